This is an optimization exercise on Yosys and OpenROAD, whose aim is small area, not a production implementation.
RTL that was checked went through simulation tests only; none was proved equivalent to the original.
Runs are listed by start time; runs that overlapped did not see each other's results, and the first one shown may already differ from the original design.
Not every run is shown, and edits may drop behaviour that the tests do not exercise.
Only the layout flow was run in run 8; the RTL was not checked for function there. The clock port is modelled as an ideal driver; clocking choices that lean on that would not hold on a real chip.

### flow/run.sh
#!/bin/bash
# synth_recipe.tcl (not shown) runs the flow's synth.tcl, then flattens the netlist and writes it again
# the make line also repeats each setting of config.mk as NAME=value (left out here)
make -C /OpenROAD-flow-scripts/flow DESIGN_CONFIG=/design/flow/config.mk WORK_HOME=/design/flow/orfs CLKGATE_MAP_FILE= SYNTH_SCRIPT=/design/flow/synth_recipe.tcl finish
### flow/config.mk
export PLATFORM = sky130hd
export DESIGN_NAME = fcp_link_top
export DESIGN_NICKNAME = fcp_link_top
export VERILOG_FILES = /design/flow/design.v
export SDC_FILE = /design/flow/constraint.sdc
export NUM_CORES = 4
export LEC_CHECK = 0
export CAP_MARGIN = 20
export CORE_MARGIN = 2
export CORE_UTILIZATION = 45
export PLACE_DENSITY = 0.6
export SLEW_MARGIN = 20
export SYNTH_MEMORY_MAX_BITS = 16384
### flow/constraint.sdc
create_clock -name core_clock -period 4.0 [get_ports {user_clk}]
set_input_delay 0.8000 -clock core_clock [delete_from_list [all_inputs] [get_ports {user_clk}]]
set_output_delay 0.8000 -clock core_clock [all_outputs]
set_load 0.01 [all_outputs]
### flow/design.v
package fcp_link_pkg;
    localparam int VC_W    = 16;
    localparam int STAT_W  = 32;
    localparam int BEAT_W  = 112;
    localparam int COUNT_W = 32;
    localparam int TOTAL_W = 64;
    typedef logic [VC_W-1:0]    vc_t;
    typedef logic [STAT_W-1:0]  stat_t;
    typedef logic [BEAT_W-1:0]  beat_t;
    typedef logic [COUNT_W-1:0] count_t;
    typedef logic [TOTAL_W-1:0] total_t;
    typedef struct packed {
        logic  valid;
        vc_t   vc;
        stat_t fccl;
        stat_t qlen;
        stat_t fccr;
    } fcp_msg_t;
    localparam int BEAT_VC_LSB   = 0;
    localparam int BEAT_FCCL_LSB = 16;
    localparam int BEAT_QLEN_LSB = 48;
    localparam int BEAT_FCCR_LSB = 80;
    localparam int QUEUE_DEPTH = 16;
    localparam int QADDR_W     = $clog2(QUEUE_DEPTH);
    localparam int QCOUNT_W    = QADDR_W + 1;
    typedef logic [QADDR_W-1:0]  qaddr_t;
    typedef logic [QCOUNT_W-1:0] qcount_t;
    localparam int HOLDOFF_CYCLES     = 64;
    localparam int HOLDOFF_W          = $clog2(HOLDOFF_CYCLES);
    localparam int RATE_WINDOW_CYCLES = 256;
    localparam int WINDOW_W           = $clog2(RATE_WINDOW_CYCLES);
    typedef logic [HOLDOFF_W-1:0] holdoff_cnt_t;
    typedef logic [WINDOW_W-1:0]  window_cnt_t;
    typedef enum logic {
        HOLDOFF,
        RUN
    } packer_state_e;
endpackage
module fcp_ingress_packer (
    input  logic                  user_clk,
    input  logic                  rst_user_300,
    input  fcp_link_pkg::fcp_msg_t fcp_in,
    input  logic                  full,
    output fcp_link_pkg::beat_t   wr_beat,
    output logic                  wr_en,
    output logic                  link_up,
    output fcp_link_pkg::count_t  drop_count
);
    fcp_link_pkg::packer_state_e state_q;
    fcp_link_pkg::holdoff_cnt_t  holdoff_q;
    fcp_link_pkg::beat_t         beat_q;
    logic          beat_valid_q;
    fcp_link_pkg::count_t        drop_q;
    always_ff @(posedge user_clk) begin
        if (rst_user_300) begin
            state_q   <= fcp_link_pkg::HOLDOFF;
            holdoff_q <= '0;
        end else begin
            case (state_q)
                fcp_link_pkg::HOLDOFF: begin
                    holdoff_q <= holdoff_q + fcp_link_pkg::holdoff_cnt_t'(1);
                    if (holdoff_q == fcp_link_pkg::holdoff_cnt_t'(fcp_link_pkg::HOLDOFF_CYCLES - 1)) begin
                        state_q <= fcp_link_pkg::RUN;
                    end
                end
                default: begin
                    state_q <= fcp_link_pkg::RUN;
                end
            endcase
        end
    end
    assign link_up = (state_q == fcp_link_pkg::RUN);
    always_ff @(posedge user_clk) begin
        if (rst_user_300) begin
            beat_valid_q <= 1'b0;
        end else begin
            beat_valid_q <= fcp_in.valid && (state_q == fcp_link_pkg::RUN);
        end
    end
    always_ff @(posedge user_clk) begin
        if (fcp_in.valid) begin
            beat_q                                <= '0;
            beat_q[fcp_link_pkg::BEAT_VC_LSB   +: fcp_link_pkg::VC_W]         <= fcp_in.vc;
            beat_q[fcp_link_pkg::BEAT_FCCL_LSB +: fcp_link_pkg::STAT_W]       <= fcp_in.fccl;
            beat_q[fcp_link_pkg::BEAT_QLEN_LSB +: fcp_link_pkg::STAT_W]       <= fcp_in.qlen;
            beat_q[fcp_link_pkg::BEAT_FCCR_LSB +: fcp_link_pkg::STAT_W]       <= fcp_in.fccr;
        end
    end
    assign wr_beat = beat_q;
    assign wr_en   = beat_valid_q && !full;
    always_ff @(posedge user_clk) begin
        if (rst_user_300) begin
            drop_q <= '0;
        end else if (beat_valid_q && full) begin
            drop_q <= drop_q + fcp_link_pkg::count_t'(1);
        end
    end
    assign drop_count = drop_q;
endmodule
module fcp_beat_queue (
    input  logic                user_clk,
    input  logic                rst_user_300,
    input  fcp_link_pkg::beat_t wr_beat,
    input  logic                wr_en,
    input  logic                rd_en,
    output fcp_link_pkg::beat_t rd_beat,
    output logic                full,
    output logic                empty
);
    fcp_link_pkg::beat_t   mem [fcp_link_pkg::QUEUE_DEPTH];
    fcp_link_pkg::qaddr_t  wr_ptr_q;
    fcp_link_pkg::qaddr_t  rd_ptr_q;
    fcp_link_pkg::qcount_t count_q;
    always_ff @(posedge user_clk) begin
        if (wr_en) begin
            mem[wr_ptr_q] <= wr_beat;
        end
    end
    always_ff @(posedge user_clk) begin
        if (rst_user_300) begin
            wr_ptr_q <= '0;
        end else if (wr_en) begin
            wr_ptr_q <= wr_ptr_q + fcp_link_pkg::qaddr_t'(1);
        end
    end
    always_ff @(posedge user_clk) begin
        if (rst_user_300) begin
            rd_ptr_q <= '0;
        end else if (rd_en) begin
            rd_ptr_q <= rd_ptr_q + fcp_link_pkg::qaddr_t'(1);
        end
    end
    always_ff @(posedge user_clk) begin
        if (rst_user_300) begin
            count_q <= '0;
        end else begin
            case ({wr_en, rd_en})
                2'b10: begin
                    count_q <= count_q + fcp_link_pkg::qcount_t'(1);
                end
                2'b01: begin
                    count_q <= count_q - fcp_link_pkg::qcount_t'(1);
                end
                default: begin
                    count_q <= count_q;
                end
            endcase
        end
    end
    assign full  = (count_q == fcp_link_pkg::qcount_t'(fcp_link_pkg::QUEUE_DEPTH));
    assign empty = (count_q == '0);
    assign rd_beat = mem[rd_ptr_q];
endmodule
module fcp_egress_unpacker (
    input  logic                   user_clk,
    input  logic                   rst_user_300,
    input  fcp_link_pkg::beat_t    rd_beat,
    input  logic                   empty,
    input  logic                   drain_en,
    output logic                   rd_en,
    output fcp_link_pkg::fcp_msg_t fcp_out
);
    fcp_link_pkg::fcp_msg_t msg_q;
    fcp_link_pkg::fcp_msg_t msg_d;
    assign rd_en = drain_en && !empty;
    always_comb begin
        msg_d.valid = rd_en;
        msg_d.vc    = rd_beat[fcp_link_pkg::BEAT_VC_LSB   +: fcp_link_pkg::VC_W];
        msg_d.fccl  = rd_beat[fcp_link_pkg::BEAT_FCCL_LSB +: fcp_link_pkg::STAT_W];
        msg_d.qlen  = rd_beat[fcp_link_pkg::BEAT_QLEN_LSB +: fcp_link_pkg::STAT_W];
        msg_d.fccr  = rd_beat[fcp_link_pkg::BEAT_FCCR_LSB +: fcp_link_pkg::STAT_W];
    end
    always_ff @(posedge user_clk) begin
        if (rd_en) begin
            msg_q.vc   <= msg_d.vc;
            msg_q.fccl <= msg_d.fccl;
            msg_q.qlen <= msg_d.qlen;
            msg_q.fccr <= msg_d.fccr;
        end
        if (rst_user_300) begin
            msg_q.valid <= 1'b0;
        end else begin
            msg_q.valid <= msg_d.valid;
        end
    end
    assign fcp_out = msg_q;
endmodule
module fcp_rate_meter (
    input  logic                 user_clk,
    input  logic                 rst_user_300,
    input  logic                 msg_valid,
    output fcp_link_pkg::total_t total_count,
    output fcp_link_pkg::count_t msg_rate
);
    fcp_link_pkg::total_t      total_q;
    fcp_link_pkg::window_cnt_t window_q;
    fcp_link_pkg::count_t      in_window_q;
    fcp_link_pkg::count_t      rate_q;
    logic        window_end;
    always_ff @(posedge user_clk) begin
        if (rst_user_300) begin
            total_q <= '0;
        end else if (msg_valid) begin
            total_q <= total_q + fcp_link_pkg::total_t'(1);
        end
    end
    always_ff @(posedge user_clk) begin
        if (rst_user_300) begin
            window_q <= '0;
        end else if (window_end) begin
            window_q <= '0;
        end else begin
            window_q <= window_q + fcp_link_pkg::window_cnt_t'(1);
        end
    end
    assign window_end = (window_q == fcp_link_pkg::window_cnt_t'(fcp_link_pkg::RATE_WINDOW_CYCLES - 1));
    always_ff @(posedge user_clk) begin
        if (rst_user_300) begin
            in_window_q <= '0;
            rate_q      <= '0;
        end else if (window_end) begin
            rate_q      <= in_window_q + fcp_link_pkg::count_t'(msg_valid);
            in_window_q <= '0;
        end else begin
            in_window_q <= in_window_q + fcp_link_pkg::count_t'(msg_valid);
        end
    end
    assign total_count = total_q;
    assign msg_rate    = rate_q;
endmodule
module fcp_link_top (
    input  logic                   user_clk,
    input  logic                   rst_user_300,
    input  fcp_link_pkg::fcp_msg_t fcp_in,
    input  logic                   drain_en,
    output fcp_link_pkg::fcp_msg_t fcp_out,
    output logic                   link_up,
    output fcp_link_pkg::count_t   drop_count,
    output fcp_link_pkg::total_t   total_count,
    output fcp_link_pkg::count_t   msg_rate
);
    fcp_link_pkg::beat_t wr_beat;
    logic  wr_en;
    logic  full;
    fcp_link_pkg::beat_t rd_beat;
    logic  rd_en;
    logic  empty;
    fcp_ingress_packer u_packer (
        .user_clk     (user_clk),
        .rst_user_300 (rst_user_300),
        .fcp_in       (fcp_in),
        .full         (full),
        .wr_beat      (wr_beat),
        .wr_en        (wr_en),
        .link_up      (link_up),
        .drop_count   (drop_count)
    );
    fcp_beat_queue u_queue (
        .user_clk     (user_clk),
        .rst_user_300 (rst_user_300),
        .wr_beat      (wr_beat),
        .wr_en        (wr_en),
        .rd_en        (rd_en),
        .rd_beat      (rd_beat),
        .full         (full),
        .empty        (empty)
    );
    fcp_egress_unpacker u_unpacker (
        .user_clk     (user_clk),
        .rst_user_300 (rst_user_300),
        .rd_beat      (rd_beat),
        .empty        (empty),
        .drain_en     (drain_en),
        .rd_en        (rd_en),
        .fcp_out      (fcp_out)
    );
    fcp_rate_meter u_meter (
        .user_clk     (user_clk),
        .rst_user_300 (rst_user_300),
        .msg_valid    (fcp_out.valid),
        .total_count  (total_count),
        .msg_rate     (msg_rate)
    );
endmodule
==> impl_metrics.json, run 1 <==
{
  "setup_viol": 0,
  "ant_nets": 0,
  "yosysSeqAreaShare_pct": 78.3,
  "hold_buffers": 0,
  "gp_congestion": 0.782,
  "antenna_found_initial": 5,
  "min_from": "rst_user_300",
  "grt_max_degree": 90,
  "clock_latency_ps": 850,
  "maxCapViolCount": 0,
  "drc": 0,
  "cp_data_arrival_time_ps": 3760,
  "fin_ws_ps": 1010,
  "synth_area_um2": 82100,
  "path_max_fanout": 5,
  "finalNonFillerCells": 6717,
  "synth_top_cell_by_area": "edfxtp_1",
  "startpoint": "u_queue.count_q[0]",
  "place.port_buffers": 357,
  "cp-end-kind": "register",
  "cts_tree": "built",
  "cts_resized": 0,
  "grt.overflow.total": 0,
  "grtUsageTotal_pct": 20.6,
  "dieArea_um2": 186000,
  "wl_per_cell_um": 28.4,
  "reg2reg_depth": 9,
  "cts_made_buffers": 220,
  "hold_path_end": "u_meter.total_q[6]",
  "max_freq_mhz": 334,
  "num_vias": 38500,
  "clock_sinks": 2206,
  "yosysTopAreaCellShare_pct": 73.7,
  "synth_area_leaders": "edfxtp_1 74%, mux4_2 15%, dfxtp_1 4.6%, nor2_1 0.87%, xor2_1 0.73%",
  "ys_seq_elements": 2206,
  "hold_path_depth": 2,
  "critPathKind": "reg2reg",
  "critPathRequiredTime_ps": 4770,
  "fp.dieW_um": 431,
  "die_h_um": 431,
  "relSlewSlack_pct": 37.1,
  "cts_buffer_depth": 3,
  "cts-root-buf": "clkbuf_16",
  "rsz0062_at_grt": "no",
  "hold_violations": 0,
  "cp-start-kind": "register",
  "drv_slew": 0,
  "synth_cell_types": 47,
  "post_cts_buffers": 0,
  "synth-edff-count": 2016,
  "areaGrowthSynthToFinish_pct": 17.2,
  "dr.pass1.iters": 5,
  "synthFlopType": "edfxtp_1",
  "synthArstFlopShare_pct": 0,
  "period_share_pct": 74.8,
  "worstMarginPinSlew_ps": 942,
  "grt_pass1_vias": 39500,
  "ioPinCount": 358,
  "status": "no timing/DRC/antenna violations",
  "fin_nets": 4300,
  "drive_above_1_share_pct": 22.7,
  "synth.avg_cell_area_um2": 22.3,
  "min_path_type": "in2reg",
  "dpl.hpwl_um": 96400,
  "fin_skew_ps": 26.3,
  "dpl_worst_slack_ps": 638,
  "r2r_slack_ps": 1010,
  "synth_warnings": 4,
  "num_rows": 156,
  "core_area_um2": 181000,
  "initial_core_util_pct": 45.3,
  "grt_pass1_wl_um": 277000,
  "avgViaCountPerCell": 5.73,
  "post-route-min-period_ps": 2990,
  "placedCellCount": 6316,
  "synthCells": 3681,
  "regToRegStartpoint": "u_queue.count_q[0]",
  "first_iter_violations": 3662,
  "h-tree-depth": 4,
  "wirelength_um": 191000,
  "timing.rr.end": "u_queue.count_q[4]",
  "clkTransAtPathRegs_ps": 60
}
[worst max-delay path: stages (launching register included)]
cell     delay (ps)
dfxtp_2         350
or4_1           640
o21a_4          250
ha_1            240
ha_1            330
nor2b_1         150
o21ai_0         200
a21oi_1         120
or4_1           480
a21oi_1         140
[cell families after synthesis]
family	count (synthesis)	synth area share (%)
compound gates	89	0.711
xor+xnor	115	1.23
fa+ha+maj	16	0.253
buf+inv	197	0.963
flops	2206	78.3
mux	569	15.5
simple gates	489	3.04
[Yosys cell counts, types with 23 or more instances]
cell,n
clkbuf_1,104
nand4_1,50
mux4_2,560
buf_2,25
xnor2_1,47
a211oi_1,30
buf_1,44
and4_1,23
nand3_1,45
a21oi_1,30
dfxtp_1,190
nor3_1,26
nand2_1,56
edfxtp_1,2016
nor2_1,190
xor2_1,68
[how the worst max path moves through the flow]
stage               depth (start not counted)            endpoint
floorplan                                   3  u_queue.mem[13][0]
global placement                           10  u_queue.count_q[4]
detailed placement                         10  u_queue.count_q[4]
CTS                                         9  u_queue.count_q[4]
global route                                9  u_queue.count_q[4]
finish                                      9  u_queue.count_q[4]
[metrics by stage]
step                hold WS, ps  cell area (um2)  setup TNS (ps)  utilization, %
floorplan                   430            82200         -511760               -
global placement            439            89500               0            49.4
detailed placement          457            89500               0            49.4
CTS                         297            96200               0            53.1
global route                360            96200               0            53.1
finish                      372            96200               0            53.1
[state kept, by name (all words and copies together), names as in the netlist]
| register | cells |
|---|---|
| u_meter.in_window_q | 32 |
| u_meter.rate_q | 32 |
| u_meter.total_q | 64 |
| u_meter.window_q | 8 |
| u_packer.beat_q | 112 |
| u_packer.beat_valid_q | 1 |
| u_packer.drop_q | 32 |
| u_packer.holdoff_q | 6 |
| u_packer.state_q | 1 |
| u_queue.count_q | 5 |
| u_queue.mem | 1792 |
| u_queue.rd_ptr_q | 4 |
| u_queue.wr_ptr_q | 4 |
| u_unpacker.msg_q | 113 |
[metal layers]
metal	GRT usage, %	up-vias	wire, um
met3	3.37	279	10400
met5	0	-	52
met4	5.80	8	4560
met2	33.2	1138	93500
met1	29.5	20700	82500
li1	-	16300	-
[cell usage in the layout (no fill, tap or decap), drive strengths merged, types with 8 or more instances in the layout]
cell type,netlist,final
o41ai,8,8
nand3,45,45
or3,10,10
and3,19,19
clkbuf,105,277
edfxtp,2016,2016
mux4,560,560
and4,23,23
nor2,190,190
nand4,52,52
nor4,21,21
nor2b,9,9
and2,11,11
xnor2,47,47
xor2,68,68
nand2,56,56
buf,73,88
or4,11,11
bufinv,0,10
clkdlybuf4s50,0,355
nor3,26,26
o21ai,8,8
ha,15,15
a21oi,30,30
dfxtp,190,190
clkinv,0,104
a211oi,30,30
inv,19,26
[final cells by class]
type / count / area (um2)
antenna: 1 / 2.50
timing repair buffer: 443 / 4890
multi-input combinational: 1278 / 17200
clock buffer: 277 / 5720
inverter: 19 / 71.3
tap: 2370 / 2970
fill: 13900 / 84900
sequential: 2206 / 64400
clock inverter: 123 / 1030
Power of run 1 is not shown: the default activity estimate is doubtful for this run.
==> run 2: changes to the inputs <==
==> flow/design.v (replaced) <==
package fcp_link_pkg;
    localparam int VC_W    = 16;
    localparam int STAT_W  = 32;
    localparam int BEAT_W  = 112;
    localparam int COUNT_W = 32;
    localparam int TOTAL_W = 64;
    typedef logic [VC_W-1:0]    vc_t;
    typedef logic [STAT_W-1:0]  stat_t;
    typedef logic [BEAT_W-1:0]  beat_t;
    typedef logic [COUNT_W-1:0] count_t;
    typedef logic [TOTAL_W-1:0] total_t;
    typedef struct packed {
        logic  valid;
        vc_t   vc;
        stat_t fccl;
        stat_t qlen;
        stat_t fccr;
    } fcp_msg_t;
    localparam int QUEUE_DEPTH = 16;
    localparam int QADDR_W     = $clog2(QUEUE_DEPTH);
    localparam int QCOUNT_W    = QADDR_W + 1;
    typedef logic [QADDR_W-1:0]  qaddr_t;
    typedef logic [QCOUNT_W-1:0] qcount_t;
    localparam int HOLDOFF_CYCLES     = 64;
    localparam int RATE_WINDOW_CYCLES = 256;
    localparam int WINDOW_W           = $clog2(RATE_WINDOW_CYCLES);
    localparam int RATE_W             = WINDOW_W + 1;
    typedef logic [WINDOW_W-1:0] window_cnt_t;
    typedef logic [RATE_W-1:0]   rate_t;
endpackage
module fcp_ingress_packer (
    input  logic                  user_clk,
    input  logic                  rst_user_300,
    input  logic                  in_valid,
    input  logic                  holdoff_end,
    input  logic                  full,
    output logic                  pend_valid,
    output logic                  commit,
    output logic                  capture,
    output logic                  link_up,
    output fcp_link_pkg::count_t  drop_count
);
    logic                 link_up_q;
    logic                 pend_q;
    fcp_link_pkg::count_t drop_q;
    always_ff @(posedge user_clk) begin
        if (rst_user_300) begin
            link_up_q <= 1'b0;
        end else if (holdoff_end) begin
            link_up_q <= 1'b1;
        end
    end
    assign link_up = link_up_q;
    assign capture = in_valid && link_up_q;
    always_ff @(posedge user_clk) begin
        if (rst_user_300) begin
            pend_q <= 1'b0;
        end else begin
            pend_q <= capture;
        end
    end
    assign pend_valid = pend_q;
    assign commit     = pend_q && !full;
    always_ff @(posedge user_clk) begin
        if (rst_user_300) begin
            drop_q <= '0;
        end else if (pend_q && full) begin
            drop_q <= drop_q + fcp_link_pkg::count_t'(1);
        end
    end
    assign drop_count = drop_q;
endmodule
module fcp_beat_queue (
    input  logic                user_clk,
    input  logic                rst_user_300,
    input  fcp_link_pkg::beat_t in_beat,
    input  logic                capture,
    input  logic                commit,
    input  logic                rd_en,
    output fcp_link_pkg::beat_t head_q,
    output logic                full,
    output logic                empty
);
    localparam int D = fcp_link_pkg::QUEUE_DEPTH;
    logic [D-1:0][fcp_link_pkg::BEAT_W-1:0] mem_q;
    fcp_link_pkg::qaddr_t  wr_ptr_q;
    fcp_link_pkg::qaddr_t  wr_ptr_d;
    fcp_link_pkg::qcount_t count_q;
    fcp_link_pkg::qcount_t count_d;
    logic [D-1:0]          rd_oh_q;
    logic                  store;
    assign full  = count_q[fcp_link_pkg::QADDR_W];
    assign empty = (count_q == '0);
    always_comb begin
        count_d = count_q;
        if (commit && !rd_en) count_d = count_q + fcp_link_pkg::qcount_t'(1);
        if (!commit && rd_en) count_d = count_q - fcp_link_pkg::qcount_t'(1);
    end
    assign wr_ptr_d = wr_ptr_q + fcp_link_pkg::qaddr_t'(commit);
    assign store    = capture && !count_d[fcp_link_pkg::QADDR_W];
    always_ff @(posedge user_clk) begin
        if (rst_user_300) begin
            count_q  <= '0;
            wr_ptr_q <= '0;
        end else begin
            count_q  <= count_d;
            wr_ptr_q <= wr_ptr_d;
        end
    end
    always_ff @(posedge user_clk) begin
        if (rst_user_300) begin
            rd_oh_q <= D'(1);
        end else if (rd_en) begin
            rd_oh_q <= {rd_oh_q[D-2:0], rd_oh_q[D-1]};
        end
    end
    for (genvar i = 0; i < D; i++) begin : g_row
        always_ff @(posedge user_clk) begin
            if (store && wr_ptr_d == fcp_link_pkg::qaddr_t'(i)) begin
                mem_q[i] <= in_beat;
            end
        end
    end
    fcp_link_pkg::beat_t head_d;
    always_comb begin
        head_d = '0;
        for (int i = 0; i < D; i++) begin
            head_d = head_d | (mem_q[i] & {fcp_link_pkg::BEAT_W{rd_oh_q[i]}});
        end
    end
    always_ff @(posedge user_clk) begin
        head_q <= head_d;
    end
endmodule
module fcp_egress_unpacker (
    input  logic                   user_clk,
    input  logic                   rst_user_300,
    input  fcp_link_pkg::beat_t    head_q,
    input  logic                   empty,
    input  logic                   drain_en,
    output logic                   rd_en,
    output fcp_link_pkg::fcp_msg_t fcp_out
);
    logic valid_q;
    assign rd_en = drain_en && !empty;
    always_ff @(posedge user_clk) begin
        if (rst_user_300) begin
            valid_q <= 1'b0;
        end else begin
            valid_q <= rd_en;
        end
    end
    assign fcp_out = {valid_q, head_q};
endmodule
module fcp_rate_meter (
    input  logic                 user_clk,
    input  logic                 rst_user_300,
    input  logic                 msg_valid,
    output logic                 holdoff_end,
    output fcp_link_pkg::total_t total_count,
    output fcp_link_pkg::count_t msg_rate
);
    fcp_link_pkg::total_t      total_q;
    fcp_link_pkg::window_cnt_t window_q;
    fcp_link_pkg::window_cnt_t in_window_q;
    fcp_link_pkg::rate_t       rate_q;
    logic                      window_end;
    always_ff @(posedge user_clk) begin
        if (rst_user_300) begin
            total_q <= '0;
        end else if (msg_valid) begin
            total_q <= total_q + fcp_link_pkg::total_t'(1);
        end
    end
    always_ff @(posedge user_clk) begin
        if (rst_user_300) begin
            window_q <= '0;
        end else begin
            window_q <= window_q + fcp_link_pkg::window_cnt_t'(1);
        end
    end
    assign window_end  = (window_q == fcp_link_pkg::window_cnt_t'(fcp_link_pkg::RATE_WINDOW_CYCLES - 1));
    assign holdoff_end = (window_q == fcp_link_pkg::window_cnt_t'(fcp_link_pkg::HOLDOFF_CYCLES - 1));
    always_ff @(posedge user_clk) begin
        if (rst_user_300) begin
            in_window_q <= '0;
            rate_q      <= '0;
        end else if (window_end) begin
            rate_q      <= fcp_link_pkg::rate_t'(in_window_q) + fcp_link_pkg::rate_t'(msg_valid);
            in_window_q <= '0;
        end else begin
            in_window_q <= in_window_q + fcp_link_pkg::window_cnt_t'(msg_valid);
        end
    end
    assign total_count = total_q;
    assign msg_rate    = fcp_link_pkg::count_t'(rate_q);
endmodule
module fcp_link_top (
    input  logic                   user_clk,
    input  logic                   rst_user_300,
    input  fcp_link_pkg::fcp_msg_t fcp_in,
    input  logic                   drain_en,
    output fcp_link_pkg::fcp_msg_t fcp_out,
    output logic                   link_up,
    output fcp_link_pkg::count_t   drop_count,
    output fcp_link_pkg::total_t   total_count,
    output fcp_link_pkg::count_t   msg_rate
);
    logic                capture;
    logic                commit;
    logic                pend_valid;
    logic                full;
    logic                empty;
    logic                rd_en;
    logic                holdoff_end;
    fcp_link_pkg::beat_t head_q;
    fcp_ingress_packer u_packer (
        .user_clk     (user_clk),
        .rst_user_300 (rst_user_300),
        .in_valid     (fcp_in.valid),
        .holdoff_end  (holdoff_end),
        .full         (full),
        .pend_valid   (pend_valid),
        .commit       (commit),
        .capture      (capture),
        .link_up      (link_up),
        .drop_count   (drop_count)
    );
    fcp_beat_queue u_queue (
        .user_clk     (user_clk),
        .rst_user_300 (rst_user_300),
        .in_beat      (fcp_in[fcp_link_pkg::BEAT_W-1:0]),
        .capture      (capture),
        .commit       (commit),
        .rd_en        (rd_en),
        .head_q       (head_q),
        .full         (full),
        .empty        (empty)
    );
    fcp_egress_unpacker u_unpacker (
        .user_clk     (user_clk),
        .rst_user_300 (rst_user_300),
        .head_q       (head_q),
        .empty        (empty),
        .drain_en     (drain_en),
        .rd_en        (rd_en),
        .fcp_out      (fcp_out)
    );
    fcp_rate_meter u_meter (
        .user_clk     (user_clk),
        .rst_user_300 (rst_user_300),
        .msg_valid    (fcp_out.valid),
        .holdoff_end  (holdoff_end),
        .total_count  (total_count),
        .msg_rate     (msg_rate)
    );
endmodule
==> run 2 against run 1 <==
  * Still clean
  * Via count up 8.3%
  * Sequential share of layout area is 1.2 points higher
  * Clock skew up 34 ps
  * Critical path depth increased by 5
  * Synthesized cell count rose by 6.8%
  * Wire length increased by 9.7%
==> impl_metrics.json, run 2 <==
{
  "synth_area_leaders": "edfxtp_1 74%, dfxtp_1 7.2%, a221oi_1 5.4%, a22o_1 5.4%, nand4_1 1.3%",
  "num_vias": 41700,
  "die_h_um": 405,
  "cts_made_buffers": 205,
  "worstMarginPinSlew_ps": 1040,
  "max_flop_register": "u_queue.mem_q",
  "hold_buffers": 0,
  "cp-start-kind": "register",
  "dpl.hpwl_um": 121000,
  "fp.dieW_um": 405,
  "drive_above_1_share_pct": 12.1,
  "placedCellCount": 6291,
  "yosysSeqAreaShare_pct": 81.7,
  "yosysMostFrequentCell": "edfxtp_1",
  "reg.largest.list": "u_queue.mem_q x1792, u_queue.head_q x112, u_meter.total_q x64",
  "critPathRequiredTime_ps": 4500,
  "synthFlopType": "edfxtp_1",
  "fin_nets": 4539,
  "ant_nets": 0,
  "dieArea_um2": 164000,
  "synth_top_cell_by_area": "edfxtp_1",
  "post-route-min-period_ps": 3390,
  "grt_max_degree": 74,
  "finalNonFillerCells": 6676,
  "synth.avg_cell_area_um2": 18.4,
  "mostFrequentLayoutCells": "1792 x edfxtp_1, 448 x a22o_1, 448 x a221oi_1",
  "wirelength_um": 209000,
  "grt.overflow.total": 0,
  "maxCapViolCount": 0,
  "synth_area_um2": 72300,
  "rsz0062_at_grt": "no",
  "max_freq_mhz": 295,
  "synthArstFlopShare_pct": 0,
  "antenna_found_initial": 10,
  "layout_commonest_cell": "edfxtp_1",
  "status": "no timing/DRC/antenna violations",
  "ys_seq_elements": 2053,
  "synth_cell_types": 49,
  "synth_common_cells": "1792 x edfxtp_1, 448 x a221oi_1, 448 x a22o_1",
  "num_rows": 147,
  "cts-root-buf": "clkbuf_16",
  "cp_data_arrival_time_ps": 3890,
  "use_met1_pct": 36.1,
  "fin_skew_ps": 60.5,
  "cts_resized": 0,
  "yosysTopAreaCellShare_pct": 74.4,
  "cp-end-kind": "register",
  "drv_slew": 0,
  "grt_busiest_layer": "met2",
  "setup_viol": 0,
  "dpl_worst_slack_ps": 60.6,
  "path_max_fanout": 22,
  "hold_violations": 0,
  "gp_congestion": 0.818,
  "clock_sinks": 2053,
  "dr.pass1.iters": 6,
  "synthCells": 3931,
  "drc": 0,
  "grt_pass1_wl_um": 298000,
  "cts_tree": "built",
  "synth_warnings": 4,
  "largest_reg_flops": 1792,
  "met3_usage_pct": 5.16,
  "critPathKind": "reg2reg",
  "clkTransAtPathRegs_ps": 60,
  "synth-edff-count": 1792,
  "h-tree-depth": 4,
  "ioPinCount": 358,
  "place.port_buffers": 334,
  "core_area_um2": 160000,
  "grtUsageTotal_pct": 25.3,
  "grt_pass1_vias": 40800,
  "fin_ws_ps": 611,
  "setup-tns-final_ps": 0,
  "grt_use_met2_pct": 39.7,
  "relSlewSlack_pct": 30.6,
  "first_iter_violations": 4913,
  "initial_core_util_pct": 45.2,
  "min_path_type": "reg2reg",
  "clock_latency_ps": 850,
  "areaGrowthSynthToFinish_pct": 20.1,
  "cts_buffer_depth": 3,
  "post_cts_buffers": 0,
  "avgViaCountPerCell": 6.24,
  "period_share_pct": 84.7,
  "wl_per_cell_um": 31.4
}
[run 2: path summary, 6_finish.rpt]
path	from	end	slack [ps]	depth (start not counted)
setup / recovery	u_queue.count_q[1]	u_queue.mem_q[98]	610	14
hold / removal	u_meter.rate_q[8]	u_meter.rate_q[8]	470	2
setup reg to reg	u_queue.count_q[1]	u_queue.mem_q[98]	610	14
hold reg to reg	u_meter.rate_q[8]	u_meter.rate_q[8]	470	2
[run 2: logic make-up (layout without fill, tap and decap cells)]
group                    count (synthesis)  count (layout)  synth area share, %
AO/OA/AOI/OAI                          985             985                 11.6
XOR/XNOR                                84              84                 1.02
adder cells (fa/ha/maj)                 11              11                0.190
buffers and inverters                  278             910                 1.59
flip-flops                            2053            2053                 81.7
multiplexers                             3               3               0.0415
other                                    1              28              0.00519
AND/OR/NAND/NOR                        516             516                 3.95
[run 2: through the flow]
stage	instance area (um2)	util [%]	hold slack, ps
6_report	86800	54.3	472
5_1_grt	86800	54.2	499
4_1_cts	86800	54.2	469
3_5_place_dp	80000	50.0	452
3_3_place_gp	80000	50.0	445
2_1_floorplan	72600	-	430
[run 2: worst max-delay path, stage by stage (launching register included)]
cell      delay [ps]
dfxtp_2          350
inv_2             80
ha_4             170
nand2b_4          60
o31ai_4          270
inv_2             90
ha_4             200
nor4bb_1         130
a41oi_1          240
xor2_1           180
buf_4            170
nand3b_1         320
nor2_4           300
buf_12           280
buf_12           230
[run 2: layout make-up]
class | count | area, um2
antenna | 5 | 12.5
timing repair buffer | 516 | 5870
tap | 2086 | 2610
inverter | 14 | 52.6
sequential | 2053 | 59100
clock inverter | 112 | 1220
clock buffer | 268 | 5590
fill | 12400 | 73200
multi-input combinational | 1622 | 12400
[run 2: per-layer routing]
| metal | up-vias | wire [um] |
|---|---|---|
| li1 | 17400 | - |
| met1 | 21600 | 87300 |
| met2 | 2269 | 97900 |
| met3 | 338 | 19000 |
| met4 | 8 | 5160 |
| met5 | - | 55 |
Power of run 2 is not shown: the default activity estimate is doubtful for this run.
==> run 3: changes to the inputs <==
==> flow/flow/run.sh (new file) <==
#!/bin/bash
# Standard ORFS layout (standard synthesis unchanged), with lighter port buffers
# and a clock tree without dummy loads. Each tool's output goes to a log here.
set -euo pipefail
export BUFFER_PORTS_ARGS="-buffer_cell sky130_fd_sc_hd__buf_1"
export CTS_ARGS="-sink_clustering_enable -repair_clock_nets -dont_use_dummy_load -buf_list {sky130_fd_sc_hd__clkbuf_4 sky130_fd_sc_hd__clkbuf_8}"
bash standard.sh > standard_flow.log 2>&1
==> flow/standard.sh (new file) <==
#!/bin/bash
# synth_recipe.tcl (not shown) runs the flow's synth.tcl, then flattens the netlist and writes it again
# the make line also repeats each setting of config.mk as NAME=value (left out here)
make -C /OpenROAD-flow-scripts/flow DESIGN_CONFIG=/design/flow/config.mk WORK_HOME=/design/flow/orfs CLKGATE_MAP_FILE= SYNTH_SCRIPT=/design/flow/synth_recipe.tcl "${@:-finish}"
removed: flow/run.sh
==> run 3 against run 2 <==
  * Still clean on timing, DRC and antenna
  * Critical path depth is 1 lower
  * Non-clock buffer count down 67
  * Wire length fell by 2.3%
  * Global-route usage decreased by 0.70 points
  * Worst setup slack got worse by 310 ps
  * Critical path type unchanged
==> impl_metrics.json, run 3 <==
{
  "status": "no timing/DRC/antenna violations",
  "synth.avg_cell_area_um2": 18.4,
  "max_flop_register": "u_queue.mem_q",
  "startpoint": "u_queue.count_q[1]",
  "yosysMostFrequentCell": "edfxtp_1",
  "fin_skew_ps": 93.3,
  "critPathRequiredTime_ps": 4660,
  "dpl.hpwl_um": 111000,
  "timing.rr.end": "u_queue.mem_q[357]",
  "dpl_cell_area_um2": 76900,
  "rsz0062_at_grt": "no",
  "synth_area_leaders": "edfxtp_1 74%, dfxtp_1 7.2%, a221oi_1 5.4%, a22o_1 5.4%, nand4_1 1.3%",
  "synth_common_cells": "1792 x edfxtp_1, 448 x a221oi_1, 448 x a22o_1",
  "cts_resized": 0,
  "design_area_um2": 81700,
  "synth_cell_types": 49,
  "cp_data_arrival_time_ps": 4360,
  "antenna_found_initial": 18,
  "fin_nets": 4612,
  "cp-end-kind": "register",
  "ys_seq_elements": 2053,
  "synth-edff-count": 1792,
  "cpMaxStageDelayCell": "nor2_4",
  "dieArea_um2": 164000,
  "grt_pass1_vias": 41000,
  "reg.largest.list": "u_queue.mem_q x1792, u_queue.head_q x112, u_meter.total_q x64",
  "fin_ws_ps": 298,
  "die_h_um": 405,
  "worstMarginPinSlew_ps": 1120,
  "min_from": "fcp_in[7]",
  "synth_area_um2": 72300,
  "min_path_type": "in2reg",
  "synth_top_cell_by_area": "edfxtp_1",
  "setup_viol": 0,
  "yosysTopAreaCellShare_pct": 74.4,
  "wl_per_cell_um": 31.1,
  "gp_congestion": 0.806,
  "regToRegStartpoint": "u_queue.count_q[1]",
  "cts_buffer_depth": 4,
  "drc": 0,
  "place.port_buffers": 334,
  "cp-start-kind": "register",
  "dr.pass1.iters": 5,
  "h-tree-depth": 5,
  "use_met1_pct": 33.8,
  "avgViaCountPerCell": 6.32,
  "relSlewSlack_pct": 25.3,
  "synthCells": 3931,
  "met3_usage_pct": 6.09,
  "max_stage_delay_ps": 800,
  "cts-root-buf": "clkbuf_8",
  "drv_slew": 0,
  "grt_max_degree": 74,
  "hold_violations": 0,
  "grt_busiest_layer": "met2",
  "critPathKind": "reg2reg",
  "clock_sinks": 2053,
  "cts_tree": "built",
  "first_iter_violations": 4868,
  "drive_above_1_share_pct": 11.6,
  "reg2reg_depth": 13,
  "hold_path_depth": 1,
  "areaGrowthSynthToFinish_pct": 13.0,
  "num_rows": 147,
  "period_share_pct": 92.6,
  "num_vias": 41600,
  "grtUsageTotal_pct": 24.6,
  "mostFrequentLayoutCells": "1792 x edfxtp_1, 448 x a22o_1, 448 x a221oi_1",
  "post-route-min-period_ps": 3700,
  "grt_pass1_wl_um": 291000,
  "crit_chain": "inv_2 > ha_4 > nand2b_4 > o31ai_4 > inv_2 > ha_4 > nor4bb_1 > a41oi_1 > xor2_1 > buf_4 > nand3_1 > nor2_4 > buf_12",
  "wirelength_um": 205000,
  "grt_use_met2_pct": 38.6,
  "synth_warnings": 4,
  "cts_made_buffers": 345,
  "dpl_worst_slack_ps": 118,
  "r2r_slack_ps": 300,
  "maxCapViolCount": 0,
  "fillCellCount": 12900,
  "max_freq_mhz": 270,
  "ant_nets": 0,
  "path_max_fanout": 22,
  "ioPinCount": 358,
  "core_area_um2": 160000,
  "crit_cells": 13,
  "clock_latency_ps": 1030,
  "grt.overflow.total": 0,
  "initial_core_util_pct": 45.2,
  "layout_commonest_cell": "edfxtp_1",
  "path_buf_inv": 4,
  "clkTransAtPathRegs_ps": 60,
  "crit_family": "simple AND/OR/NAND/NOR gates",
  "largest_reg_flops": 1792,
  "synthArstFlopShare_pct": 0,
  "finalNonFillerCells": 6574,
  "crit_end": "u_queue.mem_q[357]",
  "synthFlopType": "edfxtp_1",
  "fp.dieW_um": 405,
  "hold_buffers": 0,
  "post_cts_buffers": 0,
  "placedCellCount": 6224,
  "yosysSeqAreaShare_pct": 81.7
}
## run 3: area by class of cell
class	instances	area [um2]	area share (%)
sequential	2053	59100	72.3
multi-input combinational	1622	12400	15.1
antenna	5	12.5	0.0153
inverter	14	52.6	0.0643
clock buffer	345	4750	5.81
timing repair buffer	449	2800	3.42
tap	2086	2610	3.20
## run 3: worst min path at each step
stage / slack, ps / end
finish: 290 / u_queue.mem_q[903]
CTS: 210 / u_queue.mem_q[137]
global placement: 440 / u_meter.window_q[0]
floorplan: 430 / u_meter.window_q[0]
detailed placement: 460 / u_meter.window_q[0]
global route: 290 / u_queue.mem_q[10]
## run 3: cells by family after synthesis
group / Yosys count / share of synthesized area, %
compound gates: 985 / 11.6
mux: 3 / 0.0415
buf+inv: 278 / 1.59
simple gates: 516 / 3.95
flops: 2053 / 81.7
fa+ha+maj: 11 / 0.190
xor+xnor: 84 / 1.02
other cells: 1 / 0.00519
## run 3: stage by stage
stage	utilization (%)	hold WS [ps]	setup TNS, ps
after detailed placement	48.1	460	0
final	51.1	293	0
after CTS	51.0	207	0
after floorplan	-	430	-1009980
after global placement	48.1	445	0
after global routing	51.0	293	0
## run 3: worst reg2reg max path: stages, from the launching register on
cell and delay [ps]:
dfxtp_2 350, inv_2 90, ha_4 170, nand2b_4 60, o31ai_4 270, inv_2 90
ha_4 200, nor4bb_1 130, a41oi_1 210, xor2_1 190, buf_4 200, nand3_1 320
nor2_4 800, buf_12 290
## run 3: metal layers
metal | vias up | wire [um]
li1 | 17300 | -
met1 | 21600 | 83200
met2 | 2294 | 96100
met3 | 353 | 20000
met4 | 20 | 5160
met5 | - | 122
Power of run 3 is not shown: the default activity estimate is doubtful for this run.
==> run 4: changes to the inputs <==
==> flow/flow/run.sh (replaced) <==
#!/bin/bash
# Standard ORFS layout (standard synthesis unchanged), with lighter port buffers
# and a clock tree of large clusters without dummy loads. Each tool's output goes to a log here.
set -euo pipefail
B=sky130_fd_sc_hd
export BUFFER_PORTS_ARGS="-buffer_cell ${B}__buf_1"
export CTS_ARGS="-sink_clustering_enable -repair_clock_nets -dont_use_dummy_load -buf_list {${B}__clkbuf_16} -sink_clustering_size 30 -sink_clustering_max_diameter 100"
bash standard.sh > standard_flow.log 2>&1
--- a/flow/config.mk
+++ b/flow/config.mk
@@ -7,7 +7,7 @@
 export LEC_CHECK = 0
-export CAP_MARGIN = 20
+export CAP_MARGIN = 5
 export CORE_MARGIN = 2
-export CORE_UTILIZATION = 45
-export PLACE_DENSITY = 0.6
-export SLEW_MARGIN = 20
+export CORE_UTILIZATION = 55
+export PLACE_DENSITY = 0.7
+export SLEW_MARGIN = 5
 export SYNTH_MEMORY_MAX_BITS = 16384
==> run 4 against run 3 <==
  * Global-route usage increased by 3.2 points
  * Clock skew down 12 ps
  * Worst hold slack improved by 180 ps
  * Register-to-register slack better by 150 ps
  * Critical path type unchanged
  * Non-clock buffer count shrank 4
  * Synthesized cell count unchanged
  * Flip-flop and latch count did not move
  * Via count is 2.6% lower
  * Still clean
  * Utilization increased by 8.8 points
  * Sequential share of layout area is 3.0 points higher
  * First-iteration DRC count grew 8.1%
  * Die area down 18%
==> impl_metrics.json, run 4 <==
{
  "yosysSeqAreaShare_pct": 81.7,
  "h-tree-depth": 3,
  "period_share_pct": 88.8,
  "layout_commonest_cell": "edfxtp_1",
  "drc": 0,
  "cp_data_arrival_time_ps": 3870,
  "worstMarginPinSlew_ps": 1220,
  "path_max_fanout": 75,
  "critPathRequiredTime_ps": 4310,
  "synthArstFlopShare_pct": 0,
  "max_freq_mhz": 282,
  "core_area_um2": 131000,
  "ys_seq_elements": 2053,
  "yosysMostFrequentCell": "edfxtp_1",
  "avgViaCountPerCell": 6.77,
  "fillCellCount": 9484,
  "place.port_buffers": 334,
  "dr.pass1.iters": 8,
  "initial_core_util_pct": 55.2,
  "synth-edff-count": 1792,
  "mostFrequentLayoutCells": "1792 x edfxtp_1, 448 x a22o_1, 448 x a221oi_1",
  "critPathKind": "reg2reg",
  "fin_skew_ps": 81.6,
  "cts-root-buf": "clkbuf_16",
  "maxCapViolCount": 0,
  "grtUsageTotal_pct": 27.8,
  "max_stage_delay_ps": 530,
  "grt_max_degree": 76,
  "dpl.hpwl_um": 105000,
  "ioPinCount": 358,
  "synth_cell_types": 49,
  "die_h_um": 367,
  "synth_common_cells": "1792 x edfxtp_1, 448 x a221oi_1, 448 x a22o_1",
  "min_path_type": "reg2reg",
  "status": "no timing/DRC/antenna violations",
  "synth_top_cell_by_area": "edfxtp_1",
  "hold_violations": 0,
  "cp-end-kind": "register",
  "clkTransAtPathRegs_ps": 110,
  "dieArea_um2": 134000,
  "max_flop_register": "u_queue.mem_q",
  "cts_buffer_depth": 3,
  "fin_ws_ps": 449,
  "num_vias": 40500,
  "cts_tree": "built",
  "wl_per_cell_um": 31.8,
  "post-route-min-period_ps": 3550,
  "antenna_found_initial": 12,
  "synth_area_leaders": "edfxtp_1 74%, dfxtp_1 7.2%, a221oi_1 5.4%, a22o_1 5.4%, nand4_1 1.3%",
  "wirelength_um": 190000,
  "reg.largest.list": "u_queue.mem_q x1792, u_queue.head_q x112, u_meter.total_q x64",
  "hold_buffers": 0,
  "crit_chain": "inv_2 > ha_4 > nand2b_4 > o31ai_4 > inv_2 > ha_4 > nor4bb_1 > a41oi_1 > xor2_1 > buf_4 > nand3b_1 > nor2_4 > buf_12",
  "areaGrowthSynthToFinish_pct": 8.49,
  "setup_viol": 0,
  "relSlewSlack_pct": 18.5,
  "largest_reg_flops": 1792,
  "grt_pass1_vias": 38800,
  "first_iter_violations": 5264,
  "synthCells": 3931,
  "gp_congestion": 0.803,
  "grt.overflow.total": 0,
  "fp.dieW_um": 367,
  "synthFlopType": "edfxtp_1",
  "rsz0062_at_grt": "no",
  "ant_nets": 0,
  "synth_warnings": 4,
  "clock_latency_ps": 750,
  "yosysTopAreaCellShare_pct": 74.4,
  "cts_made_buffers": 80,
  "synth.avg_cell_area_um2": 18.4,
  "path_buf_inv": 4,
  "cpMaxStageDelayCell": "buf_12",
  "cp-start-kind": "register",
  "drv_slew": 0,
  "num_rows": 133,
  "grt_pass1_wl_um": 272000,
  "drive_above_1_share_pct": 5.98,
  "synth_area_um2": 72300,
  "clock_sinks": 2053,
  "crit_family": "buffers and inverters",
  "dpl_worst_slack_ps": 256,
  "fin_nets": 4343,
  "r2r_slack_ps": 450,
  "post_cts_buffers": 0,
  "cts_resized": 0
}
[run 4: changes by cell type in the layout (fill, tap and decap cells not counted)]
cell       change
clkbuf_8     -345
clkbuf_16     +80
buf_12         -4
diode_2        -1
[run 4: final timing paths]
path	from	endpoint	depth (start not counted)
setup reg to reg	u_queue.count_q[1]	u_queue.mem_q[257]	13
setup / recovery	u_queue.count_q[1]	u_queue.mem_q[257]	13
hold / removal	u_meter.rate_q[8]	u_meter.rate_q[8]	2
hold reg to reg	u_meter.rate_q[8]	u_meter.rate_q[8]	2
[run 4: tightest hold or removal path, cell delays in order (launching register included)]
cell      delay, ps
dfxtp_1         320
nand2b_1         60
a21oi_1          50
[run 4: logic make-up (layout without fill, tap and decap cells)]
family | Yosys count | after routing | share of synthesized area, %
AO/OA/AOI/OAI | 985 | 985 | 11.6
AND/OR/NAND/NOR | 516 | 516 | 3.95
other | 1 | 27 | 0.00519
flip-flops | 2053 | 2053 | 81.7
XOR/XNOR | 84 | 84 | 1.02
adder cells (fa/ha/maj) | 11 | 11 | 0.190
buffers and inverters | 278 | 539 | 1.59
multiplexers | 3 | 3 | 0.0415
[run 4: final cells by class]
type	instances	area, um2	area share [%]
clock buffer	80	2000	2.55
timing repair buffer	445	2720	3.46
tap	1755	2200	2.80
inverter	14	52.6	0.0670
antenna	4	10.0	0.0128
multi-input combinational	1622	12400	15.8
sequential	2053	59100	75.3
[run 4: routing by layer]
layer | track usage (%) | wire length (um)
met1 | 39.4 | 74900
met2 | 43.6 | 89100
met3 | 6.21 | 21300
met4 | 8.00 | 4790
met5 | 0 | 29
[run 4: through the flow]
| stage | area, um2 | TNS (ps) | hold slack, ps | util [%] | cells |
|---|---|---|---|---|---|
| floorplan | 72600 | -1009980 | 430 | - | 3953 |
| global placement | 76400 | 0 | 443 | 58.4 | 5889 |
| detailed placement | 76400 | 0 | 462 | 58.4 | 5889 |
| CTS | 78400 | 0 | 478 | 59.9 | 5969 |
| global route | 78400 | 0 | 520 | 59.9 | 5971 |
| finish | 78400 | 0 | 475 | 59.9 | 5973 |
Power of run 4 is not shown: the default activity estimate is doubtful for this run.
==> run 5: changes to the inputs <==
--- a/flow/config.mk
+++ b/flow/config.mk
@@ -7,7 +7,7 @@
 export LEC_CHECK = 0
-export CAP_MARGIN = 5
+export CAP_MARGIN = 20
 export CORE_MARGIN = 2
-export CORE_UTILIZATION = 55
-export PLACE_DENSITY = 0.7
-export SLEW_MARGIN = 5
+export CORE_UTILIZATION = 45
+export PLACE_DENSITY = 0.6
+export SLEW_MARGIN = 20
 export SYNTH_MEMORY_MAX_BITS = 16384
==> run 5 against run 4 <==
  * Still clean
  * Count of clock-buffer cells in the layout grew 1
  * Area after synthesis is the same
  * Sequential share of layout area shrank 0.50 points
  * First-iteration DRC count shrank 6.4%
  * Wire length grew 5.6%
  * Maximum frequency shrank 3.6%
  * Via count shrank 0.39%
  * Final cell count grew 5.6%
==> impl_metrics.json, run 5 <==
{
  "initial_core_util_pct": 45.2,
  "cts_tree": "built",
  "post-route-min-period_ps": 3680,
  "rsz0062_at_grt": "no",
  "mostFrequentLayoutCells": "1792 x edfxtp_1, 448 x a22o_1, 448 x a221oi_1",
  "avgViaCountPerCell": 6.39,
  "ant_nets": 0,
  "areaGrowthSynthToFinish_pct": 9.22,
  "max_stage_delay_ps": 770,
  "synth_cell_types": 49,
  "drv_slew": 0,
  "design_area_um2": 79000,
  "synthCells": 3931,
  "fp.dieW_um": 405,
  "yosysSeqAreaShare_pct": 81.7,
  "crit_chain": "inv_2 > ha_4 > nand2b_4 > o31ai_4 > inv_2 > ha_4 > nor4bb_1 > a41oi_1 > xor2_1 > buf_4 > nand3_1 > nor2_4 > buf_12",
  "dpl.hpwl_um": 111000,
  "max_freq_mhz": 271,
  "dieArea_um2": 164000,
  "wirelength_um": 201000,
  "synth.avg_cell_area_um2": 18.4,
  "die_h_um": 405,
  "layout_commonest_cell": "edfxtp_1",
  "num_rows": 147,
  "dpl_cell_area_um2": 76900,
  "num_vias": 40300,
  "cts_made_buffers": 81,
  "path_max_fanout": 20,
  "fin_skew_ps": 87.8,
  "period_share_pct": 92.1,
  "critPathRequiredTime_ps": 4380,
  "clock_latency_ps": 750,
  "worstMarginPinSlew_ps": 1130,
  "maxCapViolCount": 0,
  "h-tree-depth": 3,
  "fin_nets": 4348,
  "wl_per_cell_um": 31.8,
  "grt_max_degree": 74,
  "cts-root-buf": "clkbuf_16",
  "place.port_buffers": 334,
  "relSlewSlack_pct": 24.8,
  "reg.largest.list": "u_queue.mem_q x1792, u_queue.head_q x112, u_meter.total_q x64",
  "synth_area_leaders": "edfxtp_1 74%, dfxtp_1 7.2%, a221oi_1 5.4%, a22o_1 5.4%, nand4_1 1.3%",
  "largest_reg_flops": 1792,
  "yosysTopAreaCellShare_pct": 74.4,
  "critPathKind": "reg2reg",
  "grt_busiest_layer": "met2",
  "gp_congestion": 0.806,
  "post_cts_buffers": 0,
  "status": "no timing/DRC/antenna violations",
  "grt.overflow.total": 0,
  "clkTransAtPathRegs_ps": 120,
  "cts_buffer_depth": 3,
  "synthArstFlopShare_pct": 0,
  "core_area_um2": 160000,
  "hold_violations": 0,
  "synth_warnings": 4,
  "setup-tns-final_ps": 0,
  "drive_above_1_share_pct": 6.09,
  "ys_seq_elements": 2053,
  "grt_pass1_wl_um": 284000,
  "grtUsageTotal_pct": 24.0,
  "clock_sinks": 2053,
  "path_buf_inv": 4,
  "synth-edff-count": 1792,
  "cp_data_arrival_time_ps": 4070,
  "synth_top_cell_by_area": "edfxtp_1",
  "synth_area_um2": 72300,
  "synthFlopType": "edfxtp_1",
  "grt_pass1_vias": 38600,
  "synth_common_cells": "1792 x edfxtp_1, 448 x a221oi_1, 448 x a22o_1",
  "max_flop_register": "u_queue.mem_q",
  "ioPinCount": 358,
  "dr.pass1.iters": 8,
  "drc": 0,
  "first_iter_violations": 4927,
  "cp-end-kind": "register",
  "yosysMostFrequentCell": "edfxtp_1",
  "cpMaxStageDelayCell": "nor2_4",
  "cp-start-kind": "register",
  "setup_viol": 0,
  "grt_use_met2_pct": 38.3,
  "antenna_found_initial": 17,
  "hold_buffers": 0,
  "met3_usage_pct": 4.64,
  "min_path_type": "reg2reg",
  "crit_family": "simple AND/OR/NAND/NOR gates",
  "use_met1_pct": 33.7,
  "cts_resized": 0
}
-- run 5: cell counts after synthesis --
No cell type changed its count.
-- run 5: metal layers --
metal / up-vias / share of wire (%) / routed length, um
met1: 21300 / 42 / 83500
met4: 22 / 2.2 / 4420
li1: 16800 / - / -
met3: 244 / 8.6 / 17300
met2: 1902 / 48 / 95400
met5: - / 0.069 / 138
-- run 5: worst register-to-register path, cell delays in order, from the launching register on --
cell and delay (ps):
dfxtp_2 380, inv_2 70, ha_4 150, nand2b_4 60
o31ai_4 270, inv_2 90, ha_4 200, nor4bb_1 130
a41oi_1 210, xor2_1 190, buf_4 200, nand3_1 320
nor2_4 770, buf_12 280
-- run 5: cell families (layout without fill, tap and decap cells) --
family,Yosys count,after routing,synth area share (%)
AND/OR/NAND/NOR,516,516,3.95
multiplexers,3,3,0.0415
XOR/XNOR,84,84,1.02
other,1,28,0.00519
flip-flops,2053,2053,81.7
adder cells (fa/ha/maj),11,11,0.190
buffers and inverters,278,544,1.59
AO/OA/AOI/OAI,985,985,11.6
-- run 5: per-stage QoR --
stage,util [%],std cells,hold slack (ps),worst slack (ps)
after floorplan,-,3953,430,-639
after global placement,48.1,6224,445,64.4
after detailed placement,48.1,6224,460,118
after CTS,49.3,6305,472,276
after global routing,49.3,6308,488,148
final,49.3,6310,466,315
-- run 5: final cells by class --
type                       instances  area [um2]
tap                             2086        2610
timing repair buffer             449        2800
multi-input combinational       1622       12400
antenna                            5        12.5
clock buffer                      81        2030
sequential                      2053       59100
fill                           13100       81000
inverter                          14        52.6
-- run 5: worst paths after layout --
check / startpoint / end / slack [ps] / cells past startpoint
max: u_queue.count_q[0] / u_queue.mem_q[439] / 320 / 13
min: u_meter.window_q[0] / u_meter.window_q[0] / 470 / 1
max reg2reg: u_queue.count_q[0] / u_queue.mem_q[439] / 320 / 13
min reg2reg: u_meter.window_q[0] / u_meter.window_q[0] / 470 / 1
Power of run 5 is not shown: the default activity estimate is doubtful for this run.
==> run 6: changes to the inputs <==
--- a/flow/config.mk
+++ b/flow/config.mk
@@ -10,2 +10,4 @@
 export CORE_UTILIZATION = 45
+export GPL_ROUTABILITY_DRIVEN = 0
+export GPL_TIMING_DRIVEN = 0
 export PLACE_DENSITY = 0.6
==> run 6 against run 5 <==
  * Area after synthesis unchanged
  * First-iteration DRC count up 62%
  * Via count up 10%
  * Global-route usage up 6.5 points
  * Critical path type unchanged
  * Now fails the layout checks on setup timing
  * Worst setup slack worse by 330 ps
  * Flip-flop and latch count unchanged
  * Non-clock buffer count up 356
  * Largest cell class unchanged
  * Final cell count up 5.9%
  * Wire length up 27%
  * Synthesized cell count unchanged
  * Critical endpoint is now u_queue.mem_q[1353]
  * Die area unchanged
  * Critical path depth up 4
==> impl_metrics.json, run 6 <==
{
  "cts_tree": "built",
  "critPathRequiredTime_ps": 4390,
  "synth_warnings": 4,
  "cp-start-kind": "register",
  "h-tree-depth": 3,
  "grt_busiest_layer": "met2",
  "synthFlopType": "edfxtp_1",
  "synthAdderAreaFrac_pct": 0.190,
  "initial_core_util_pct": 45.2,
  "die_h_um": 405,
  "synth-edff-count": 1792,
  "period_share_pct": 100,
  "post-route-min-period_ps": 4010,
  "grt_max_degree": 31,
  "synth_cell_types": 49,
  "setup_viol": 1,
  "synth_comb_area_leader": "compound AO/OA/AOI/OAI gates",
  "fp.dieW_um": 405,
  "largest_reg_flops": 1792,
  "synthArstFlopShare_pct": 0,
  "ys_seq_elements": 2053,
  "grt_use_met2_pct": 45.8,
  "setup-tns-final_ps": -13.1,
  "worstMarginPinSlew_ps": 1340,
  "clkTransAtPathRegs_ps": 110,
  "r2r_slack_ps": -10,
  "max_flop_register": "u_queue.mem_q",
  "min_path_type": "in2reg",
  "hold_path_end": "u_packer.pend_q",
  "use_met1_pct": 42.2,
  "grt.overflow.total": 0,
  "cp-end-kind": "register",
  "dr.pass1.iters": 6,
  "max_stage_delay_ps": 460,
  "dieArea_um2": 164000,
  "status": "failed layout checks",
  "first_iter_violations": 7992,
  "place.port_buffers": 333,
  "reg.largest.list": "u_queue.mem_q x1792, u_queue.head_q x112, u_meter.total_q x64",
  "drv_slew": 0,
  "cp_data_arrival_time_ps": 4400,
  "grtUsageTotal_pct": 30.5,
  "wl_per_cell_um": 38.2,
  "maxCapViolCount": 0,
  "ioPinCount": 358,
  "yosysSeqAreaShare_pct": 81.7,
  "synth_area_leaders": "edfxtp_1 74%, dfxtp_1 7.2%, a221oi_1 5.4%, a22o_1 5.4%, nand4_1 1.3%",
  "layout_commonest_cell": "edfxtp_1",
  "synth.avg_cell_area_um2": 18.4,
  "fin_nets": 4705,
  "yosysTopAreaCellShare_pct": 74.4,
  "yosysMostFrequentCell": "edfxtp_1",
  "seq_area_um2": 59000,
  "drive_above_1_share_pct": 10.9,
  "synthCells": 3931,
  "cpMaxStageDelayCell": "or3b_4",
  "regToRegStartpoint": "u_queue.count_q[1]",
  "hold_ws_ps": 316,
  "relSlewSlack_pct": 10.8,
  "clock_sinks": 2053,
  "areaGrowthSynthToFinish_pct": 14.3,
  "fin_skew_ps": 118,
  "dpl.hpwl_um": 168000,
  "fin_ws_ps": -13.1,
  "path_max_fanout": 16,
  "core_area_um2": 160000,
  "fillCellCount": 12900,
  "reg2reg_depth": 17,
  "cts_made_buffers": 82,
  "antenna_found_initial": 43,
  "avgViaCountPerCell": 6.64,
  "num_rows": 147,
  "synth_common_cells": "1792 x edfxtp_1, 448 x a221oi_1, 448 x a22o_1",
  "synth_area_um2": 72300,
  "cts_buffer_depth": 3,
  "hold_path_depth": 3,
  "synth.mux.area_fraction_pct": 0.0415,
  "clock_latency_ps": 760,
  "synth_top_cell_by_area": "edfxtp_1",
  "wirelength_um": 255000,
  "num_vias": 44300,
  "timing.rr.end": "u_queue.mem_q[1353]",
  "synthSimpleGateAreaFrac_pct": 3.95,
  "grt_pass1_wl_um": 339000,
  "crit_chain": "inv_2 > ha_4 > nand2b_4 > o31ai_4 > buf_6 > inv_2 > clkbuf_8 > ha_4 > nor4bb_2 > a41oi_2 > xor2_2 > buf_4 > or3b_4 > buf_4 > nor2_4 > buf_12 > buf_12",
  "ant_nets": 0,
  "cts-root-buf": "clkbuf_16",
  "min_from": "fcp_in[112]",
  "synth_xor_area_share_pct": 1.02,
  "grt_pass1_vias": 39900,
  "synth-compound-area-share_pct": 11.6,
  "drc": 0,
  "max_freq_mhz": 249,
  "mostFrequentLayoutCells": "1792 x edfxtp_1, 448 x a22o_1, 448 x a221oi_1",
  "failed_checks": "setup timing",
  "critPathKind": "reg2reg",
  "met3_usage_pct": 8.09,
  "multi_input_area_um2": 12400,
  "hold_violations": 0
}
==> run 6: cell counts after synthesis <==
No cell type changed its count.
==> run 6: layer usage <==
layer	vias to the layer above	share of wire [%]
met1	22900	37
met4	34	4.4
met3	499	13
met5	-	0.10
met2	3286	45
li1	17600	-
==> run 6: layout make-up <==
| class | count | share of cell area [%] |
|---|---|---|
| repair buffers | 542 | 6.30 |
| clock buffers | 82 | 2.48 |
| plain buffers | 263 | 1.53 |
| flip-flops and latches | 2053 | 71.4 |
| multi-input cells | 1622 | 15.0 |
| well taps | 2086 | 3.16 |
| diodes | 20 | 0.0605 |
| inverters | 14 | 0.0636 |
==> run 6: how the worst max path moves through the flow <==
stage                     depth (start not counted)                  end               start  slack [ps]
after detailed placement                         15   u_queue.mem_q[727]  u_queue.count_q[1]       -1030
after global routing                             17  u_queue.mem_q[1353]  u_queue.count_q[0]         -30
final                                            17  u_queue.mem_q[1353]  u_queue.count_q[1]         -10
after global placement                           11  u_queue.mem_q[1497]  u_queue.count_q[1]       -3750
after CTS                                        16  u_queue.mem_q[1145]  u_queue.count_q[1]           2
after floorplan                                  12  u_queue.mem_q[1344]  u_queue.count_q[1]        -640
==> run 6: cell families (layout without fill, tap and decap cells) <==
group,after synthesis,after routing
buffers and inverters,278,901
muxes,3,3
AOI/OAI and AO/OA,985,985
xor gates and xnor gates,84,84
and+or+nand+nor,516,516
adders and majority gates,11,11
other,1,43
DFF,2053,2053
==> run 6: critical path, delay by kind of cell, from the launching register on <==
family | cells | cell delay, ps
compound gates | 2 | 480
xor+xnor | 1 | 190
fa+ha+maj | 2 | 370
buf+inv | 8 | 1310
flops | 1 | 370
simple gates | 4 | 870
==> run 6: repair_timing <==
| item | in CTS | in global routing |
|---|---|---|
| pin swaps | 16 | 5 |
| hold buffers | 0 | 0 |
| setup buffers | 39 | 25 |
| gates resized for setup | 1 | 8 |
| setup endpoints to repair | 1791 | 377 |
==> run 6: per-stage QoR <==
| step | util [%] | setup WS (ps) | cell area (um2) | std cells |
|---|---|---|---|---|
| global placement | 47.8 | -3750 | 76400 | 6372 |
| floorplan | - | -639 | 72600 | 3953 |
| detailed placement | 50.0 | -1030 | 80100 | 6520 |
| finish | 51.7 | -13.1 | 82700 | 6682 |
| CTS | 51.5 | 2.01 | 82500 | 6641 |
| global route | 51.6 | -32.9 | 82600 | 6666 |
Power of run 6 is not shown: the default activity estimate is doubtful for this run.
==> run 7: changes to the inputs <==
--- a/flow/config.mk
+++ b/flow/config.mk
@@ -9,6 +9,4 @@
 export CORE_MARGIN = 2
-export CORE_UTILIZATION = 45
-export GPL_ROUTABILITY_DRIVEN = 0
-export GPL_TIMING_DRIVEN = 0
-export PLACE_DENSITY = 0.6
+export CORE_UTILIZATION = 70
+export PLACE_DENSITY = 0.85
 export SLEW_MARGIN = 20
==> run 7 against run 6 <==
  * Register-to-register slack gained 180 ps
  * Critical path type unchanged
  * Synthesized cell count is the same
  * Utilization grew 24 points
  * Worst hold slack gained 170 ps
  * The run now finishes clean
  * Die area shrank 35%
==> impl_metrics.json, run 7 <==
{
  "drv_slew": 0,
  "yosysSeqAreaShare_pct": 81.7,
  "synthFlopType": "edfxtp_1",
  "post-route-min-period_ps": 3830,
  "relSlewSlack_pct": 22.0,
  "yosysMostFrequentCell": "edfxtp_1",
  "largest_reg_flops": 1792,
  "synth_cell_types": 49,
  "drc": 0,
  "cp-end-kind": "register",
  "regToRegStartpoint": "u_queue.count_q[1]",
  "fin_ws_ps": 166,
  "areaGrowthSynthToFinish_pct": 7.40,
  "dpl.hpwl_um": 100000,
  "cp_data_arrival_time_ps": 4190,
  "critPathRequiredTime_ps": 4360,
  "grt_pass1_wl_um": 272000,
  "hold_path_depth": 2,
  "layout_commonest_cell": "edfxtp_1",
  "first_iter_violations": 6857,
  "ioPinCount": 358,
  "worstMarginPinSlew_ps": 1170,
  "drive_above_1_share_pct": 5.53,
  "period_share_pct": 95.8,
  "grt_pass1_vias": 41100,
  "synth.avg_cell_area_um2": 18.4,
  "seq_area_um2": 59100,
  "clkTransAtPathRegs_ps": 110,
  "hold_path_end": "u_packer.drop_q[31]",
  "critPathKind": "reg2reg",
  "wl_per_cell_um": 33.7,
  "initial_core_util_pct": 70.8,
  "cp-start-kind": "register",
  "hold_violations": 0,
  "h-tree-depth": 3,
  "reg.largest.list": "u_queue.mem_q x1792, u_queue.head_q x112, u_meter.total_q x64",
  "min_from": "u_packer.drop_q[31]",
  "synth_comb_area_leader": "compound AO/OA/AOI/OAI gates",
  "fin_skew_ps": 56.0,
  "max_freq_mhz": 261,
  "max_flop_register": "u_queue.mem_q",
  "synth-edff-count": 1792,
  "hold_buffers": 0,
  "grt_max_degree": 85,
  "ant_nets": 0,
  "gp_congestion": 0.866,
  "die_h_um": 325,
  "setup-tns-final_ps": 0,
  "synthSimpleGateAreaFrac_pct": 3.95,
  "ys_seq_elements": 2053,
  "clock_sinks": 2053,
  "cts_tree": "built",
  "avgViaCountPerCell": 7.61,
  "status": "no timing/DRC/antenna violations",
  "synth.mux.area_fraction_pct": 0.0415,
  "rsz0062_at_grt": "no",
  "synth_area_leaders": "edfxtp_1 74%, dfxtp_1 7.2%, a221oi_1 5.4%, a22o_1 5.4%, nand4_1 1.3%",
  "synth_area_um2": 72300,
  "synth_top_cell_by_area": "edfxtp_1",
  "dr.pass1.iters": 8,
  "core_area_um2": 102000,
  "cts_made_buffers": 78,
  "synthArstFlopShare_pct": 0,
  "cts_resized": 0,
  "num_rows": 117,
  "dpl_worst_slack_ps": -7.77,
  "synth-compound-area-share_pct": 11.6,
  "mostFrequentLayoutCells": "1792 x edfxtp_1, 448 x a22o_1, 448 x a221oi_1",
  "cts-root-buf": "clkbuf_16",
  "dieArea_um2": 106000,
  "num_vias": 42400,
  "clock_latency_ps": 710,
  "fp.dieW_um": 325,
  "path_max_fanout": 32,
  "multi_input_area_um2": 12400,
  "cts_buffer_depth": 3,
  "synth_common_cells": "1792 x edfxtp_1, 448 x a221oi_1, 448 x a22o_1",
  "fillCellCount": 5317,
  "post_cts_buffers": 0,
  "synth_warnings": 4,
  "wirelength_um": 188000,
  "setup_viol": 0,
  "reg2reg_depth": 12,
  "maxCapViolCount": 0,
  "grtUsageTotal_pct": 35.1,
  "synthAdderAreaFrac_pct": 0.190,
  "timing.rr.end": "u_queue.mem_q[1139]",
  "fin_nets": 4322,
  "synth_xor_area_share_pct": 1.02,
  "grt.overflow.total": 0,
  "place.port_buffers": 334,
  "yosysTopAreaCellShare_pct": 74.4,
  "synthCells": 3931,
  "min_path_type": "reg2reg",
  "r2r_slack_ps": 170,
  "antenna_found_initial": 16
}
-- run 7: cell counts after synthesis --
Identical to the previous run, type by type.
-- run 7: cell type report --
type	instances	share of cell area, %
diodes	7	0.0226
clock buffers	78	2.51
inverters	14	0.0677
multi-input cells	1622	15.9
flip-flops and latches	2053	76.1
well taps	1368	2.20
repair buffers	426	3.15
-- run 7: cells by family after synthesis --
logic type | Yosys count
flip-flops | 2053
AO/OA/AOI/OAI | 985
AND/OR/NAND/NOR | 516
buffers and inverters | 278
XOR/XNOR | 84
adder cells (fa/ha/maj) | 11
multiplexers | 3
other | 1
-- run 7: worst max path at each step --
stage,startpoint,end,slack (ps),cells after the start
final,u_queue.count_q[1],u_queue.mem_q[1139],170,12
after global routing,u_queue.count_q[1],u_queue.mem_q[635],50,12
after CTS,u_queue.count_q[1],u_queue.mem_q[361],80,12
after detailed placement,drain_en,u_queue.mem_q[361],-8,9
after global placement,drain_en,u_queue.mem_q[1133],60,9
after floorplan,u_queue.count_q[1],u_queue.mem_q[1344],-640,12
-- run 7: layer usage --
layer,share of wire (%),global-route usage (%),up-vias
li1,-,-,16800
met1,33,47.9,20800
met5,0.034,0,-
met2,47,56.1,4164
met4,5.0,15.1,12
met3,14,6.85,678
-- run 7: metrics by stage --
step	hold slack (ps)	std cells	cell area, um2	utilization (%)
after detailed placement	471	5483	75700	74.1
final	490	5568	77700	76.0
after global routing	507	5565	77600	76.0
after global placement	446	5483	75700	74.1
after CTS	491	5561	77600	76.0
after floorplan	430	3953	72600	-
-- run 7: worst max-delay path: stages (launching register included) --
cell and delay [ps]:
dfxtp_2 370, inv_2 80, ha_4 170, nand2b_4 60, o31ai_4 390, inv_2 100, ha_4 200, nor4bb_1 130
a41oi_1 300, xor2_2 370, or3b_4 510, nor2_4 460, buf_12 310
Power of run 7 is not shown: the default activity estimate is doubtful for this run.
==> run 8: changes to the inputs <==
--- a/flow/design.v
+++ b/flow/design.v
@@ -33,8 +33,7 @@
     input  logic                  rst_user_300,
-    input  logic                  in_valid,
+    input  fcp_link_pkg::fcp_msg_t fcp_in,
     input  logic                  holdoff_end,
     input  logic                  full,
-    output logic                  pend_valid,
-    output logic                  commit,
-    output logic                  capture,
+    output fcp_link_pkg::beat_t   wr_beat,
+    output logic                  wr_en,
     output logic                  link_up,
@@ -43,3 +42,4 @@
     logic                 link_up_q;
-    logic                 pend_q;
+    logic                 beat_valid_q;
+    fcp_link_pkg::beat_t  beat_q;
     fcp_link_pkg::count_t drop_q;
@@ -53,12 +53,14 @@
     assign link_up = link_up_q;
-    assign capture = in_valid && link_up_q;
-    always_ff @(posedge user_clk) begin
-        if (rst_user_300) begin
-            pend_q <= 1'b0;
-        end else begin
-            pend_q <= capture;
-        end
-    end
-    assign pend_valid = pend_q;
-    assign commit     = pend_q && !full;
+    always_ff @(posedge user_clk) begin
+        if (rst_user_300) begin
+            beat_valid_q <= 1'b0;
+        end else begin
+            beat_valid_q <= fcp_in.valid && link_up_q;
+        end
+    end
+    always_ff @(posedge user_clk) begin
+        beat_q <= fcp_in[fcp_link_pkg::BEAT_W-1:0];
+    end
+    assign wr_beat = beat_q;
+    assign wr_en   = beat_valid_q && !full;
     always_ff @(posedge user_clk) begin
@@ -66,3 +68,3 @@
             drop_q <= '0;
-        end else if (pend_q && full) begin
+        end else if (beat_valid_q && full) begin
             drop_q <= drop_q + fcp_link_pkg::count_t'(1);
@@ -75,7 +77,6 @@
     input  logic                rst_user_300,
-    input  fcp_link_pkg::beat_t in_beat,
-    input  logic                capture,
-    input  logic                commit,
+    input  fcp_link_pkg::beat_t wr_beat,
+    input  logic                wr_en,
     input  logic                rd_en,
-    output fcp_link_pkg::beat_t head_q,
+    output fcp_link_pkg::beat_t last_beat,
     output logic                full,
@@ -86,16 +87,7 @@
     fcp_link_pkg::qaddr_t  wr_ptr_q;
-    fcp_link_pkg::qaddr_t  wr_ptr_d;
     fcp_link_pkg::qcount_t count_q;
-    fcp_link_pkg::qcount_t count_d;
     logic [D-1:0]          rd_oh_q;
-    logic                  store;
+    logic [D-1:0]          last_oh;
     assign full  = count_q[fcp_link_pkg::QADDR_W];
     assign empty = (count_q == '0);
-    always_comb begin
-        count_d = count_q;
-        if (commit && !rd_en) count_d = count_q + fcp_link_pkg::qcount_t'(1);
-        if (!commit && rd_en) count_d = count_q - fcp_link_pkg::qcount_t'(1);
-    end
-    assign wr_ptr_d = wr_ptr_q + fcp_link_pkg::qaddr_t'(commit);
-    assign store    = capture && !count_d[fcp_link_pkg::QADDR_W];
     always_ff @(posedge user_clk) begin
@@ -105,4 +97,5 @@
         end else begin
-            count_q  <= count_d;
-            wr_ptr_q <= wr_ptr_d;
+            if (wr_en && !rd_en) count_q <= count_q + fcp_link_pkg::qcount_t'(1);
+            if (!wr_en && rd_en) count_q <= count_q - fcp_link_pkg::qcount_t'(1);
+            if (wr_en) wr_ptr_q <= wr_ptr_q + fcp_link_pkg::qaddr_t'(1);
         end
@@ -116,6 +109,7 @@
     end
+    assign last_oh = {rd_oh_q[0], rd_oh_q[D-1:1]};
     for (genvar i = 0; i < D; i++) begin : g_row
         always_ff @(posedge user_clk) begin
-            if (store && wr_ptr_d == fcp_link_pkg::qaddr_t'(i)) begin
-                mem_q[i] <= in_beat;
+            if (wr_en && wr_ptr_q == fcp_link_pkg::qaddr_t'(i)) begin
+                mem_q[i] <= wr_beat;
             end
@@ -123,11 +117,7 @@
     end
-    fcp_link_pkg::beat_t head_d;
     always_comb begin
-        head_d = '0;
+        last_beat = '0;
         for (int i = 0; i < D; i++) begin
-            head_d = head_d | (mem_q[i] & {fcp_link_pkg::BEAT_W{rd_oh_q[i]}});
-        end
-    end
-    always_ff @(posedge user_clk) begin
-        head_q <= head_d;
+            last_beat = last_beat | (mem_q[i] & {fcp_link_pkg::BEAT_W{last_oh[i]}});
+        end
     end
@@ -137,3 +127,3 @@
     input  logic                   rst_user_300,
-    input  fcp_link_pkg::beat_t    head_q,
+    input  fcp_link_pkg::beat_t    last_beat,
     input  logic                   empty,
@@ -152,3 +142,3 @@
     end
-    assign fcp_out = {valid_q, head_q};
+    assign fcp_out = {valid_q, last_beat};
 endmodule
@@ -208,5 +198,4 @@
 );
-    logic                capture;
-    logic                commit;
-    logic                pend_valid;
+    fcp_link_pkg::beat_t wr_beat;
+    logic                wr_en;
     logic                full;
@@ -215,3 +204,3 @@
     logic                holdoff_end;
-    fcp_link_pkg::beat_t head_q;
+    fcp_link_pkg::beat_t last_beat;
     fcp_ingress_packer u_packer (
@@ -219,8 +208,7 @@
         .rst_user_300 (rst_user_300),
-        .in_valid     (fcp_in.valid),
+        .fcp_in       (fcp_in),
         .holdoff_end  (holdoff_end),
         .full         (full),
-        .pend_valid   (pend_valid),
-        .commit       (commit),
-        .capture      (capture),
+        .wr_beat      (wr_beat),
+        .wr_en        (wr_en),
         .link_up      (link_up),
@@ -231,7 +219,6 @@
         .rst_user_300 (rst_user_300),
-        .in_beat      (fcp_in[fcp_link_pkg::BEAT_W-1:0]),
-        .capture      (capture),
-        .commit       (commit),
+        .wr_beat      (wr_beat),
+        .wr_en        (wr_en),
         .rd_en        (rd_en),
-        .head_q       (head_q),
+        .last_beat    (last_beat),
         .full         (full),
@@ -242,3 +229,3 @@
         .rst_user_300 (rst_user_300),
-        .head_q       (head_q),
+        .last_beat    (last_beat),
         .empty        (empty),
--- a/flow/config.mk
+++ b/flow/config.mk
@@ -9,4 +9,4 @@
 export CORE_MARGIN = 2
-export CORE_UTILIZATION = 70
-export PLACE_DENSITY = 0.85
+export CORE_UTILIZATION = 45
+export PLACE_DENSITY = 0.6
 export SLEW_MARGIN = 20
==> run 8 against run 7 <==
  * Clock skew grew 48 ps
  * Highest routed layer unchanged
  * Non-clock buffer count increased by 29
  * Still clean on timing, DRC and antenna
  * Global-route usage decreased by 12 points
  * Die area rose by 55%
==> impl_metrics.json, run 8 <==
{
  "status": "no timing/DRC/antenna violations",
  "setup_viol": 0,
  "cp-end-kind": "output pin",
  "synthFlopType": "edfxtp_1",
  "grt_max_degree": 89,
  "clkTransAtPathRegs_ps": 110,
  "fin_nets": 4337,
  "num_vias": 39700,
  "drv_slew": 0,
  "yosysSeqAreaShare_pct": 81.8,
  "startpoint": "u_queue.rd_oh_q[13]",
  "relSlewSlack_pct": 20.7,
  "finalNonFillerCells": 6279,
  "synthCells": 3904,
  "hold_buffers": 0,
  "drive_above_1_share_pct": 6.04,
  "clock_sinks": 2053,
  "cts_buffer_depth": 3,
  "gp_congestion": 0.761,
  "dieArea_um2": 164000,
  "grtUsageTotal_pct": 23.4,
  "regToRegStartpoint": "u_queue.count_q[0]",
  "antenna_found_initial": 10,
  "path_max_fanout": 51,
  "synth_top_cell_by_area": "edfxtp_1",
  "fp.dieW_um": 404,
  "max_freq_mhz": 259,
  "synth_cell_types": 46,
  "largest_reg_flops": 1792,
  "drc": 0,
  "reg.largest.list": "u_queue.mem_q x1792, u_packer.beat_q x112, u_meter.total_q x64",
  "design_area_um2": 78900,
  "dr.pass1.iters": 5,
  "max_flop_register": "u_queue.mem_q",
  "mostFrequentLayoutCells": "1792 x edfxtp_1, 450 x a22o_1, 448 x a221oi_1",
  "post-route-min-period_ps": 3860,
  "synthArstFlopShare_pct": 0,
  "critPathKind": "reg2out",
  "fin_ws_ps": 136,
  "synth_warnings": 4,
  "yosysTopAreaCellShare_pct": 74.6,
  "core_area_um2": 159000,
  "avgViaCountPerCell": 6.33,
  "ys_seq_elements": 2053,
  "maxCapViolCount": 0,
  "min_path_type": "in2reg",
  "layout_commonest_cell": "edfxtp_1",
  "clock_latency_ps": 760,
  "post_cts_buffers": 0,
  "hold_violations": 0,
  "rsz0062_at_grt": "no",
  "wirelength_um": 196000,
  "synth_area_leaders": "edfxtp_1 75%, dfxtp_1 7.2%, a22o_1 5.5%, a221oi_1 5.4%, nand4_1 1.3%",
  "synth.avg_cell_area_um2": 18.5,
  "grt_pass1_wl_um": 278000,
  "cts-root-buf": "clkbuf_16",
  "h-tree-depth": 3,
  "period_share_pct": 96.6,
  "cts_tree": "built",
  "dpl_worst_slack_ps": 942,
  "initial_core_util_pct": 45.5,
  "cts_resized": 0,
  "dpl_cell_area_um2": 76900,
  "areaGrowthSynthToFinish_pct": 9.32,
  "place.port_buffers": 334,
  "placedCellCount": 6196,
  "cp-start-kind": "register",
  "die_h_um": 404,
  "synth_area_um2": 72200,
  "grt_pass1_vias": 38500,
  "ioPinCount": 358,
  "yosysMostFrequentCell": "edfxtp_1",
  "setup-tns-final_ps": 0,
  "synth-edff-count": 1792,
  "critPathRequiredTime_ps": 3200,
  "fin_skew_ps": 104,
  "worstMarginPinSlew_ps": 1190,
  "cts_made_buffers": 81,
  "r2r_slack_ps": 1160,
  "grt.overflow.total": 0,
  "cp_data_arrival_time_ps": 3060,
  "synth_common_cells": "1792 x edfxtp_1, 450 x a22o_1, 448 x a221oi_1",
  "wl_per_cell_um": 31.2,
  "num_rows": 146,
  "first_iter_violations": 4713,
  "dpl.hpwl_um": 101000,
  "min_from": "fcp_in[3]",
  "ant_nets": 0
}
run 8: area by class of cell:
| type | count | area (um2) |
|---|---|---|
| clock buffers | 81 | 2030 |
| inverters | 21 | 78.8 |
| fillers | 12900 | 79800 |
| repair buffers | 455 | 2880 |
| well taps | 2072 | 2590 |
| multi-input cells | 1595 | 12200 |
| diodes | 2 | 5.00 |
| flip-flops and latches | 2053 | 59100 |
run 8: cell families (layout without fill, tap and decap cells):
kind of cell             Yosys count  in the layout  share of synthesized area (%)
flip-flops                      2053           2053                           81.8
AO/OA/AOI/OAI                    995            995                           11.6
AND/OR/NAND/NOR                  473            473                           3.60
buffers and inverters            278            557                           1.58
XOR/XNOR                          73             73                          0.886
multiplexers                      17             17                          0.236
adder cells (fa/ha/maj)           14             14                          0.253
other                              1             25                        0.00520
run 8: worst paths after layout:
path              cells past startpoint            endpoint
setup reg to reg                     10  u_queue.count_q[4]
hold / removal                        1  u_packer.beat_q[3]
setup / recovery                      5         fcp_out[21]
hold reg to reg                       2   u_meter.rate_q[8]
run 8: metrics by stage:
step	hold slack (ps)	util, %
floorplan	426	-
global placement	441	48.4
CTS	71.7	49.7
global route	73.9	49.7
finish	119	49.7
detailed placement	450	48.4
run 8: per-layer routing:
metal  track usage [%]  share of wire, %
met5                 0             0.013
met2              38.7                48
met1              33.2                42
met3              3.60               7.6
met4              4.65               1.9
run 8: worst max-delay path: stages (launching register included):
cell and delay [ps]:
dfxtp_4 1170, buf_4 430, a22o_1 170, a221oi_1 60, nand4_1 250, buf_1 180
Power of run 8 is not shown: the default activity estimate is doubtful for this run.
==> run 9: changes to the inputs <==
--- a/flow/design.v
+++ b/flow/design.v
@@ -37,2 +37,3 @@
     output fcp_link_pkg::beat_t   wr_beat,
+    output logic                  capture,
     output logic                  wr_en,
@@ -53,2 +54,3 @@
     assign link_up = link_up_q;
+    assign capture = fcp_in.valid && link_up_q;
     always_ff @(posedge user_clk) begin
@@ -57,3 +59,3 @@
         end else begin
-            beat_valid_q <= fcp_in.valid && link_up_q;
+            beat_valid_q <= capture;
         end
@@ -78,2 +80,3 @@
     input  fcp_link_pkg::beat_t wr_beat,
+    input  logic                capture,
     input  logic                wr_en,
@@ -88,2 +91,6 @@
     fcp_link_pkg::qcount_t count_q;
+    fcp_link_pkg::qaddr_t  wr_ptr_d;
+    fcp_link_pkg::qcount_t count_d;
+    logic [D-1:0]          we_q;
+    logic [D-1:0]          hold_q;
     logic [D-1:0]          rd_oh_q;
@@ -92,2 +99,8 @@
     assign empty = (count_q == '0);
+    always_comb begin
+        count_d = count_q;
+        if (wr_en && !rd_en) count_d = count_q + fcp_link_pkg::qcount_t'(1);
+        if (!wr_en && rd_en) count_d = count_q - fcp_link_pkg::qcount_t'(1);
+    end
+    assign wr_ptr_d = wr_ptr_q + fcp_link_pkg::qaddr_t'(wr_en);
     always_ff @(posedge user_clk) begin
@@ -97,5 +110,15 @@
         end else begin
-            if (wr_en && !rd_en) count_q <= count_q + fcp_link_pkg::qcount_t'(1);
-            if (!wr_en && rd_en) count_q <= count_q - fcp_link_pkg::qcount_t'(1);
-            if (wr_en) wr_ptr_q <= wr_ptr_q + fcp_link_pkg::qaddr_t'(1);
+            count_q  <= count_d;
+            wr_ptr_q <= wr_ptr_d;
+        end
+    end
+    always_ff @(posedge user_clk) begin
+        for (int i = 0; i < D; i++) begin
+            if (rst_user_300) begin
+                we_q[i]   <= 1'b0;
+                hold_q[i] <= 1'b1;
+            end else begin
+                we_q[i]   <=   capture && !count_d[fcp_link_pkg::QADDR_W] && (wr_ptr_d == fcp_link_pkg::qaddr_t'(i));
+                hold_q[i] <= !(capture && !count_d[fcp_link_pkg::QADDR_W] && (wr_ptr_d == fcp_link_pkg::qaddr_t'(i)));
+            end
         end
@@ -112,5 +135,4 @@
         always_ff @(posedge user_clk) begin
-            if (wr_en && wr_ptr_q == fcp_link_pkg::qaddr_t'(i)) begin
-                mem_q[i] <= wr_beat;
-            end
+            mem_q[i] <= (wr_beat & {fcp_link_pkg::BEAT_W{we_q[i]}})
+                      | (mem_q[i] & {fcp_link_pkg::BEAT_W{hold_q[i]}});
         end
@@ -200,2 +222,3 @@
     logic                wr_en;
+    logic                capture;
     logic                full;
@@ -212,2 +235,3 @@
         .wr_beat      (wr_beat),
+        .capture      (capture),
         .wr_en        (wr_en),
@@ -220,2 +244,3 @@
         .wr_beat      (wr_beat),
+        .capture      (capture),
         .wr_en        (wr_en),
--- a/flow/config.mk
+++ b/flow/config.mk
@@ -9,4 +9,4 @@
 export CORE_MARGIN = 2
-export CORE_UTILIZATION = 45
-export PLACE_DENSITY = 0.6
+export CORE_UTILIZATION = 70
+export PLACE_DENSITY = 0.85
 export SLEW_MARGIN = 20
==> run 9 against run 8 <==
  * Clock skew is 56 ps lower
  * Wire length is 27% higher
  * Final cell count is 19% higher
  * Highest routed layer unchanged
  * Critical path type unchanged
  * Global-route usage is 21 points higher
  * Worst setup slack worse by 38 ps
  * Count of clock-buffer cells in the layout is 2 lower
  * Utilization is 24 points higher
  * Maximum frequency is 0.98% lower
  * Design area is 3.0% lower
  * Still clean
  * Synthesized cell count is 64% higher
  * Flip-flop and latch count is 32 higher
  * First-iteration DRC count is 120% higher
==> impl_metrics.json, run 9 <==
{
  "cp-start-kind": "register",
  "synthArstFlopShare_pct": 0,
  "ant_nets": 0,
  "path_buf_inv": 2,
  "fp.dieW_um": 327,
  "critPathKind": "reg2out",
  "cp-end-kind": "output pin",
  "hold_path_depth": 1,
  "wl_per_cell_um": 33.4,
  "max_stage_delay_ps": 1040,
  "dpl.hpwl_um": 125000,
  "h-tree-depth": 3,
  "maxCapViolCount": 0,
  "grtUsageTotal_pct": 44.7,
  "synth_area_um2": 73100,
  "grt_pass1_vias": 58000,
  "crit_cells": 5,
  "synth_common_cells": "2240 x a22o_1, 2085 x dfxtp_1, 670 x clkbuf_1",
  "reg.largest.list": "u_queue.mem_q x1792, u_packer.beat_q x112, u_meter.total_q x64",
  "synth-compound-area-share_pct": 33.0,
  "clock_sinks": 2085,
  "yosysSeqAreaShare_pct": 57.1,
  "clock_latency_ps": 730,
  "fin_nets": 6221,
  "initial_core_util_pct": 70.6,
  "synth_warnings": 4,
  "setup-tns-final_ps": 0,
  "post-route-min-period_ps": 3900,
  "drc": 0,
  "cts_resized": 0,
  "num_rows": 118,
  "yosysMostFrequentCell": "a22o_1",
  "ys_seq_elements": 2085,
  "synthSimpleGateAreaFrac_pct": 4.01,
  "finalNonFillerCells": 7475,
  "cts_tree": "built",
  "hold_buffers": 0,
  "wirelength_um": 250000,
  "dr.pass1.iters": 9,
  "grt_pass1_wl_um": 368000,
  "critPathRequiredTime_ps": 3200,
  "synth_cell_types": 51,
  "num_vias": 60600,
  "synth-edff-count": 0,
  "synthCells": 6402,
  "post_cts_buffers": 0,
  "max_flop_register": "u_queue.mem_q",
  "min_path_type": "in2reg",
  "cts_buffer_depth": 3,
  "final_util_pct": 73.9,
  "synthFlopType": "dfxtp_1",
  "hold_ws_ps": 161,
  "core_area_um2": 103000,
  "status": "no timing/DRC/antenna violations",
  "reg2reg_depth": 13,
  "crit_chain": "buf_4 > a22o_1 > a221oi_1 > nand4_1 > buf_1",
  "r2r_slack_ps": 490,
  "cts_made_buffers": 79,
  "relSlewSlack_pct": 14.1,
  "period_share_pct": 97.6,
  "synth.avg_cell_area_um2": 11.4,
  "cp_data_arrival_time_ps": 3100,
  "synth_area_leaders": "dfxtp_1 57%, a22o_1 27%, a221oi_1 5.4%, clkbuf_1 3.4%, nand4_1 1.2%",
  "grt_max_degree": 113,
  "crit_family": "flip-flops",
  "mostFrequentLayoutCells": "2240 x a22o_1, 2037 x dfxtp_1, 448 x a221oi_1",
  "placedCellCount": 7391,
  "yosysTopAreaCellShare_pct": 57.1,
  "hold_violations": 0,
  "fin_skew_ps": 48.0,
  "path_max_fanout": 48,
  "synth.mux.area_fraction_pct": 0.0411,
  "largest_reg_flops": 1792,
  "synth_top_cell_by_area": "dfxtp_1",
  "cpMaxStageDelayCell": "dfxtp_4",
  "place.port_buffers": 334,
  "dieArea_um2": 107000,
  "cts-root-buf": "clkbuf_16",
  "clkTransAtPathRegs_ps": 110,
  "rsz0062_at_grt": "no",
  "grt.overflow.total": 0,
  "setup_viol": 0,
  "worstMarginPinSlew_ps": 1290,
  "drv_slew": 0,
  "layout_commonest_cell": "a22o_1",
  "gp_congestion": 0.846,
  "ioPinCount": 358,
  "max_freq_mhz": 256,
  "fillCellCount": 6979,
  "antenna_found_initial": 6,
  "areaGrowthSynthToFinish_pct": 4.69,
  "synth_comb_area_leader": "compound AO/OA/AOI/OAI gates",
  "avgViaCountPerCell": 8.11,
  "drive_above_1_share_pct": 4.53,
  "first_iter_violations": 10500,
  "synthAdderAreaFrac_pct": 0.188,
  "die_h_um": 327,
  "synth_xor_area_share_pct": 0.947
}
[run 9: final timing paths]
kind | from | endpoint
max | u_queue.rd_oh_q[2] | fcp_out[107]
min | fcp_in[74] | u_packer.beat_q[74]
max reg2reg | u_queue.count_q[0] | u_queue.hold_q[4]
min reg2reg | u_queue.mem_q[1565] | u_queue.mem_q[1565]
[run 9: worst register-to-register path: cells and delay by family (launching register included)]
family	cells	cell delay (ps)
flops	1	390
simple gates	4	850
xor+xnor	1	600
fa+ha+maj	2	510
buf+inv	4	650
compound gates	2	400
[run 9: kinds of logic after synthesis]
| kind of cell | Yosys count |
|---|---|
| compound gates | 2787 |
| mux | 3 |
| xor+xnor | 79 |
| fa+ha+maj | 11 |
| flops | 2085 |
| other cells | 1 |
| simple gates | 541 |
| buf+inv | 895 |
[run 9: stage by stage]
stage	area [um2]	setup slack [ps]
after CTS	76500	300
after detailed placement	74500	541
after global routing	76500	136
final	76500	97.7
after global placement	74500	600
after floorplan	73200	782
[run 9: cell type report]
type / instances / area (um2) / area share [%]
sequential: 2085 / 41900 / 54.8
timing repair buffer: 465 / 2840 / 3.72
inverter: 19 / 71.3 / 0.0932
clock buffer: 79 / 1980 / 2.58
antenna: 3 / 7.51 / 0.00981
multi-input combinational: 3444 / 28000 / 36.6
tap: 1380 / 1730 / 2.26
[run 9: metal layers]
metal,vias to the layer above,track usage (%),share of wire (%)
li1,24300,-,-
met1,29300,60.1,36
met2,5845,65.2,42
met3,1168,13.5,16
met4,2,23.0,5.8
met5,-,0,0.0028
Power of run 9 is not shown: the default activity estimate is doubtful for this run.
==> run 10: changes to the inputs <==
--- a/flow/config.mk
+++ b/flow/config.mk
@@ -9,4 +9,4 @@
 export CORE_MARGIN = 2
-export CORE_UTILIZATION = 70
-export PLACE_DENSITY = 0.85
+export CORE_UTILIZATION = 80
+export PLACE_DENSITY = 0.92
 export SLEW_MARGIN = 20
==> run 10 against run 9 <==
  * Register-to-register slack better by 180 ps
  * Worst hold slack better by 17 ps
  * Critical path depth stayed put
  * Clock skew is 5.4 ps higher
  * Synthesized cell count stayed put
  * Design area is 0.53% lower
  * Worst setup slack worse by 38 ps
==> impl_metrics.json, run 10 <==
{
  "mostFrequentLayoutCells": "2240 x a22o_1, 2037 x dfxtp_1, 448 x a221oi_1",
  "hold_path_end": "u_packer.beat_q[57]",
  "wl_per_cell_um": 35.0,
  "ant_nets": 0,
  "dieArea_um2": 93800,
  "cp_data_arrival_time_ps": 3140,
  "grt_max_degree": 113,
  "setup_viol": 0,
  "grt_pass1_wl_um": 375000,
  "fp.dieW_um": 306,
  "synthCells": 6402,
  "cts_buffer_depth": 3,
  "rsz0062_at_grt": "no",
  "timing.rr.end": "u_queue.hold_q[9]",
  "drc": 0,
  "hold_buffers": 0,
  "yosysSeqAreaShare_pct": 57.1,
  "grt.overflow.total": 0,
  "setup-tns-final_ps": 0,
  "gp_congestion": 0.871,
  "num_rows": 110,
  "fin_nets": 6204,
  "synth_common_cells": "2240 x a22o_1, 2085 x dfxtp_1, 670 x clkbuf_1",
  "reg2reg_depth": 12,
  "period_share_pct": 98.5,
  "critPathRequiredTime_ps": 3200,
  "drv_slew": 0,
  "dpl_worst_slack_ps": 736,
  "cts_resized": 0,
  "hold_violations": 0,
  "r2r_slack_ps": 670,
  "areaGrowthSynthToFinish_pct": 4.13,
  "place.port_buffers": 334,
  "worstMarginPinSlew_ps": 1280,
  "synth_area_um2": 73100,
  "yosysTopAreaCellShare_pct": 57.1,
  "cts-root-buf": "clkbuf_16",
  "synth-edff-count": 0,
  "synth_top_cell_by_area": "dfxtp_1",
  "cp-end-kind": "output pin",
  "h-tree-depth": 3,
  "wirelength_um": 254000,
  "cts_tree": "built",
  "die_h_um": 306,
  "synth_cell_types": 51,
  "fin_ws_ps": 60.0,
  "cts_made_buffers": 79,
  "largest_reg_flops": 1792,
  "post_cts_buffers": 0,
  "synth.avg_cell_area_um2": 11.4,
  "max_freq_mhz": 254,
  "synthArstFlopShare_pct": 0,
  "synth_area_leaders": "dfxtp_1 57%, a22o_1 27%, a221oi_1 5.4%, clkbuf_1 3.4%, nand4_1 1.2%",
  "antenna_found_initial": 10,
  "synthFlopType": "dfxtp_1",
  "hold_path_depth": 1,
  "fin_skew_ps": 53.4,
  "dpl.hpwl_um": 124000,
  "yosysMostFrequentCell": "a22o_1",
  "core_area_um2": 90300,
  "initial_core_util_pct": 81.0,
  "num_vias": 62700,
  "clock_latency_ps": 700,
  "avgViaCountPerCell": 8.64,
  "synth_warnings": 4,
  "grt_pass1_vias": 60600,
  "clkTransAtPathRegs_ps": 110,
  "status": "no timing/DRC/antenna violations",
  "layout_commonest_cell": "a22o_1",
  "reg.largest.list": "u_queue.mem_q x1792, u_packer.beat_q x112, u_meter.total_q x64",
  "grtUsageTotal_pct": 51.8,
  "path_max_fanout": 62,
  "maxCapViolCount": 0,
  "regToRegStartpoint": "u_queue.count_q[1]",
  "ioPinCount": 358,
  "critPathKind": "reg2out",
  "dr.pass1.iters": 10,
  "post-route-min-period_ps": 3940,
  "first_iter_violations": 13000,
  "min_path_type": "in2reg",
  "drive_above_1_share_pct": 4.26,
  "clock_sinks": 2085,
  "max_flop_register": "u_queue.mem_q",
  "relSlewSlack_pct": 14.4,
  "min_from": "fcp_in[57]",
  "cp-start-kind": "register",
  "ys_seq_elements": 2085
}
run 10: routing by layer:
layer / global-route usage (%) / wire, um
met1: 66.9 / 84100
met2: 74.3 / 104000
met3: 17.2 / 45200
met4: 34.1 / 20700
met5: 0.155 / 105
run 10: area by class of cell:
class	instances	area, um2
Inverter	19	71.3
Clock buffer	79	1980
Timing Repair Buffer	448	2690
Fill cell	4910	14200
Antenna cell	3	7.51
Sequential cell	2085	41900
Multi-Input combinational cell	3444	28000
Tap cell	1176	1470
run 10: worst max path at each step:
stage,from,to,slack (ps),cells after the start
5_1_grt,u_queue.rd_oh_q[4],fcp_out[21],140,5
4_1_cts,u_queue.rd_oh_q[14],fcp_out[2],230,5
3_5_place_dp,drain_en,u_queue.hold_q[9],740,10
3_3_place_gp,drain_en,u_queue.hold_q[0],800,10
2_1_floorplan,u_queue.count_q[0],u_queue.hold_q[0],780,12
6_report,u_queue.rd_oh_q[14],fcp_out[2],60,5
run 10: cells by family (layout without fill, tap and decap cells):
logic type / Yosys count / count (layout) / synth area share [%]
flops: 2085 / 2085 / 57.1
compound gates: 2787 / 2787 / 33.0
buf+inv: 895 / 546 / 4.74
other cells: 1 / 26 / 0.00513
mux: 3 / 3 / 0.0411
fa+ha+maj: 11 / 11 / 0.188
simple gates: 541 / 541 / 4.01
xor+xnor: 79 / 79 / 0.947
run 10: per-stage QoR:
step / instances / area, um2 / utilization, % / hold slack (ps)
finish: 7254 / 76100 / 84.3 / 177
CTS: 7250 / 76100 / 84.3 / 169
global route: 7253 / 76100 / 84.3 / 169
detailed placement: 7171 / 74100 / 82.1 / 453
floorplan: 6424 / 73200 / - / 426
global placement: 7169 / 74000 / 82.0 / 436
run 10: worst max-delay path, cell delays in order (launching register included):
cell      delay, ps
dfxtp_4        1210
buf_4           510
a22o_1          190
a221oi_1         50
nand4_1         260
buf_1           180
Power of run 10 is not shown: the default activity estimate is doubtful for this run.
==> run 11: changes to the inputs <==
--- a/flow/config.mk
+++ b/flow/config.mk
@@ -9,4 +9,4 @@
 export CORE_MARGIN = 2
-export CORE_UTILIZATION = 80
-export PLACE_DENSITY = 0.92
+export CORE_UTILIZATION = 75
+export PLACE_DENSITY = 0.88
 export SLEW_MARGIN = 20
==> run 11 against run 10 <==
  * Non-clock buffer count up 14
  * Utilization down 5.2 points
  * Via count down 2.1%
  * Global-route usage down 3.9 points
  * Worst setup slack better by 53 ps
  * Synthesized cell count unchanged
  * Wire length down 1.2%
  * Die area up 6.6%
==> impl_metrics.json, run 11 <==
{
  "status": "no timing/DRC/antenna violations",
  "placedCellCount": 7283,
  "antenna_found_initial": 3,
  "cts_resized": 0,
  "grt_max_degree": 113,
  "synth_common_cells": "2240 x a22o_1, 2085 x dfxtp_1, 670 x clkbuf_1",
  "avgViaCountPerCell": 8.33,
  "max_flop_register": "u_queue.mem_q",
  "hold_path_end": "u_packer.beat_q[110]",
  "hold_ws_ps": 169,
  "grt_pass1_vias": 59100,
  "rsz0062_at_grt": "no",
  "synth_cell_types": 51,
  "fin_skew_ps": 42.3,
  "setup-tns-final_ps": 0,
  "max_freq_mhz": 257,
  "r2r_slack_ps": 690,
  "cts_buffer_depth": 3,
  "synthArstFlopShare_pct": 0,
  "drc": 0,
  "die_h_um": 316,
  "critPathKind": "reg2out",
  "areaGrowthSynthToFinish_pct": 4.47,
  "critPathRequiredTime_ps": 3200,
  "fp.dieW_um": 316,
  "wirelength_um": 251000,
  "first_iter_violations": 11800,
  "cts_tree": "built",
  "final_util_pct": 79.1,
  "ys_seq_elements": 2085,
  "num_rows": 114,
  "dieArea_um2": 100000,
  "timing.rr.end": "u_queue.hold_q[12]",
  "min_from": "fcp_in[110]",
  "clock_latency_ps": 720,
  "path_max_fanout": 57,
  "drive_above_1_share_pct": 4.48,
  "wl_per_cell_um": 34.0,
  "place.port_buffers": 334,
  "ioPinCount": 358,
  "synth_top_cell_by_area": "dfxtp_1",
  "fin_nets": 6218,
  "relSlewSlack_pct": 12.4,
  "min_path_type": "in2reg",
  "maxCapViolCount": 0,
  "cts-root-buf": "clkbuf_16",
  "clkTransAtPathRegs_ps": 110,
  "synthFlopType": "dfxtp_1",
  "largest_reg_flops": 1792,
  "worstMarginPinSlew_ps": 1310,
  "regToRegStartpoint": "u_queue.count_q[0]",
  "period_share_pct": 97.2,
  "reg2reg_depth": 12,
  "initial_core_util_pct": 75.7,
  "dpl.hpwl_um": 126000,
  "cp-end-kind": "output pin",
  "gp_congestion": 0.860,
  "clock_sinks": 2085,
  "setup_viol": 0,
  "finalNonFillerCells": 7367,
  "yosysTopAreaCellShare_pct": 57.1,
  "dr.pass1.iters": 7,
  "synthCells": 6402,
  "core_area_um2": 96600,
  "grt.overflow.total": 0,
  "h-tree-depth": 3,
  "synth_area_leaders": "dfxtp_1 57%, a22o_1 27%, a221oi_1 5.4%, clkbuf_1 3.4%, nand4_1 1.2%",
  "synth_warnings": 4,
  "synth_area_um2": 73100,
  "grtUsageTotal_pct": 48.0,
  "reg.largest.list": "u_queue.mem_q x1792, u_packer.beat_q x112, u_meter.total_q x64",
  "num_vias": 61400,
  "hold_buffers": 0,
  "cts_made_buffers": 79,
  "grt_pass1_wl_um": 368000,
  "layout_commonest_cell": "a22o_1",
  "cp_data_arrival_time_ps": 3090,
  "yosysMostFrequentCell": "a22o_1",
  "hold_path_depth": 1,
  "synth-edff-count": 0,
  "hold_violations": 0,
  "cp-start-kind": "register",
  "startpoint": "u_queue.rd_oh_q[3]",
  "post_cts_buffers": 0,
  "post-route-min-period_ps": 3890,
  "yosysSeqAreaShare_pct": 57.1,
  "synth.avg_cell_area_um2": 11.4,
  "ant_nets": 0,
  "drv_slew": 0,
  "mostFrequentLayoutCells": "2240 x a22o_1, 2037 x dfxtp_1, 448 x a221oi_1"
}
==> run 11: cell counts after synthesis <==
No cell type changed its count.
==> run 11: metal layers <==
| layer | part of all wire (%) | vias to the layer above | track usage, % |
|---|---|---|---|
| met5 | 0.010 | - | 0 |
| met4 | 6.5 | 4 | 26.8 |
| met3 | 17 | 1439 | 15.3 |
| met2 | 42 | 6213 | 69.7 |
| met1 | 35 | 29400 | 63.5 |
| li1 | - | 24300 | - |
==> run 11: final cells by class <==
type / instances / area (um2)
flip-flops and latches: 2085 / 41900
multi-input cells: 3444 / 28000
fillers: 5958 / 20200
inverters: 19 / 71.3
repair buffers: 462 / 2820
clock buffers: 79 / 1980
diodes: 2 / 5.00
well taps: 1276 / 1600
==> run 11: worst max-delay path: stages (launching register included) <==
cell      delay (ps)
dfxtp_4         1230
buf_4            470
a22o_1           220
a221oi_1          50
nand4_1          210
buf_1            180
==> run 11: through the flow <==
| step | instance area [um2] | setup WS, ps |
|---|---|---|
| after floorplan | 73200 | 782 |
| after global placement | 74300 | 831 |
| after detailed placement | 74300 | 789 |
| after CTS | 76300 | 290 |
| after global routing | 76400 | 189 |
| final | 76400 | 113 |
==> run 11: how the worst max path moves through the flow <==
stage,cells after the start,end,slack (ps)
2_1_floorplan,12,u_queue.hold_q[0],780
3_3_place_gp,10,u_queue.hold_q[12],830
3_5_place_dp,12,u_queue.hold_q[12],790
4_1_cts,5,fcp_out[4],290
5_1_grt,5,fcp_out[11],190
6_report,5,fcp_out[83],110
==> run 11: logic make-up (layout without fill, tap and decap cells) <==
family,Yosys count,count (layout),synth area share (%)
buf+inv,895,560,4.74
other cells,1,25,0.00513
flops,2085,2085,57.1
xor+xnor,79,79,0.947
simple gates,541,541,4.01
compound gates,2787,2787,33.0
fa+ha+maj,11,11,0.188
mux,3,3,0.0411
Power of run 11 is not shown: the default activity estimate is doubtful for this run.
==> run 12: changes to the inputs <==
--- a/flow/design.v
+++ b/flow/design.v
@@ -88,10 +88,12 @@
     localparam int D = fcp_link_pkg::QUEUE_DEPTH;
-    logic [D-1:0][fcp_link_pkg::BEAT_W-1:0] mem_q;
-    fcp_link_pkg::qaddr_t  wr_ptr_q;
+    localparam int W = fcp_link_pkg::BEAT_W;
+    logic [D-1:0][W-1:0]   mem_q;
     fcp_link_pkg::qcount_t count_q;
-    fcp_link_pkg::qaddr_t  wr_ptr_d;
     fcp_link_pkg::qcount_t count_d;
+    logic [D-1:0]          tail_q;
+    logic [D-1:0]          tail_d;
+    logic [D-1:0]          head_q;
     logic [D-1:0]          we_q;
-    logic [D-1:0]          hold_q;
-    logic [D-1:0]          rd_oh_q;
+    logic [D-1:0]          shift_q;
+    logic [D-1:0]          we_d;
     logic [D-1:0]          last_oh;
@@ -104,35 +106,25 @@
     end
-    assign wr_ptr_d = wr_ptr_q + fcp_link_pkg::qaddr_t'(wr_en);
-    always_ff @(posedge user_clk) begin
-        if (rst_user_300) begin
-            count_q  <= '0;
-            wr_ptr_q <= '0;
-        end else begin
-            count_q  <= count_d;
-            wr_ptr_q <= wr_ptr_d;
-        end
-    end
-    always_ff @(posedge user_clk) begin
-        for (int i = 0; i < D; i++) begin
-            if (rst_user_300) begin
-                we_q[i]   <= 1'b0;
-                hold_q[i] <= 1'b1;
-            end else begin
-                we_q[i]   <=   capture && !count_d[fcp_link_pkg::QADDR_W] && (wr_ptr_d == fcp_link_pkg::qaddr_t'(i));
-                hold_q[i] <= !(capture && !count_d[fcp_link_pkg::QADDR_W] && (wr_ptr_d == fcp_link_pkg::qaddr_t'(i)));
-            end
-        end
-    end
-    always_ff @(posedge user_clk) begin
-        if (rst_user_300) begin
-            rd_oh_q <= D'(1);
-        end else if (rd_en) begin
-            rd_oh_q <= {rd_oh_q[D-2:0], rd_oh_q[D-1]};
-        end
-    end
-    assign last_oh = {rd_oh_q[0], rd_oh_q[D-1:1]};
+    assign tail_d = wr_en ? {tail_q[D-3:0], tail_q[D-1:D-2]} : {tail_q[D-2:0], tail_q[D-1]};
+    assign we_d = (capture && !count_d[fcp_link_pkg::QADDR_W]) ? {tail_d[D-2:0], tail_d[D-1]} : '0;
+    always_ff @(posedge user_clk) begin
+        if (rst_user_300) begin
+            count_q <= '0;
+            tail_q  <= D'(1);
+            head_q  <= D'(1);
+            we_q    <= '0;
+            shift_q <= '1;
+        end else begin
+            count_q <= count_d;
+            tail_q  <= tail_d;
+            head_q  <= rd_en ? {head_q[D-3:0], head_q[D-1:D-2]} : {head_q[D-2:0], head_q[D-1]};
+            we_q    <= we_d;
+            shift_q <= ~we_d;
+        end
+    end
+    assign last_oh = {head_q[0], head_q[D-1:1]};
     for (genvar i = 0; i < D; i++) begin : g_row
+        localparam logic INV = (i % 2 == 0);
         always_ff @(posedge user_clk) begin
-            mem_q[i] <= (wr_beat & {fcp_link_pkg::BEAT_W{we_q[i]}})
-                      | (mem_q[i] & {fcp_link_pkg::BEAT_W{hold_q[i]}});
+            mem_q[i] <= ~(((wr_beat ^ {W{INV}}) & {W{we_q[i]}})
+                        | (mem_q[(i + D - 1) % D] & {W{shift_q[i]}}));
         end
@@ -142,3 +134,3 @@
         for (int i = 0; i < D; i++) begin
-            last_beat = last_beat | (mem_q[i] & {fcp_link_pkg::BEAT_W{last_oh[i]}});
+            last_beat = last_beat | ((mem_q[i] ^ {W{i % 2 == 1}}) & {W{last_oh[i]}});
         end
--- a/flow/config.mk
+++ b/flow/config.mk
@@ -9,4 +9,4 @@
 export CORE_MARGIN = 2
-export CORE_UTILIZATION = 75
-export PLACE_DENSITY = 0.88
+export CORE_UTILIZATION = 70
+export PLACE_DENSITY = 0.85
 export SLEW_MARGIN = 20
==> run 12 against run 11 <==
  * Global-route usage is 0.70 points higher
  * Count of clock-buffer cells in the layout increased by 1
  * Synthesized cell count up 8.2%
  * Worst setup slack worse by 13 ps
  * Sequential share of layout area rose by 1.1 points
  * Highest routed layer unchanged
==> impl_metrics.json, run 12 <==
{
  "startpoint": "u_queue.head_q[8]",
  "design_area_um2": 75200,
  "grt.overflow.total": 0,
  "rsz0062_at_grt": "no",
  "place.port_buffers": 334,
  "synth_area_um2": 71200,
  "clock_latency_ps": 710,
  "drive_above_1_share_pct": 4.41,
  "wl_per_cell_um": 32.7,
  "clock_sinks": 2097,
  "post_cts_buffers": 0,
  "n_antenna_cell": 0,
  "yosysTopAreaCellShare_pct": 59.0,
  "wirelength_um": 265000,
  "critPathKind": "reg2out",
  "dr.pass1.iters": 13,
  "status": "no timing/DRC/antenna violations",
  "min_from": "fcp_in[46]",
  "grtUsageTotal_pct": 48.7,
  "route.met2.wl_um": 108000,
  "cts_resized": 0,
  "wl_met3_um": 46800,
  "fp.dieW_um": 323,
  "ant_nets": 0,
  "synth_top_cell_by_area": "dfxtp_1",
  "synthFlopType": "dfxtp_1",
  "cts-root-buf": "clkbuf_16",
  "max_flop_register": "u_queue.mem_q",
  "hold_violations": 0,
  "placedCellCount": 8036,
  "num_vias": 64900,
  "ioPinCount": 358,
  "synth_cell_types": 49,
  "die_h_um": 323,
  "synth_common_cells": "2097 x dfxtp_1, 1859 x a22oi_1, 610 x clkbuf_1",
  "cts_made_buffers": 80,
  "wl_met1_um": 86900,
  "grt_max_degree": 113,
  "synth-edff-count": 0,
  "setup-tns-final_ps": 0,
  "period_share_pct": 97.5,
  "synth.avg_cell_area_um2": 10.3,
  "first_iter_violations": 13700,
  "worstMarginPinSlew_ps": 1320,
  "initial_core_util_pct": 70.9,
  "cp_data_arrival_time_ps": 3100,
  "synth_warnings": 4,
  "fin_nets": 6888,
  "h-tree-depth": 3,
  "fillCellCount": 6983,
  "antenna_found_initial": 8,
  "yosysMostFrequentCell": "dfxtp_1",
  "relSlewSlack_pct": 11.9,
  "finalNonFillerCells": 8118,
  "largest_reg_flops": 1792,
  "drv_slew": 0,
  "post-route-min-period_ps": 3900,
  "setup_viol": 0,
  "mostFrequentLayoutCells": "2057 x dfxtp_1, 1859 x a22oi_1, 411 x nand2_1",
  "max_freq_mhz": 256,
  "ys_seq_elements": 2097,
  "dpl.hpwl_um": 139000,
  "dieArea_um2": 104000,
  "cts_tree": "built",
  "regToRegStartpoint": "u_queue.count_q[0]",
  "fin_skew_ps": 51.1,
  "hold_buffers": 0,
  "clkTransAtPathRegs_ps": 120,
  "layout_commonest_cell": "dfxtp_1",
  "gp_congestion": 0.922,
  "synthCells": 6926,
  "grt_pass1_vias": 62500,
  "cp-start-kind": "register",
  "min_path_type": "in2reg",
  "top_layer": "met5",
  "path_max_fanout": 51,
  "reg.largest.list": "u_queue.mem_q x1792, u_packer.beat_q x112, u_meter.total_q x64",
  "core_area_um2": 100000,
  "synth_area_leaders": "dfxtp_1 59%, a22oi_1 20%, clkbuf_1 3.2%, o21ai_0 2.4%, nand2_1 2.2%",
  "drc": 0,
  "areaGrowthSynthToFinish_pct": 5.65,
  "synthArstFlopShare_pct": 0,
  "grt_pass1_wl_um": 386000,
  "dpl_cell_area_um2": 73200,
  "maxCapViolCount": 0,
  "critPathRequiredTime_ps": 3200,
  "cp-end-kind": "output pin",
  "num_rows": 116,
  "avgViaCountPerCell": 7.99,
  "cts_buffer_depth": 3,
  "yosysSeqAreaShare_pct": 59.0
}
[run 12: cell count changes after synthesis, moves of 38 or more]
cell,previous run,this run
a221oi_1,448,165
a22o_1,2240,23
a22oi_1,1,1859
a2bb2oi_1,0,38
buf_1,178,118
clkbuf_1,670,610
inv_1,18,146
nand2_1,93,411
nor2_1,120,266
o21ai_0,28,340
o22ai_1,0,239
[run 12: area by class of cell]
type / count / area, um2 / share of cell area, %
multi-input cells: 3948 / 25800 / 34.3
clock buffers: 80 / 2000 / 2.66
well taps: 1357 / 1700 / 2.26
repair buffers: 488 / 2970 / 3.95
flip-flops and latches: 2097 / 42100 / 56.0
inverters: 148 / 596 / 0.792
[run 12: worst paths after layout]
path	endpoint	slack (ps)	depth (start not counted)
worst min-delay path	u_packer.beat_q[46]	160	1
worst max-delay path	fcp_out[96]	100	5
worst max register to register	u_queue.we_q[10]	1120	13
worst min register to register	u_queue.mem_q[1177]	430	1
[run 12: per-stage QoR]
step           util, %  setup WS [ps]  hold WS [ps]
6_report          74.9            101           162
5_1_grt           74.9           68.3           158
4_1_cts           74.9            217           156
3_5_place_dp      72.9            977           421
3_3_place_gp      72.9            980           413
2_1_floorplan        -           1090           408
[run 12: critical path, cell delays in order (launching register included)]
cell and delay (ps):
dfxtp_1 370, inv_6 540, buf_4 410, o2111ai_1 170
or4_1 670, buf_1 180
[run 12: cell families (layout without fill, tap and decap cells)]
family / count (synthesis) / count (layout) / synth area share, %
adders and majority gates: 9 / 9 / 0.158
and+or+nand+nor: 1027 / 1027 / 6.70
muxes: 15 / 15 / 0.214
xor gates and xnor gates: 68 / 68 / 0.836
other: 1 / 23 / 0.00527
DFF: 2097 / 2097 / 59.0
AOI/OAI and AO/OA: 2806 / 2806 / 28.2
buffers and inverters: 903 / 716 / 4.89
[run 12: layer usage]
metal | track usage, % | up-vias
met4 | 34.3 | 16
met5 | 0.139 | -
li1 | - | 25700
met1 | 60.8 | 30000
met2 | 70.4 | 7077
met3 | 16.9 | 2078
Power of run 12 is not shown: the default activity estimate is doubtful for this run.

afterwards: timing with drivers on the ports:
The results above use ideal ports. As a check the final layouts listed here were re-extracted and re-timed, cells and wires unchanged. Step 1 assumes that a clkbuf_16 drives the clock port and a buf_2 every other input. Step 2 times the ports against the registers' clock, not the clock port: input delays grow and output delays shrink by t, the midpoint of the rising clock arrivals with the driver on. Slacks: no drivers / after step 1 / after step 2; pairs: no drivers / after step 1.
| run | shift t [ns] | slack for setup (ns) | clock arrival spread, ns |
|---|---|---|---|
| run 1 | 0.922 | 1.009 / 1.009 / 0.614 | 0.035 / 0.035 |
| run 2 | 0.893 | 0.611 / 0.611 / -0.012 | 0.077 / 0.077 |
| run 3 | 1.069 | 0.298 / 0.298 / 0.066 | 0.095 / 0.095 |
| run 4 | 0.783 | 0.449 / 0.449 / 0.182 | 0.082 / 0.082 |
| run 5 | 0.789 | 0.315 / 0.315 / 0.106 | 0.092 / 0.092 |
| run 6 | 0.790 | -0.013 / -0.013 / -0.182 | 0.128 / 0.129 |
| run 7 | 0.756 | 0.166 / 0.166 / -0.016 | 0.062 / 0.062 |
| run 8 | 0.778 | 0.136 / 0.048 / 0.826 | 0.153 / 0.153 |
| run 9 | 0.784 | 0.098 / 0.018 / 0.456 | 0.049 / 0.049 |
| run 10 | 0.764 | 0.060 / -0.026 / 0.666 | 0.062 / 0.063 |
| run 11 | 0.768 | 0.113 / 0.036 / 0.686 | 0.052 / 0.051 |
| run 12 | 0.774 | 0.101 / 0.019 / 0.792 | 0.074 / 0.073 |
Met with ideal ports but missed after step 2: setup timing in run 2 and run 7. The setup slack of run 2, which loses most, moves by 0.000 ns with the drivers and by -0.623 ns with both steps.
